This design comes from an exercise in tuning for small area on the open sky130 flow, not from production work. Only simulation tests tie the RTL to the original design; equivalence was not proved. The runs stand in the order in which they began. Some may have run side by side, so a run need not build on the results above it, and the first need not be the original design. Some runs may be left out. An edit can pass the tests and still lose a function that they never use. Power is estimated from default activity; no workload was simulated.

===== constraint.sdc =====
create_clock -name core_clock -period 10.0 [get_ports {clk}]
set_input_delay 2.0000 -clock core_clock [delete_from_list [all_inputs] [get_ports {clk}]]
set_output_delay 2.0000 -clock core_clock [all_outputs]
set_load 0.01 [all_outputs]

===== run.sh =====
#!/bin/bash
# synth_recipe.tcl (not shown) runs the flow's synth.tcl, then flattens the netlist and writes it again
# the make line also repeats each setting of config.mk as NAME=value (left out here)
make -C /OpenROAD-flow-scripts/flow DESIGN_CONFIG=/design/flow/config.mk WORK_HOME=/design/flow/orfs CLKGATE_MAP_FILE= SYNTH_SCRIPT=/design/flow/synth_recipe.tcl finish

===== design.v =====
module i2c_slave_regfile #(
  parameter logic [6:0] DEV_ADDR = 7'h39,
  parameter logic [7:0] RST_VAL  = 8'h00
) (
  input  logic       clk,
  input  logic       reset,
  input  logic       scl_in,
  input  logic       sda_in,
  output logic       sda_oen,
  output logic       wr_strobe,
  output logic [7:0] wr_addr,
  output logic [7:0] wr_data,
  input  logic [7:0] host_addr,
  output logic [7:0] host_data,
  output logic       busy
);
  localparam logic [2:0] S_IDLE = 3'd0;
  localparam logic [2:0] S_ADDR = 3'd1;
  localparam logic [2:0] S_REG  = 3'd2;
  localparam logic [2:0] S_WR   = 3'd3;
  localparam logic [2:0] S_RD   = 3'd4;
  localparam logic [2:0] S_IGN  = 3'd5;
  logic       scl_p0, scl_p1, scl_p2;
  logic       sda_p0, sda_p1, sda_p2;
  logic [2:0] state;
  logic [2:0] bit_cnt;
  logic [7:0] shift;
  logic [7:0] ptr;
  logic       ack_ph;     
  logic       ack_seen;   
  logic       ack_go;     
  logic [7:0] mem [256];
  logic       scl_rise, scl_fall, start_cond, stop_cond, active, mem_we;
  logic [7:0] rx_byte;
  always_ff @(posedge clk) begin
    if (reset) begin
      scl_p0 <= 1'b1; scl_p1 <= 1'b1; scl_p2 <= 1'b1;
      sda_p0 <= 1'b1; sda_p1 <= 1'b1; sda_p2 <= 1'b1;
    end else begin
      scl_p0 <= scl_in; scl_p1 <= scl_p0; scl_p2 <= scl_p1;
      sda_p0 <= sda_in; sda_p1 <= sda_p0; sda_p2 <= sda_p1;
    end
  end
  assign scl_rise   = scl_p1 & ~scl_p2;
  assign scl_fall   = ~scl_p1 & scl_p2;
  assign start_cond = scl_p1 & scl_p2 & ~sda_p1 & sda_p2;
  assign stop_cond  = scl_p1 & scl_p2 & sda_p1 & ~sda_p2;
  assign active     = (state == S_ADDR) || (state == S_REG) ||
                      (state == S_WR)   || (state == S_RD);
  assign rx_byte    = {shift[6:0], sda_p1};
  assign mem_we     = !start_cond && !stop_cond && active && scl_rise &&
                      !ack_ph && (bit_cnt == 3'd7) && (state == S_WR);
  always_ff @(posedge clk) begin
    if (reset) begin
      state     <= S_IDLE;
      bit_cnt   <= 3'd0;
      shift     <= 8'h00;
      ptr       <= 8'h00;
      ack_ph    <= 1'b0;
      ack_seen  <= 1'b0;
      ack_go    <= 1'b0;
      sda_oen   <= 1'b1;
      busy      <= 1'b0;
      wr_strobe <= 1'b0;
      wr_addr   <= 8'h00;
      wr_data   <= 8'h00;
    end else begin
      wr_strobe <= 1'b0;
      if (start_cond) begin
        state    <= S_ADDR;
        bit_cnt  <= 3'd0;
        ack_ph   <= 1'b0;
        ack_seen <= 1'b0;
        ack_go   <= 1'b0;
        sda_oen  <= 1'b1;
        busy     <= 1'b1;
      end else if (stop_cond) begin
        state    <= S_IDLE;
        bit_cnt  <= 3'd0;
        ack_ph   <= 1'b0;
        ack_seen <= 1'b0;
        ack_go   <= 1'b0;
        sda_oen  <= 1'b1;
        busy     <= 1'b0;
      end else if (active && scl_rise) begin
        if (!ack_ph) begin
          shift   <= (state == S_RD) ? {shift[6:0], 1'b1} : rx_byte;
          bit_cnt <= bit_cnt + 3'd1;
          if (bit_cnt == 3'd7) begin
            ack_ph <= 1'b1;
            case (state)
              S_ADDR: begin
                if (rx_byte[7:1] == DEV_ADDR) begin
                  ack_go <= 1'b1;
                  state  <= rx_byte[0] ? S_RD : S_REG;
                end else begin
                  ack_ph <= 1'b0;
                  state  <= S_IGN;
                end
              end
              S_REG: begin
                ptr    <= rx_byte;
                ack_go <= 1'b1;
                state  <= S_WR;
              end
              S_WR: begin
                wr_strobe <= 1'b1;
                wr_addr   <= ptr;
                wr_data   <= rx_byte;
                ptr       <= ptr + 8'd1;
                ack_go    <= 1'b1;
              end
              default: begin
                ptr    <= ptr + 8'd1;
                ack_go <= 1'b0;
              end
            endcase
          end
        end else begin
          ack_seen <= 1'b1;
          if ((state == S_RD) && !ack_go && sda_p1) begin
            state    <= S_IGN;
            ack_ph   <= 1'b0;
            ack_seen <= 1'b0;
          end
        end
      end else if (active && scl_fall) begin
        if (ack_ph && !ack_seen) begin
          sda_oen <= ~ack_go;
        end else if (ack_ph) begin
          ack_ph   <= 1'b0;
          ack_seen <= 1'b0;
          ack_go   <= 1'b0;
          if (state == S_RD) begin
            shift   <= mem[ptr];
            sda_oen <= mem[ptr][7];
          end else begin
            sda_oen <= 1'b1;
          end
        end else if (state == S_RD) begin
          sda_oen <= shift[7];
        end
      end
    end
  end
  always_ff @(posedge clk) begin
    if (reset) begin
      for (int i = 0; i < 256; i++) mem[i] <= RST_VAL;
      host_data <= RST_VAL;
    end else begin
      if (mem_we) mem[ptr] <= rx_byte;
      host_data <= mem[host_addr];
    end
  end
endmodule

===== config.mk =====
export PLATFORM = sky130hd
export DESIGN_NAME = i2c_slave_regfile
export DESIGN_NICKNAME = i2c_slave_regfile
export VERILOG_FILES = /design/flow/design.v
export SDC_FILE = /design/flow/constraint.sdc
export NUM_CORES = 4
export LEC_CHECK = 0
export CAP_MARGIN = 20
export CORE_MARGIN = 2
export CORE_UTILIZATION = 40
export SLEW_MARGIN = 20

==> impl_metrics.ini, run 1 <==
[critical_path]
reg2regPathDepth = 11
cp.required_ns = 10.75
rrSetupSlack_ns = 4.57
r2r-end = mem[28][5]
worst-setup-path-type = in2reg
cp_top_family = compound AO/OA/AOI/OAI gates
timing.rr.start = state[1]
slowest_delay_ns = 0.78
critPathMaxFanout = 57
crit_chain = buf_8 > buf_4 > buf_4 > mux4_2 > a22o_1 > a221oi_1 > o221ai_1 > a22oi_1 > a31oi_1
cp.buffers_inverters = 3
cp-startpoint = host_addr[0]
start_kind = input port
cpMostUsedCell = buf_4
critPathArrivalTime_ns = 6.60
critical_path.endpoint = host_data[6]
cp-end-kind = register
crit_cells = 9
cp_slowest_cell = a22oi_1

[floorplan]
fp.dieW_um = 537
core_um2 = 282000
rows = 195
dieArea_um2 = 288000
die_h_um = 537
ios = 39
start_util_pct = 40.2

[routing]
vias = 76900
wire_per_inst_um = 36.8
drt_iter0_drc = 12300
drt_wl_total_mm = 407
postRouteAntennaNets = 0
route.detailed.drc = 0
viasPerCell = 6.94
drt_first_pass_iters = 8

[global_routing]
grt_max_degree = 203
grtUsageTotal_pct = 27.9
use_met2_pct = 42.1
antenna_found_initial = 25
grtUsageMet1_pct = 37.3
first_global_vias = 75200
gr-total-overflow = 0
grt_first_pass_wirelength_mm = 577
use_met3_pct = 7.03
busiest_layer = met2

[power]
leakagePower_nw = 48.9
vdd_drop_max_uv = 194
power.density_nw_per_um2 = 163

[synth]
yosysTopAreaCellShare_pct = 54.1
yosysWarningCount = 1
synth_edf_count = 2048
syn-instance-count = 7813
synth-seq-cells = 2114
ys_async_sr_fraction_pct = 0
yosysTopAreaCell = edfxtp_1
synth_nets = 7833
synth_area_per_cell_um2 = 14.5
syn_area_um2 = 114000
ys_types = 79
synth-seq-area-share_pct = 55.3
synth_ff_type = edfxtp_1
netlist_top_cells_area = edfxtp_1, mux4_2, and3_1, clkbuf_1, a21o_1

[finish]
syn_to_final_growth_pct = 8.82
final_nets = 7158
drive_gt1_share_pct = 22.4
fillerInstances = 24600

[clocking]
clockBufferDepth = 3
cts_tree = done
clk_pin_slew_worst_paths_ns = 0.06
cts_setup_buffers = 0
cts_max_level = 4
clk_latency_ns = 0.93
post_cts_resized = 0
root_buffer = clkbuf_16
cts-hold-fix-buffers = 0
clock_sinks = 2114
cts-buffers-inserted = 226

[sta]
skew_ns = 0.0833
hold_viol = 0
finalSetupViolCount = 0
rsz0062_at_grt = no
fmax_mhz = 171
fin_crit_sh_pct = 58.5
finalWorstSetupSlack_ns = 4.15
worstMarginPinSlew_ns = 1.23
tns_ns = 0
max_slew_margin_pct = 17.7
fin_crit_ns = 5.85
slew_violations = 0

[placed_design]
place_ws_ns = 3.35
dp_hpwl_mm = 244
portBuffers = 38
gp_congestion = 0.929

[min_path]
hold_path_class = reg2reg

[run]
max_cap_violations = 0

[status]
run_status = finished clean
==> state kept, by name, indices dropped and copies added (netlist names), 3 cells and up, named ones only <==
| register | count |
|---|---|
| state | 3 |
| host_data | 8 |
| bit_cnt | 3 |
| wr_data | 8 |
| mem | 2048 |
| ptr | 8 |
| wr_addr | 8 |
| shift | 8 |
==> power by group <==
group / switching (mW) / internal, mW / total [mW]
sequential: 0.172 / 9.97 / 10.1
clock: 3.81 / 4.89 / 8.70
combinational: 0.773 / 0.490 / 1.26
==> kinds of logic after synthesis <==
logic type               after synthesis  synth area share [%]
AO/OA/AOI/OAI                       1005                  6.51
multiplexers                        1096                  20.9
flip-flops                          2114                  55.3
XOR/XNOR                               3                0.0231
adder cells (fa/ha/maj)                8                0.0881
AND/OR/NAND/NOR                     2446                  13.0
buffers and inverters               1141                  4.13
==> worst reg2reg max path, cell delays in order (launching register included) <==
cell,delay (ns)
dfxtp_1,0.50
or3_1,0.19
nand3_2,0.33
inv_2,0.45
nand4_1,0.16
buf_4,0.28
nor3_1,0.24
nand2_1,0.51
nor3_4,0.36
buf_4,0.63
buf_4,0.67
a21o_1,0.66
==> stage by stage <==
step	hold slack [ns]	cells	utilization [%]	cell area [um2]	power, mW
finish	0.425	11100	43.8	124000	20.1
floorplan	0.389	7813	-	114000	11.0
global route	0.445	11100	43.8	124000	20.5
detailed placement	0.407	10700	41.1	116000	11.6
CTS	0.429	11100	43.8	124000	20.1
global placement	0.401	10600	41.1	116000	11.5
==> worst min-delay path by stage <==
stage	from	end	slack, ns	depth (start not counted)
3_3_place_gp	sda_p0	sda_p1	0.40	1
3_5_place_dp	sda_p0	sda_p1	0.41	1
5_1_grt	sda_p0	sda_p1	0.45	1
6_report	sda_p0	sda_p1	0.42	1
2_1_floorplan	scl_p0	scl_p1	0.39	1
4_1_cts	sda_p0	sda_p1	0.43	1
==> routing by layer <==
metal,share of wire (%),wire (um)
met3,12,49900
met1,37,150000
met5,0.027,111
met2,45,184000
met4,5.8,23800
==> placed cells by master (no fill, tap or decap), types with 14 or more instances in the layout <==
master and n:
nor2_1 67, o22ai_1 40, nand3_1 25, clkbuf_1 51, clkbuf_8 15, o31ai_1 18, nor3_1 24, clkdlybuf4s50_1 35
buf_4 162, a21oi_1 123, or2_2 18, o21ai_0 36, clkbuf_16 228, mux2i_1 68, nor2_4 16, nand2b_1 14
clkinv_2 42, edfxtp_1 2048, clkinv_1 38, buf_12 25, and3_1 1995, mux4_2 1011, a21o_1 251, o221ai_1 29
bufinv_16 22, a221oi_1 95, a22o_1 90, and2_1 61, a22oi_1 249, dfxtp_1 52, nand2_1 133
==> synthesized netlist by cell type (10+ instances only) <==
cell type and number:
a21oi_1 123, buf_1 45, a31oi_1 11, a221oi_1 95
mux2i_1 68, a22o_1 90, clkbuf_2 11, o22ai_1 40
o211ai_1 10, clkbuf_1 887, nand3_1 25, nand2b_1 16
a211oi_1 13, o221ai_1 29, buf_2 142, nor3_1 25
nor2b_1 20, o21ai_0 36, a22oi_1 249, o31ai_1 19
or2_2 18, a21o_1 251, edfxtp_1 2048, dfxtp_1 66
mux4_1 10, buf_4 39, mux4_2 1011, nand4_1 10
nand2_1 134, nor2_1 77, and2_1 76, and3_1 1999
==> final cells by class <==
class	count	area, um2	share of cell area, %
clock inverters	129	1430	1.16
clock buffers	294	6100	4.94
repair buffers	228	2140	1.73
inverters	10	37.5	0.0304
diodes	7	17.5	0.0142
flip-flops and latches	2114	62900	50.8
multi-input cells	4558	46400	37.5
well taps	3743	4680	3.79
==> run 2: changes to the inputs <==
--- a/design.v
+++ b/design.v
@@ -25,12 +25,12 @@
   logic [2:0] state;
   logic [2:0] bit_cnt;
-  logic [7:0] shift;
+  logic [6:0] shift;      
   logic [7:0] ptr;
   logic       ack_ph;     
   logic       ack_seen;   
   logic       ack_go;     
-  logic [7:0] mem [256];
   logic       scl_rise, scl_fall, start_cond, stop_cond, active, mem_we;
   logic [7:0] rx_byte;
+  logic       tx_bit;
   always_ff @(posedge clk) begin
     if (reset) begin
@@ -48,12 +48,14 @@
   assign active     = (state == S_ADDR) || (state == S_REG) ||
                       (state == S_WR)   || (state == S_RD);
-  assign rx_byte    = {shift[6:0], sda_p1};
-  assign mem_we     = !start_cond && !stop_cond && active && scl_rise &&
-                      !ack_ph && (bit_cnt == 3'd7) && (state == S_WR);
+  assign rx_byte    = {shift, sda_p1};
+  assign mem_we     = scl_rise && !ack_ph && (bit_cnt == 3'd7) && (state == S_WR);
+  always_ff @(posedge clk) begin
+    if (reset)         shift <= 7'h00;
+    else if (scl_rise) shift <= rx_byte[6:0];
+  end
   always_ff @(posedge clk) begin
     if (reset) begin
       state     <= S_IDLE;
       bit_cnt   <= 3'd0;
-      shift     <= 8'h00;
       ptr       <= 8'h00;
       ack_ph    <= 1'b0;
@@ -85,5 +87,4 @@
       end else if (active && scl_rise) begin
         if (!ack_ph) begin
-          shift   <= (state == S_RD) ? {shift[6:0], 1'b1} : rx_byte;
           bit_cnt <= bit_cnt + 3'd1;
           if (bit_cnt == 3'd7) begin
@@ -132,24 +133,46 @@
           ack_seen <= 1'b0;
           ack_go   <= 1'b0;
-          if (state == S_RD) begin
-            shift   <= mem[ptr];
-            sda_oen <= mem[ptr][7];
-          end else begin
-            sda_oen <= 1'b1;
-          end
+          sda_oen  <= (state == S_RD) ? tx_bit : 1'b1;
         end else if (state == S_RD) begin
-          sda_oen <= shift[7];
+          sda_oen <= tx_bit;
         end
       end
     end
   end
-  always_ff @(posedge clk) begin
-    if (reset) begin
-      for (int i = 0; i < 256; i++) mem[i] <= RST_VAL;
-      host_data <= RST_VAL;
-    end else begin
-      if (mem_we) mem[ptr] <= rx_byte;
-      host_data <= mem[host_addr];
+  logic [7:0]   mem [256];
+  logic [15:0]  p_lo, p_hi, h_lo, h_hi;
+  logic [255:0] row_en;
+  logic [7:0]   wdata;
+  always_comb begin
+    for (int i = 0; i < 16; i++) begin
+      p_lo[i] = (ptr[3:0] == 4'(i));
+      p_hi[i] = (ptr[7:4] == 4'(i));
+      h_lo[i] = (host_addr[3:0] == 4'(i));
+      h_hi[i] = (host_addr[7:4] == 4'(i));
     end
   end
+  assign wdata = reset ? RST_VAL : rx_byte;
+  always_comb begin
+    for (int i = 0; i < 256; i++)
+      row_en[i] = reset | (mem_we & p_hi[i/16] & p_lo[i%16]);
+  end
+  for (genvar i = 0; i < 256; i++) begin : g_row
+    always_ff @(posedge clk) begin
+      if (row_en[i]) mem[i] <= wdata;
+    end
+  end
+  logic [7:0] h_rd, p_rd;
+  always_comb begin
+    h_rd = 8'h00;
+    p_rd = 8'h00;
+    for (int i = 0; i < 256; i++) begin
+      h_rd |= mem[i] & {8{h_hi[i/16] & h_lo[i%16]}};
+      p_rd |= mem[i] & {8{p_hi[i/16] & p_lo[i%16]}};
+    end
+  end
+  assign tx_bit = p_rd[~bit_cnt];
+  always_ff @(posedge clk) begin
+    if (reset) host_data <= RST_VAL;
+    else       host_data <= h_rd;
+  end
 endmodule
==> impl_metrics.ini, run 2 <==
[synth]
synth_edf_count = 2048
synth_ff_type = edfxtp_1
netlist_top_cells_area = edfxtp_1, a22oi_1, a22o_1, a221oi_1, a32oi_1
syn-instance-count = 6668
synth_nets = 6687
ys_top_cells_by_count = edfxtp_1, a22oi_1, nor2_1
synth_area_per_cell_um2 = 13.8
synth-seq-cells = 2105
syn_area_um2 = 92300
synth-seq-area-share_pct = 67.9
ys_types = 79
synth_most_common_cell = edfxtp_1
yosysWarningCount = 2
ys_async_sr_fraction_pct = 0
yosysTopAreaCell = edfxtp_1
yosysTopAreaCellShare_pct = 66.6

[floorplan]
rows = 176
ios = 39
start_util_pct = 40.2
fp.dieW_um = 484
die_h_um = 484

[clocking]
post_cts_resized = 0
cts-hold-fix-buffers = 0
root_buffer = clkbuf_16
cts-buffers-inserted = 231
clockBufferDepth = 3
cts_setup_buffers = 0
cts_max_level = 4
clock_sinks = 2105

[global_routing]
grtUsageTotal_pct = 109
grt_first_pass_wirelength_mm = 1660
grt_max_degree = 152
first_global_vias = 121000
gr-total-overflow = 24500

[status]
stop_stage = global routing (5_1_grt)
stop_error = [ERROR GRT-0116] Global routing finished with congestion. Check the congestion regions in the DRC Viewer.
run_status = did not finish

[placed_design]
gp_congestion = 1.76
portBuffers = 38
dp_hpwl_mm = 900
## run 2: cells by family after synthesis
group | synth area share [%]
flops | 67.9
buf+inv | 1.97
mux | 0.313
simple gates | 8.78
fa+ha+maj | 0.0949
xor+xnor | 0.0285
compound gates | 20.9
## run 2: worst max-delay path by stage
stage,from,endpoint
after floorplan,reset,mem[0][7]
after global placement,host_addr[3],host_data[6]
after detailed placement,host_addr[3],host_data[1]
after CTS,ptr[0],sda_oen
## run 2: power groups by stage
stage / clock network [mW] / registers (mW) / logic [mW]
after CTS: 8.81 / 10.9 / 0.934
after detailed placement: 0 / 11.1 / 0.933
after global placement: 0 / 11.1 / 0.927
after floorplan: 0 / 10.5 / 0.271
## run 2: stage by stage
| stage | worst slack, ns | std cells | area (um2) | hold WS [ns] |
|---|---|---|---|---|
| 2_1_floorplan | 0.0957 | 6668 | 92300 | 0.389 |
| 3_3_place_gp | 1.43 | 10000 | 102000 | 0.402 |
| 3_5_place_dp | 2.68 | 10000 | 102000 | 0.400 |
| 4_1_cts | 2.98 | 10500 | 110000 | 0.417 |
## run 2: metal layers
layer	track usage (%)	GRT overflow
met5	91.1	299
met4	107	3729
met2	123	12700
met3	101	3346
met1	104	4409
==> run 3: changes to the inputs <==
--- a/design.v
+++ b/design.v
@@ -20,5 +20,6 @@
   localparam logic [2:0] S_WR   = 3'd3;
   localparam logic [2:0] S_RD   = 3'd4;
-  localparam logic [2:0] S_IGN  = 3'd5;
+  localparam logic [2:0] S_RDA  = 3'd5;
+  localparam logic [2:0] S_IGN  = 3'd6;
   logic       scl_p0, scl_p1, scl_p2;
   logic       sda_p0, sda_p1, sda_p2;
@@ -30,5 +31,5 @@
   logic       ack_seen;   
   logic       ack_go;     
-  logic       scl_rise, scl_fall, start_cond, stop_cond, active, mem_we;
+  logic       scl_rise, scl_fall, start_cond, stop_cond, active, reading, mem_we;
   logic [7:0] rx_byte;
   logic       tx_bit;
@@ -46,6 +47,8 @@
   assign start_cond = scl_p1 & scl_p2 & ~sda_p1 & sda_p2;
   assign stop_cond  = scl_p1 & scl_p2 & sda_p1 & ~sda_p2;
-  assign active     = (state == S_ADDR) || (state == S_REG) ||
-                      (state == S_WR)   || (state == S_RD);
+  assign busy       = (state != S_IDLE);
+  assign active     = busy && (state != S_IGN);
+  assign reading    = (state == S_RD) || (state == S_RDA);
+  assign ack_go     = ack_ph && (state != S_RD);
   assign rx_byte    = {shift, sda_p1};
   assign mem_we     = scl_rise && !ack_ph && (bit_cnt == 3'd7) && (state == S_WR);
@@ -61,7 +64,5 @@
       ack_ph    <= 1'b0;
       ack_seen  <= 1'b0;
-      ack_go    <= 1'b0;
       sda_oen   <= 1'b1;
-      busy      <= 1'b0;
       wr_strobe <= 1'b0;
       wr_addr   <= 8'h00;
@@ -74,7 +75,5 @@
         ack_ph   <= 1'b0;
         ack_seen <= 1'b0;
-        ack_go   <= 1'b0;
         sda_oen  <= 1'b1;
-        busy     <= 1'b1;
       end else if (stop_cond) begin
         state    <= S_IDLE;
@@ -82,7 +81,5 @@
         ack_ph   <= 1'b0;
         ack_seen <= 1'b0;
-        ack_go   <= 1'b0;
         sda_oen  <= 1'b1;
-        busy     <= 1'b0;
       end else if (active && scl_rise) begin
         if (!ack_ph) begin
@@ -93,6 +90,5 @@
               S_ADDR: begin
                 if (rx_byte[7:1] == DEV_ADDR) begin
-                  ack_go <= 1'b1;
-                  state  <= rx_byte[0] ? S_RD : S_REG;
+                  state  <= rx_byte[0] ? S_RDA : S_REG;
                 end else begin
                   ack_ph <= 1'b0;
@@ -102,5 +98,4 @@
               S_REG: begin
                 ptr    <= rx_byte;
-                ack_go <= 1'b1;
                 state  <= S_WR;
               end
@@ -110,9 +105,7 @@
                 wr_data   <= rx_byte;
                 ptr       <= ptr + 8'd1;
-                ack_go    <= 1'b1;
               end
               default: begin
                 ptr    <= ptr + 8'd1;
-                ack_go <= 1'b0;
               end
             endcase
@@ -120,5 +113,5 @@
         end else begin
           ack_seen <= 1'b1;
-          if ((state == S_RD) && !ack_go && sda_p1) begin
+          if ((state == S_RD) && sda_p1) begin
             state    <= S_IGN;
             ack_ph   <= 1'b0;
@@ -132,6 +125,6 @@
           ack_ph   <= 1'b0;
           ack_seen <= 1'b0;
-          ack_go   <= 1'b0;
-          sda_oen  <= (state == S_RD) ? tx_bit : 1'b1;
+          if (state == S_RDA) state <= S_RD;
+          sda_oen  <= reading ? tx_bit : 1'b1;
         end else if (state == S_RD) begin
           sda_oen <= tx_bit;
@@ -140,35 +133,14 @@
     end
   end
-  logic [7:0]   mem [256];
-  logic [15:0]  p_lo, p_hi, h_lo, h_hi;
-  logic [255:0] row_en;
-  logic [7:0]   wdata;
-  always_comb begin
-    for (int i = 0; i < 16; i++) begin
-      p_lo[i] = (ptr[3:0] == 4'(i));
-      p_hi[i] = (ptr[7:4] == 4'(i));
-      h_lo[i] = (host_addr[3:0] == 4'(i));
-      h_hi[i] = (host_addr[7:4] == 4'(i));
+  logic [7:0] mem [256];
+  logic [7:0] wdata, h_rd, p_rd;
+  assign wdata = reset ? RST_VAL : rx_byte;
+  for (genvar i = 0; i < 256; i++) begin : g_row
+    always_ff @(posedge clk) begin
+      if (reset || (mem_we && ptr == 8'(i))) mem[i] <= wdata;
     end
   end
-  assign wdata = reset ? RST_VAL : rx_byte;
-  always_comb begin
-    for (int i = 0; i < 256; i++)
-      row_en[i] = reset | (mem_we & p_hi[i/16] & p_lo[i%16]);
-  end
-  for (genvar i = 0; i < 256; i++) begin : g_row
-    always_ff @(posedge clk) begin
-      if (row_en[i]) mem[i] <= wdata;
-    end
-  end
-  logic [7:0] h_rd, p_rd;
-  always_comb begin
-    h_rd = 8'h00;
-    p_rd = 8'h00;
-    for (int i = 0; i < 256; i++) begin
-      h_rd |= mem[i] & {8{h_hi[i/16] & h_lo[i%16]}};
-      p_rd |= mem[i] & {8{p_hi[i/16] & p_lo[i%16]}};
-    end
-  end
+  assign h_rd   = mem[host_addr];
+  assign p_rd   = mem[ptr];
   assign tx_bit = p_rd[~bit_cnt];
   always_ff @(posedge clk) begin
--- a/config.mk
+++ b/config.mk
@@ -9,3 +9,5 @@
 export CORE_MARGIN = 2
 export CORE_UTILIZATION = 40
+export CTS_CLUSTER_DIAMETER = 100
+export CTS_CLUSTER_SIZE = 20
 export SLEW_MARGIN = 20
==> impl_metrics.ini, run 3 <==
[status]
run_status = did not finish
stop_stage = global routing (5_1_grt)
stop_error = [ERROR GRT-0116] Global routing finished with congestion. Check the congestion regions in the DRC Viewer.

[synth]
synth_nets = 6918
netlist_top_cells_area = edfxtp_1, a22oi_1, a22o_1, a221oi_1, nor2_1
ys_top_cells_by_count = edfxtp_1, a22oi_1, nor2_1
synth-xor-area-share_pct = 0.0373
synth_ff_type = edfxtp_1
synth-seq-area-share_pct = 66.7
synthSimpleGateAreaFrac_pct = 9.28
yosysTopAreaCellShare_pct = 65.5
synth_edf_count = 2048
synth_comb_area_leader = compound AO/OA/AOI/OAI gates
ys_types = 89
synth_compound_area_share_pct = 21.5
yosysWarningCount = 2
yosysTopAreaCell = edfxtp_1
yosys.area_share.adder_pct = 0.0799
ys_async_sr_fraction_pct = 0
synthMuxAreaShare_pct = 0.250
syn_area_um2 = 93900
syn-instance-count = 6900
synth_most_common_cell = edfxtp_1
synth_area_per_cell_um2 = 13.6
synth-seq-cells = 2103

[clocking]
cts-buffers-inserted = 131
cts_setup_buffers = 0
cts-hold-fix-buffers = 0
post_cts_resized = 0
clock_sinks = 2103
clockBufferDepth = 3
root_buffer = clkbuf_16
cts_max_level = 4

[floorplan]
start_util_pct = 40.3
fp.dieW_um = 489
ios = 39
rows = 177
die_h_um = 489

[global_routing]
grt_max_degree = 150
grtUsageTotal_pct = 111
grt_first_pass_wirelength_mm = 1700
first_global_vias = 124000
gr-total-overflow = 27600

[placed_design]
gp_congestion = 1.82
dp_hpwl_mm = 945
portBuffers = 38
place_inst = 10400
==> run 3: changes by cell type after synthesis, sizes merged, moves of 32 or more <==
cell | before | now
a221oi | 232 | 296
a32oi | 228 | 178
nand3 | 394 | 311
a22o | 269 | 322
o21bai | 1 | 37
nor2 | 454 | 490
a22oi | 1086 | 995
o21ai | 31 | 66
a21oi | 103 | 135
nand4 | 196 | 262
==> run 3: through the flow <==
stage | power, mW | hold slack (ns) | TNS, ns | cell area [um2] | worst slack, ns
floorplan | 10.7 | 0.389 | -88.84 | 93900 | -0.0871
global placement | 12.2 | 0.403 | 0 | 104000 | 1.52
detailed placement | 12.1 | 0.403 | 0 | 104000 | 2.46
CTS | 17.8 | 0.433 | 0 | 108000 | 3.34
==> run 3: power by group through the flow <==
stage	registers, mW	clock network, mW	logic, mW
3_3_place_gp	11.2	0	0.929
3_5_place_dp	11.2	0	0.933
4_1_cts	11.0	5.83	0.934
2_1_floorplan	10.5	0	0.289
==> run 3: worst max path at each step <==
stage                             from            to  depth (start not counted)  slack [ns]
after CTS                 host_addr[2]  host_data[7]                         12        3.34
after detailed placement  host_addr[2]  host_data[7]                         12        2.46
after global placement    host_addr[6]  host_data[3]                         10        1.52
after floorplan                  reset     mem[0][6]                          3       -0.09
==> run 3: routing by layer <==
layer / track usage, % / overflow
met3: 103 / 4032
met4: 109 / 3799
met1: 105 / 5329
met5: 91.0 / 347
met2: 126 / 14100
==> run 3: kinds of logic after synthesis <==
family                   Yosys count
buffers and inverters            472
multiplexers                      23
AO/OA/AOI/OAI                   2608
AND/OR/NAND/NOR                 1684
XOR/XNOR                           4
adder cells (fa/ha/maj)            6
flip-flops                      2103
==> run 4: changes to the inputs <==
--- a/design.v
+++ b/design.v
@@ -133,14 +133,34 @@
     end
   end
-  logic [7:0] mem [256];
-  logic [7:0] wdata, h_rd, p_rd;
+  logic [7:0]   mem [256];
+  logic [15:0]  p_lo_n, p_hi_n, w_lo_n, w_hi_n;
+  logic [255:0] row_en;
+  logic [7:0]   wdata;
+  always_comb begin
+    for (int i = 0; i < 16; i++) begin
+      p_lo_n[i] = (ptr[3:0] != 4'(i));
+      p_hi_n[i] = (ptr[7:4] != 4'(i));
+      w_lo_n[i] = !(reset || !p_lo_n[i]);
+      w_hi_n[i] = !(reset || (mem_we && !p_hi_n[i]));
+    end
+  end
+  for (genvar i = 0; i < 256; i++) begin : g_dec
+    i2c_rf_nor2 u_w (.a(w_hi_n[i/16]), .b(w_lo_n[i%16]), .y(row_en[i]));
+  end
   assign wdata = reset ? RST_VAL : rx_byte;
   for (genvar i = 0; i < 256; i++) begin : g_row
     always_ff @(posedge clk) begin
-      if (reset || (mem_we && ptr == 8'(i))) mem[i] <= wdata;
-    end
-  end
-  assign h_rd   = mem[host_addr];
-  assign p_rd   = mem[ptr];
+      if (row_en[i]) mem[i] <= wdata;
+    end
+  end
+  logic [7:0] h_rd, p_rd;
+  for (genvar b = 0; b < 8; b++) begin : g_bit
+    logic [255:0] col;
+    for (genvar i = 0; i < 256; i++) begin : g_c
+      assign col[i] = mem[i][b];
+    end
+    i2c_rf_mux256 u_h (.d(col), .a(host_addr), .y(h_rd[b]));
+    i2c_rf_mux256 u_p (.d(col), .a(ptr), .y(p_rd[b]));
+  end
   assign tx_bit = p_rd[~bit_cnt];
   always_ff @(posedge clk) begin
@@ -149,2 +169,34 @@
   end
 endmodule
+module i2c_rf_mux256 (
+  input  logic [255:0] d,
+  input  logic [7:0]   a,
+  output logic         y
+);
+  logic [63:0] l1;
+  logic [15:0] l2;
+  logic [3:0]  l3;
+  for (genvar k = 0; k < 64; k++) begin : g_l1
+    i2c_rf_mux4 u (.d(d[4*k +: 4]), .s(a[1:0]), .y(l1[k]));
+  end
+  for (genvar k = 0; k < 16; k++) begin : g_l2
+    i2c_rf_mux4 u (.d(l1[4*k +: 4]), .s(a[3:2]), .y(l2[k]));
+  end
+  for (genvar k = 0; k < 4; k++) begin : g_l3
+    i2c_rf_mux4 u (.d(l2[4*k +: 4]), .s(a[5:4]), .y(l3[k]));
+  end
+  i2c_rf_mux4 u_l4 (.d(l3), .s(a[7:6]), .y(y));
+endmodule
+module i2c_rf_mux4 (
+  input  logic [3:0] d,
+  input  logic [1:0] s,
+  output logic       y
+);
+  assign y = d[s];
+endmodule
+module i2c_rf_nor2 (
+  input  logic a, b,
+  output logic y
+);
+  assign y = ~(a | b);
+endmodule
--- a/config.mk
+++ b/config.mk
@@ -12,2 +12,3 @@
 export CTS_CLUSTER_SIZE = 20
 export SLEW_MARGIN = 20
+export SYNTH_HIERARCHICAL = 1
==> impl_metrics.ini, run 4 <==
[floorplan]
start_util_pct = 40.3
fp.dieW_um = 493
dieArea_um2 = 244000
ios = 39
die_h_um = 493
core_um2 = 238000
rows = 179

[clocking]
cts_max_level = 3
clock_sinks = 2103
post_cts_resized = 0
cts-hold-fix-buffers = 0
clockBufferDepth = 3
clk_pin_slew_worst_paths_ns = 0.09
root_buffer = clkbuf_16
cts_tree = done
cts_setup_buffers = 0
clk_latency_ns = 0.81
cts-buffers-inserted = 116

[global_routing]
first_global_vias = 49900
grt_first_pass_wirelength_mm = 393
grtUsageTotal_pct = 22.9
busiest_layer = met2
use_met3_pct = 4.74
grt_max_degree = 150
antenna_found_initial = 19
use_met2_pct = 36.9
grtUsageMet1_pct = 31.6
gr-total-overflow = 0

[finish]
final_nets = 4311
mostFrequentLayoutCell = edfxtp_1
fillerInstances = 19900
largest_reg_flops = 2048
final_cell_mix = edfxtp_1, mux4_2, nor2_1
regMostFlops = mem
syn_to_final_growth_pct = 9.84
drive_gt1_share_pct = 40.0

[routing]
drt_first_pass_iters = 6
route.detailed.drc = 0
vias = 49100
viasPerCell = 6.50
drt_wl_total_mm = 279
postRouteAntennaNets = 0
wire_per_inst_um = 37.0
drt_iter0_drc = 6643

[power]
p_clk_share_pct = 30.2
vdd_drop_max_uv = 143
combPwrFrac_pct = 9.3
leakagePower_nw = 31.9
p_sw_share_pct = 23.4
power.density_nw_per_um2 = 160
pwr-share-seq_pct = 60.5
p_sw_mw = 3.94
p_int_mw = 12.9

[synth]
ys_async_sr_fraction_pct = 0
synth_nets = 4019
synth_most_common_cell = edfxtp_1
syn-instance-count = 4001
synth-seq-cells = 2103
ys_top_cells_by_count = edfxtp_1, mux4_2, nor2_1
netlist_top_cells_area = edfxtp_1, mux4_2, dfxtp_1, nor2_1, a21oi_1
synth_ff_type = edfxtp_1
synth_edf_count = 2048
yosysTopAreaCellShare_pct = 64.2
syn_area_um2 = 95800
ys_types = 54
yosysTopAreaCell = edfxtp_1
yosysWarningCount = 8
synth_area_per_cell_um2 = 24.0
synth-seq-area-share_pct = 65.3

[sta]
fmax_mhz = 181
skew_ns = 0.0380
slew_violations = 0
fin_crit_ns = 5.51
hold_ws_ns = 0.436
hold_viol = 0
finalSetupViolCount = 0
fin_crit_sh_pct = 55.1
rsz0062_at_grt = no
max_slew_margin_pct = 20.9
tns_ns = 0
worstMarginPinSlew_ns = 1.18

[critical_path]
worst-setup-path-type = reg2reg
critPathArrivalTime_ns = 6.21
critPathMaxFanout = 100
start_kind = register
reg2regPathDepth = 10
cp-end-kind = register
cp.required_ns = 10.70

[placed_design]
dp_hpwl_mm = 171
portBuffers = 38
gp_congestion = 0.840

[status]
run_status = finished clean

[min_path]
whs_path_depth = 1
hold_path_class = reg2reg

[run]
max_cap_violations = 0
run 4: cell types whose count changed after synthesis, sizes merged, moves of 227 or more:
| cell | previous run | this run |
|---|---|---|
| a21o | 227 | 0 |
| a221oi | 296 | 0 |
| a22o | 322 | 0 |
| a22oi | 995 | 0 |
| clkbuf | 239 | 12 |
| mux4 | 0 | 1362 |
| nand3 | 311 | 4 |
| nand4 | 262 | 3 |
run 4: worst paths after layout:
check | start | to | slack (ns)
worst min register to register | sda_p0 | sda_p1 | 0.44
worst max register to register | ptr[0] | sda_oen | 4.49
worst max-delay path | ptr[0] | sda_oen | 4.49
worst min-delay path | sda_p0 | sda_p1 | 0.44
run 4: worst max-delay path, stage by stage (launching register included):
cell and delay, ns:
dfxtp_4 0.90, buf_12 0.75, buf_4 0.50, mux4_2 0.57
mux4_2 0.56, mux4_2 0.59, mux4_2 0.50, mux4_2 0.46
mux2i_1 0.15, nand2_1 0.07, a311o_1 0.30
run 4: power groups by stage:
stage	sequential (mW)	clock, mW	combinational (mW)
3_3_place_gp	10.3	0	1.55
3_5_place_dp	10.4	0	1.56
6_report	10.2	5.07	1.57
2_1_floorplan	10.3	0	0.826
5_1_grt	10.2	5.47	1.62
4_1_cts	10.2	5.19	1.57
run 4: area by class of cell:
| type | count | area (um2) | area share [%] |
|---|---|---|---|
| Antenna cell | 15 | 37.5 | 0.0357 |
| Clock buffer | 188 | 3200 | 3.04 |
| Clock inverter | 10 | 101 | 0.0963 |
| Inverter | 6 | 22.5 | 0.0214 |
| Multi-Input combinational cell | 1867 | 33500 | 31.8 |
| Sequential cell | 2103 | 62600 | 59.5 |
| Tap cell | 3167 | 3960 | 3.76 |
| Timing Repair Buffer | 199 | 1850 | 1.76 |
run 4: metal layers:
metal | vias to the layer above | share of wire [%]
met5 | - | 0.020
met4 | 12 | 3.3
met3 | 392 | 8.9
met2 | 2304 | 49
met1 | 27300 | 39
li1 | 19100 | -
run 4: per-stage QoR:
step | instances | cell area, um2 | util, % | worst slack [ns] | power [mW]
6_report | 7555 | 105000 | 44.2 | 4.49 | 16.8
5_1_grt | 7541 | 105000 | 44.2 | 4.13 | 17.3
4_1_cts | 7526 | 105000 | 44.1 | 4.37 | 16.9
3_5_place_dp | 7328 | 102000 | 42.7 | 3.82 | 11.9
3_3_place_gp | 7323 | 102000 | 42.7 | 3.82 | 11.9
2_1_floorplan | 4001 | 95800 | - | 0.0973 | 11.1
run 4: cells by family after synthesis:
| group | share of synthesized area, % |
|---|---|
| AOI/OAI and AO/OA | 0.614 |
| xor gates and xnor gates | 0.0444 |
| adders and majority gates | 0.0783 |
| buffers and inverters | 0.154 |
| DFF | 65.3 |
| muxes | 32.0 |
| and+or+nand+nor | 1.75 |
run 4: modules after synthesis, one instance, submodules excluded, a selection:
module / flops+latches / cell area (um2) / times used
i2c_slave_regfile: 2103 / 64300 / 1
i2c_rf_mux4: 0 / 22.5 / 1360
i2c_rf_nor2: 0 / 3.75 / 256
==> run 5: changes to the inputs <==
--- a/design.v
+++ b/design.v
@@ -134,6 +134,6 @@
   end
   logic [7:0]   mem [256];
-  logic [15:0]  p_lo_n, p_hi_n, w_lo_n, w_hi_n;
-  logic [255:0] row_en;
+  logic [15:0]  p_lo_n, p_hi_n, h_lo_n, h_hi_n, w_lo_n, w_hi_n;
+  logic [255:0] row_en, h_sel;
   logic [7:0]   wdata;
   always_comb begin
@@ -141,4 +141,6 @@
       p_lo_n[i] = (ptr[3:0] != 4'(i));
       p_hi_n[i] = (ptr[7:4] != 4'(i));
+      h_lo_n[i] = (host_addr[3:0] != 4'(i));
+      h_hi_n[i] = (host_addr[7:4] != 4'(i));
       w_lo_n[i] = !(reset || !p_lo_n[i]);
       w_hi_n[i] = !(reset || (mem_we && !p_hi_n[i]));
@@ -147,4 +149,5 @@
   for (genvar i = 0; i < 256; i++) begin : g_dec
     i2c_rf_nor2 u_w (.a(w_hi_n[i/16]), .b(w_lo_n[i%16]), .y(row_en[i]));
+    i2c_rf_nor2 u_h (.a(h_hi_n[i/16]), .b(h_lo_n[i%16]), .y(h_sel[i]));
   end
   assign wdata = reset ? RST_VAL : rx_byte;
@@ -160,5 +163,5 @@
       assign col[i] = mem[i][b];
     end
-    i2c_rf_mux256 u_h (.d(col), .a(host_addr), .y(h_rd[b]));
+    i2c_rf_sel256 u_h (.d(col), .s(h_sel), .y(h_rd[b]));
     i2c_rf_mux256 u_p (.d(col), .a(ptr), .y(p_rd[b]));
   end
@@ -168,4 +171,23 @@
     else       host_data <= h_rd;
   end
+endmodule
+module i2c_rf_sel256 (
+  input  logic [255:0] d,
+  input  logic [255:0] s,
+  output logic         y
+);
+  logic [85:0] t_n;
+  for (genvar k = 0; k < 85; k++) begin : g_t
+    i2c_rf_aoi222 u (.a1(d[3*k]), .a2(s[3*k]), .b1(d[3*k+1]), .b2(s[3*k+1]),
+                     .c1(d[3*k+2]), .c2(s[3*k+2]), .y(t_n[k]));
+  end
+  assign t_n[85] = ~(d[255] & s[255]);
+  assign y = ~&t_n;
+endmodule
+module i2c_rf_aoi222 (
+  input  logic a1, a2, b1, b2, c1, c2,
+  output logic y
+);
+  assign y = ~((a1 & a2) | (b1 & b2) | (c1 & c2));
 endmodule
 module i2c_rf_mux256 (
==> impl_metrics.ini, run 5 <==
[synth]
synth_edf_count = 2048
synth_ff_type = edfxtp_1
netlist_top_cells_area = edfxtp_1, mux4_2, a222oi_1, nor2_1, dfxtp_1
syn_area_um2 = 90100
ys_types = 65
yosysWarningCount = 8
synth_area_per_cell_um2 = 19.9
synth_nets = 4549
ys_top_cells_by_count = edfxtp_1, mux4_2, a222oi_1
synth-seq-area-share_pct = 69.5
synth_most_common_cell = edfxtp_1
syn-instance-count = 4531
synth-seq-cells = 2103
yosysTopAreaCellShare_pct = 68.3
yosysTopAreaCell = edfxtp_1
ys_async_sr_fraction_pct = 0

[clocking]
clockBufferDepth = 3
cts-buffers-inserted = 115
clk_pin_slew_worst_paths_ns = 0.08
cts_max_level = 3
cts_tree = done
post_cts_resized = 0
root_buffer = clkbuf_16
cts_setup_buffers = 0
clk_latency_ns = 0.83
clock_sinks = 2103
cts-hold-fix-buffers = 0

[floorplan]
start_util_pct = 40.1
core_um2 = 224000
ios = 39
die_h_um = 479
rows = 174
fp.dieW_um = 479
dieArea_um2 = 229000

[global_routing]
antenna_found_initial = 36
first_global_vias = 55000
gr-total-overflow = 0
grt_first_pass_wirelength_mm = 469
grt_max_degree = 176
grtUsageTotal_pct = 29.5

[critical_path]
cp.required_ns = 10.67
cp-startpoint = host_addr[1]
r2r-end = sda_oen
reg2regPathDepth = 10
critPathArrivalTime_ns = 7.81
worst-setup-path-type = in2reg
rrSetupSlack_ns = 3.98
start_kind = input port
timing.rr.start = ptr[0]
critPathMaxFanout = 9
cp-end-kind = register

[placed_design]
gp_congestion = 0.979
portBuffers = 38
postPlaceCellArea_um2 = 95700
dp_hpwl_mm = 239
place_inst = 7672
place_ws_ns = 2.35

[sta]
worstMarginPinSlew_ns = 1.28
fin_crit_sh_pct = 71.3
fin_crit_ns = 7.13
max_slew_margin_pct = 14.7
skew_ns = 0.0429
rsz0062_at_grt = no
hold_viol = 0
fmax_mhz = 140
slew_violations = 0
finalSetupViolCount = 0
finalWorstSetupSlack_ns = 2.87

[min_path]
hold_path_class = reg2reg
hold_start = sda_p0
holdPathEnd = sda_p1
whs_path_depth = 1

[routing]
drt_wl_total_mm = 346
wire_per_inst_um = 44.0
drt_iter0_drc = 13600
viasPerCell = 7.48
route.detailed.drc = 0
drt_first_pass_iters = 17
postRouteAntennaNets = 0
vias = 58700

[power]
leakagePower_nw = 29.6
vdd_drop_max_uv = 133
power.density_nw_per_um2 = 163

[finish]
final_cell_mix = edfxtp_1, mux4_2, a222oi_1
final_cells = 7855
design_area_um2 = 99000
mostFrequentLayoutCell = edfxtp_1
final_nets = 4816
fin_util_pct = 44.1
drive_gt1_share_pct = 21.5
largest_reg_flops = 2048
syn_to_final_growth_pct = 9.84
regMostFlops = mem

[run]
max_cap_violations = 0

[status]
run_status = finished clean
-- run 5: changes by cell type after synthesis, moves of 8 or more --
| cell | before | now |
|---|---|---|
| and4_1 | 0 | 9 |
| nand3_1 | 4 | 17 |
| nor4_1 | 1 | 25 |
| or4_1 | 0 | 17 |
| nand2_1 | 50 | 73 |
| nor2_1 | 283 | 538 |
| mux4_2 | 1362 | 682 |
| nand4_1 | 3 | 170 |
| a222oi_1 | 0 | 680 |
| a2111oi_2 | 0 | 8 |
| nor2b_1 | 20 | 29 |
-- run 5: how the worst max path moves through the flow --
stage                         endpoint  slack, ns  cells past startpoint
after floorplan              mem[0][0]      -0.06                      3
after CTS                 host_data[6]       3.22                     11
final                     host_data[6]       2.87                     11
after detailed placement  host_data[6]       2.35                     11
after global placement    host_data[2]       1.51                     11
after global routing      host_data[5]       3.07                     11
-- run 5: final cells by class --
| class | instances | area, um2 |
|---|---|---|
| antenna | 14 | 35.0 |
| clock buffer | 160 | 3070 |
| clock inverter | 8 | 119 |
| fill | 19100 | 126000 |
| inverter | 7 | 26.3 |
| multi-input combinational | 2393 | 27800 |
| sequential | 2103 | 62600 |
| tap | 2992 | 3740 |
| timing repair buffer | 178 | 1570 |
-- run 5: cell families (layout without fill, tap and decap cells) --
logic type                 Yosys count  count (layout)  share of synthesized area, %
other                                0              14                             0
muxes                              687             687                          17.1
DFF                               2103            2103                          69.5
and+or+nand+nor                    910             910                          4.70
AOI/OAI and AO/OA                  786             786                          8.42
adders and majority gates            6               6                        0.0833
buffers and inverters               35             353                         0.168
xor gates and xnor gates             4               4                        0.0389
-- run 5: per-module statistics from Yosys (local to each module, per instance), a selection --
module / flops+latches / copies in the design
i2c_rf_nor2: 0 / 512
i2c_rf_aoi222: 0 / 680
i2c_rf_sel256: 0 / 8
i2c_rf_mux4: 0 / 680
i2c_slave_regfile: 2103 / 1
-- run 5: metal layers --
layer  up-vias  track usage (%)  routed length, um
li1      21800                -                  -
met1     30900             40.0             123000
met2      5177             43.7             153000
met3       782             8.74              49500
met4        28             14.1              20500
met5         -                0                255
-- run 5: per-stage QoR --
step           setup TNS (ns)  power (mW)  hold slack, ns
2_1_floorplan          -15.97        10.7           0.389
6_report                    0        16.1           0.419
3_3_place_gp                0        11.2           0.401
3_5_place_dp                0        11.3           0.401
5_1_grt                     0        16.5           0.432
4_1_cts                     0        16.1           0.423
-- run 5: power breakdown --
part           internal (mW)  total, mW  switching (mW)
Combinational          0.224      0.841           0.617
Sequential              10.0       10.3           0.235
Clock                   2.17       5.02            2.85
Total                   12.4       16.1            3.70
-- run 5: worst max-delay path, stage by stage --
cell	delay, ns
clkdlybuf4s50_1	0.67
nor2b_1	0.34
nand2_1	0.81
buf_4	0.45
nor2_1	0.23
a222oi_1	0.64
nand4_1	0.44
or4_1	0.75
a2111oi_2	1.03
nand4_1	0.21
nor2b_1	0.20
==> run 6: changes to the inputs <==
--- a/design.v
+++ b/design.v
@@ -134,6 +134,6 @@
   end
   logic [7:0]   mem [256];
-  logic [15:0]  p_lo_n, p_hi_n, h_lo_n, h_hi_n, w_lo_n, w_hi_n;
-  logic [255:0] row_en, h_sel;
+  logic [15:0]  p_lo_n, p_hi_n, w_lo_n, w_hi_n;
+  logic [255:0] row_en;
   logic [7:0]   wdata;
   always_comb begin
@@ -141,6 +141,4 @@
       p_lo_n[i] = (ptr[3:0] != 4'(i));
       p_hi_n[i] = (ptr[7:4] != 4'(i));
-      h_lo_n[i] = (host_addr[3:0] != 4'(i));
-      h_hi_n[i] = (host_addr[7:4] != 4'(i));
       w_lo_n[i] = !(reset || !p_lo_n[i]);
       w_hi_n[i] = !(reset || (mem_we && !p_hi_n[i]));
@@ -149,5 +147,4 @@
   for (genvar i = 0; i < 256; i++) begin : g_dec
     i2c_rf_nor2 u_w (.a(w_hi_n[i/16]), .b(w_lo_n[i%16]), .y(row_en[i]));
-    i2c_rf_nor2 u_h (.a(h_hi_n[i/16]), .b(h_lo_n[i%16]), .y(h_sel[i]));
   end
   assign wdata = reset ? RST_VAL : rx_byte;
@@ -163,5 +160,5 @@
       assign col[i] = mem[i][b];
     end
-    i2c_rf_sel256 u_h (.d(col), .s(h_sel), .y(h_rd[b]));
+    i2c_rf_mux256 u_h (.d(col), .a(host_addr), .y(h_rd[b]));
     i2c_rf_mux256 u_p (.d(col), .a(ptr), .y(p_rd[b]));
   end
@@ -171,23 +168,4 @@
     else       host_data <= h_rd;
   end
-endmodule
-module i2c_rf_sel256 (
-  input  logic [255:0] d,
-  input  logic [255:0] s,
-  output logic         y
-);
-  logic [85:0] t_n;
-  for (genvar k = 0; k < 85; k++) begin : g_t
-    i2c_rf_aoi222 u (.a1(d[3*k]), .a2(s[3*k]), .b1(d[3*k+1]), .b2(s[3*k+1]),
-                     .c1(d[3*k+2]), .c2(s[3*k+2]), .y(t_n[k]));
-  end
-  assign t_n[85] = ~(d[255] & s[255]);
-  assign y = ~&t_n;
-endmodule
-module i2c_rf_aoi222 (
-  input  logic a1, a2, b1, b2, c1, c2,
-  output logic y
-);
-  assign y = ~((a1 & a2) | (b1 & b2) | (c1 & c2));
 endmodule
 module i2c_rf_mux256 (
--- a/config.mk
+++ b/config.mk
@@ -10,5 +10,5 @@
 export CORE_UTILIZATION = 40
 export CTS_CLUSTER_DIAMETER = 100
-export CTS_CLUSTER_SIZE = 20
+export CTS_CLUSTER_SIZE = 25
 export SLEW_MARGIN = 20
 export SYNTH_HIERARCHICAL = 1
==> impl_metrics.ini, run 6 <==
[sta]
fin_crit_ns = 5.54
fmax_mhz = 180
worstMarginPinSlew_ns = 1.21
rsz0062_at_grt = no
skew_ns = 0.0635
tns_ns = 0
fin_crit_sh_pct = 55.4
max_slew_margin_pct = 19.1
slew_violations = 0
finalSetupViolCount = 0
hold_viol = 0

[synth]
synthSimpleGateAreaFrac_pct = 1.75
synth_area_per_cell_um2 = 24.0
ys_types = 54
yosysTopAreaCellShare_pct = 64.2
synth_nets = 4019
ys_async_sr_fraction_pct = 0
ys_top_cells_by_count = edfxtp_1, mux4_2, nor2_1
synthMuxAreaShare_pct = 32.0
synth_edf_count = 2048
synth_compound_area_share_pct = 0.614
synth-seq-area-share_pct = 65.3
synth_most_common_cell = edfxtp_1
synth-seq-cells = 2103
yosysTopAreaCell = edfxtp_1
netlist_top_cells_area = edfxtp_1, mux4_2, dfxtp_1, nor2_1, a21oi_1
syn_area_um2 = 95800
synth_ff_type = edfxtp_1
syn-instance-count = 4001
synth-xor-area-share_pct = 0.0444
synth_comb_area_leader = multiplexers
yosysWarningCount = 8
yosys.area_share.adder_pct = 0.0783

[routing]
drt_first_pass_iters = 6
route.detailed.drc = 0
vias = 48800
wire_per_inst_um = 37.1
drt_iter0_drc = 6124
drt_wl_total_mm = 278
postRouteAntennaNets = 0
viasPerCell = 6.49

[finish]
drive_gt1_share_pct = 40.1
syn_to_final_growth_pct = 9.36
final_cells = 7510
final_nets = 4292
final_cell_mix = edfxtp_1, mux4_2, nor2_1
design_area_um2 = 105000
fin_util_pct = 44.0
regMostFlops = mem
largest_reg_flops = 2048
mostFrequentLayoutCell = edfxtp_1

[global_routing]
grt_first_pass_wirelength_mm = 393
first_global_vias = 49600
antenna_found_initial = 16
grtUsageTotal_pct = 22.9
gr-total-overflow = 0
grt_max_degree = 150

[floorplan]
start_util_pct = 40.3
core_um2 = 238000
rows = 179
dieArea_um2 = 244000
fp.dieW_um = 493
ios = 39
die_h_um = 493

[clocking]
cts-buffers-inserted = 97
cts_max_level = 3
cts-hold-fix-buffers = 0
cts_tree = done
root_buffer = clkbuf_16
clock_sinks = 2103
clockBufferDepth = 3
cts_setup_buffers = 0
clk_latency_ns = 0.80
clk_pin_slew_worst_paths_ns = 0.10
post_cts_resized = 0

[critical_path]
critPathMaxFanout = 100
cp-end-kind = register
start_kind = register
worst-setup-path-type = reg2reg
critPathArrivalTime_ns = 6.22
cp.required_ns = 10.67

[min_path]
hold_path_class = reg2reg

[placed_design]
portBuffers = 38
gp_congestion = 0.840
postPlaceCellArea_um2 = 102000
dp_hpwl_mm = 171
place_inst = 7328

[power]
leakagePower_nw = 31.7
power.density_nw_per_um2 = 157
vdd_drop_max_uv = 141

[status]
run_status = finished clean

[run]
max_cap_violations = 0
[run 6: final timing paths]
path / start / end / slack [ns] / cells after the start
max: ptr[0] / sda_oen / 4.46 / 10
min: sda_p0 / sda_p1 / 0.44 / 1
max reg2reg: ptr[0] / sda_oen / 4.46 / 10
min reg2reg: sda_p0 / sda_p1 / 0.44 / 1
[run 6: layout make-up]
cell class | count | area [um2]
well taps | 3167 | 3960
flip-flops and latches | 2103 | 62600
repair buffers | 199 | 1850
diodes | 3 | 7.51
clock buffers | 152 | 2740
inverters | 6 | 22.5
clock inverters | 13 | 133
fillers | 19900 | 133000
multi-input cells | 1867 | 33500
[run 6: modules after synthesis, one instance, submodules excluded, a selection]
module / cell area (um2) / flip-flops and latches
i2c_slave_regfile: 64300 / 2103
i2c_rf_mux4: 22.5 / 0
i2c_rf_nor2: 3.75 / 0
[run 6: cells by family (layout without fill, tap and decap cells)]
group / after synthesis / in the layout
multiplexers: 1366 / 1366
buffers and inverters: 31 / 370
adder cells (fa/ha/maj): 6 / 6
AO/OA/AOI/OAI: 94 / 94
XOR/XNOR: 4 / 4
other: 0 / 3
AND/OR/NAND/NOR: 397 / 397
flip-flops: 2103 / 2103
[run 6: critical path, cell delays in order (launching register included)]
cell     delay (ns)
dfxtp_4        0.91
buf_12         0.73
buf_4          0.52
mux4_2         0.57
mux4_2         0.56
mux4_2         0.61
mux4_2         0.50
mux4_2         0.46
mux2i_1        0.15
nand2_1        0.07
a311o_1        0.30
[run 6: per-stage QoR]
stage          hold slack (ns)  total power, mW  worst slack, ns
3_5_place_dp             0.421             11.9             3.82
3_3_place_gp             0.406             11.9             3.82
5_1_grt                  0.472             16.9             4.12
4_1_cts                  0.446             16.6             4.35
6_report                 0.439             16.5             4.46
2_1_floorplan            0.389             11.1           0.0973
[run 6: power breakdown]
| group | total, mW | internal, mW | switching, mW | leakage (nW) |
|---|---|---|---|---|
| registers | 10.2 | 10.0 | 0.150 | 20.3 |
| logic | 1.57 | 0.654 | 0.915 | 9.99 |
| clock network | 4.73 | 1.92 | 2.80 | 1.38 |
[run 6: layer usage]
layer  GRT usage (%)  part of all wire (%)
met5               0                 0.033
met4            7.38                   3.5
met3            4.58                   8.6
met2            36.5                    49
met1            31.7                    39
==> run 7: changes to the inputs <==
--- a/design.v
+++ b/design.v
@@ -148,4 +148,18 @@
     i2c_rf_nor2 u_w (.a(w_hi_n[i/16]), .b(w_lo_n[i%16]), .y(row_en[i]));
   end
+  logic [7:0]  hg_lo_n, hg_hi_n, pg_lo_n, pg_hi_n;
+  logic [63:0] h_sel, p_sel;
+  always_comb begin
+    for (int i = 0; i < 8; i++) begin
+      hg_lo_n[i] = (host_addr[4:2] != 3'(i));
+      hg_hi_n[i] = (host_addr[7:5] != 3'(i));
+      pg_lo_n[i] = (ptr[4:2] != 3'(i));
+      pg_hi_n[i] = (ptr[7:5] != 3'(i));
+    end
+  end
+  for (genvar g = 0; g < 64; g++) begin : g_gdec
+    i2c_rf_nor2 u_h (.a(hg_hi_n[g/8]), .b(hg_lo_n[g%8]), .y(h_sel[g]));
+    i2c_rf_nor2 u_p (.a(pg_hi_n[g/8]), .b(pg_lo_n[g%8]), .y(p_sel[g]));
+  end
   assign wdata = reset ? RST_VAL : rx_byte;
   for (genvar i = 0; i < 256; i++) begin : g_row
@@ -160,6 +174,6 @@
       assign col[i] = mem[i][b];
     end
-    i2c_rf_mux256 u_h (.d(col), .a(host_addr), .y(h_rd[b]));
-    i2c_rf_mux256 u_p (.d(col), .a(ptr), .y(p_rd[b]));
+    i2c_rf_rd256 u_h (.d(col), .a(host_addr[1:0]), .s(h_sel), .y(h_rd[b]));
+    i2c_rf_rd256 u_p (.d(col), .a(ptr[1:0]), .s(p_sel), .y(p_rd[b]));
   end
   assign tx_bit = p_rd[~bit_cnt];
@@ -169,22 +183,27 @@
   end
 endmodule
-module i2c_rf_mux256 (
+module i2c_rf_rd256 (
   input  logic [255:0] d,
-  input  logic [7:0]   a,
+  input  logic [1:0]   a,
+  input  logic [63:0]  s,
   output logic         y
 );
-  logic [63:0] l1;
-  logic [15:0] l2;
-  logic [3:0]  l3;
-  for (genvar k = 0; k < 64; k++) begin : g_l1
-    i2c_rf_mux4 u (.d(d[4*k +: 4]), .s(a[1:0]), .y(l1[k]));
-  end
-  for (genvar k = 0; k < 16; k++) begin : g_l2
-    i2c_rf_mux4 u (.d(l1[4*k +: 4]), .s(a[3:2]), .y(l2[k]));
-  end
-  for (genvar k = 0; k < 4; k++) begin : g_l3
-    i2c_rf_mux4 u (.d(l2[4*k +: 4]), .s(a[5:4]), .y(l3[k]));
-  end
-  i2c_rf_mux4 u_l4 (.d(l3), .s(a[7:6]), .y(y));
+  logic [63:0] g;
+  logic [21:0] t_n;
+  for (genvar k = 0; k < 64; k++) begin : g_m
+    i2c_rf_mux4 u (.d(d[4*k +: 4]), .s(a), .y(g[k]));
+  end
+  for (genvar k = 0; k < 21; k++) begin : g_t
+    i2c_rf_aoi222 u (.a1(g[3*k]), .a2(s[3*k]), .b1(g[3*k+1]), .b2(s[3*k+1]),
+                     .c1(g[3*k+2]), .c2(s[3*k+2]), .y(t_n[k]));
+  end
+  assign t_n[21] = ~(g[63] & s[63]);
+  assign y = ~&t_n;
+endmodule
+module i2c_rf_aoi222 (
+  input  logic a1, a2, b1, b2, c1, c2,
+  output logic y
+);
+  assign y = ~((a1 & a2) | (b1 & b2) | (c1 & c2));
 endmodule
 module i2c_rf_mux4 (
--- a/config.mk
+++ b/config.mk
@@ -10,5 +10,5 @@
 export CORE_UTILIZATION = 40
 export CTS_CLUSTER_DIAMETER = 100
-export CTS_CLUSTER_SIZE = 25
+export CTS_CLUSTER_SIZE = 20
 export SLEW_MARGIN = 20
 export SYNTH_HIERARCHICAL = 1
==> impl_metrics.ini, run 7 <==
[power]
pwr-share-seq_pct = 61.3
p_clk_share_pct = 31.0
leakagePower_nw = 31.2
p_sw_share_pct = 23.0
p_int_mw = 12.8
p_sw_mw = 3.82
power.density_nw_per_um2 = 162
total_power_mw = 16.6
combPwrFrac_pct = 7.7
vdd_drop_max_uv = 150

[sta]
finalWorstSetupSlack_ns = 3.63
skew_ns = 0.0484
slew_violations = 0
hold_viol = 0
max_slew_margin_pct = 16.3
tns_ns = 0
finalSetupViolCount = 0
fmax_mhz = 157
fin_crit_sh_pct = 63.7
fin_crit_ns = 6.37
rsz0062_at_grt = no
worstMarginPinSlew_ns = 1.24

[synth]
synth_area_per_cell_um2 = 21.6
synth_most_common_cell = edfxtp_1
synth_nets = 4337
yosysTopAreaCellShare_pct = 66.0
ys_async_sr_fraction_pct = 0
yosysTopAreaCell = edfxtp_1
synth-seq-cells = 2103
synth_edf_count = 2048
syn-instance-count = 4319
ys_top_cells_by_count = edfxtp_1, mux4_2, nor2_1
netlist_top_cells_area = edfxtp_1, mux4_2, a222oi_1, nor2_1, dfxtp_1
synth-seq-area-share_pct = 67.1
syn_area_um2 = 93200
synth_ff_type = edfxtp_1
yosysWarningCount = 8
ys_types = 60

[finish]
regMostFlops = mem
largest_reg_flops = 2048
mostFrequentLayoutCell = edfxtp_1
syn_to_final_growth_pct = 9.86
fin_util_pct = 44.1
drive_gt1_share_pct = 29.4
final_nets = 4597
final_cells = 7692
final_cell_mix = edfxtp_1, mux4_2, nor2_1

[floorplan]
start_util_pct = 40.2
rows = 177
die_h_um = 487
dieArea_um2 = 237000
fp.dieW_um = 487
core_um2 = 232000
ios = 39

[critical_path]
slowest_delay_ns = 1.02
start_kind = input port
critPathMaxFanout = 8
crit_chain = clkdlybuf4s50_1 > nor2_1 > nand2_1 > nor2_1 > buf_4 > a222oi_1 > nand4_1 > nor4_2 > nand2_1 > nor2b_1
rrSetupSlack_ns = 3.81
cp_slowest_cell = nor4_2
critPathArrivalTime_ns = 7.03
worst-setup-path-type = in2reg
cp-end-kind = register
cp.required_ns = 10.66

[placed_design]
place_ws_ns = 3.27
place_inst = 7498
portBuffers = 38
dp_hpwl_mm = 184
gp_congestion = 1.01

[clocking]
cts_tree = done
cts-buffers-inserted = 117
clk_pin_slew_worst_paths_ns = 0.09
clock_sinks = 2103
root_buffer = clkbuf_16
cts_setup_buffers = 0
clockBufferDepth = 3
cts_max_level = 3
post_cts_resized = 0
cts-hold-fix-buffers = 0
clk_latency_ns = 0.81

[routing]
postRouteAntennaNets = 0
drt_wl_total_mm = 288
route.detailed.drc = 0
wire_per_inst_um = 37.4
drt_first_pass_iters = 12
vias = 52500
drt_iter0_drc = 8702
viasPerCell = 6.83

[global_routing]
grtUsageTotal_pct = 24.1
first_global_vias = 52900
grt_first_pass_wirelength_mm = 407
grt_max_degree = 233
antenna_found_initial = 8
gr-total-overflow = 0

[min_path]
hold_path_class = reg2reg

[status]
run_status = finished clean

[run]
max_cap_violations = 0
==> run 7: cell types whose count changed after synthesis, sizes merged, moves of 15 or more <==
| cell | delta |
|---|---|
| a222oi | +336 |
| mux4 | -336 |
| nand2 | +32 |
| nand3 | +24 |
| nand4 | +63 |
| nor2 | +126 |
| nor4 | +15 |
==> run 7: stage by stage <==
stage	hold WS, ns	area [um2]
floorplan	0.389	93200
global placement	0.408	98800
detailed placement	0.412	98900
CTS	0.433	102000
global route	0.454	102000
finish	0.430	102000
==> run 7: cell type report <==
cell class / instances / area [um2]
antenna: 11 / 27.5
clock buffer: 166 / 3200
clock inverter: 12 / 159
fill: 19600 / 130000
inverter: 13 / 48.8
multi-input combinational: 2174 / 30800
sequential: 2103 / 62600
tap: 3043 / 3810
timing repair buffer: 170 / 1770
==> run 7: routing by layer <==
metal	routed length [um]	track usage, %	up-vias	share of wire, %
met3	27900	4.90	544	9.7
met5	29	0	-	0.010
li1	-	-	20500	-
met2	136000	38.0	2981	47
met4	16200	11.3	6	5.6
met1	108000	32.2	28500	37
==> run 7: logic make-up after synthesis <==
logic type,share of synthesized area (%)
multiplexers,24.8
AND/OR/NAND/NOR,3.29
XOR/XNOR,0.0456
buffers and inverters,0.208
adder cells (fa/ha/maj),0.0805
AO/OA/AOI/OAI,4.41
flip-flops,67.1
==> run 7: modules after synthesis (local to each module, per instance) <==
module	area (um2)	flip-flops and latches	cells
i2c_slave_regfile	64600	2103	2431
i2c_rf_nor2	3.75	0	1
i2c_rf_aoi222	10.0	0	1
i2c_rf_rd256	51.3	0	9
i2c_rf_mux4	22.5	0	1
==> run 7: critical path, delay by kind of cell <==
| family | cells | cell delay [ns] |
|---|---|---|
| buf+inv | 2 | 1.00 |
| compound gates | 1 | 0.77 |
| simple gates | 7 | 3.24 |
==> run 7: path summary, 6_finish.rpt <==
kind / from / to / cells past startpoint
max: host_addr[4] / host_data[2] / 10
min: sda_p0 / sda_p1 / 1
max reg2reg: ptr[0] / sda_oen / 10
min reg2reg: sda_p0 / sda_p1 / 1
==> run 7: power groups by stage <==
stage | Clock, mW | Combinational [mW] | Sequential, mW
finish | 5.15 | 1.27 | 10.2
global route | 5.51 | 1.32 | 10.2
CTS | 5.24 | 1.26 | 10.2
detailed placement | 0 | 1.26 | 10.4
global placement | 0 | 1.25 | 10.3
floorplan | 0 | 0.676 | 10.3
==> run 8: changes to the inputs <==
--- a/config.mk
+++ b/config.mk
@@ -10,5 +10,5 @@
 export CORE_UTILIZATION = 40
 export CTS_CLUSTER_DIAMETER = 100
-export CTS_CLUSTER_SIZE = 20
+export CTS_CLUSTER_SIZE = 25
 export SLEW_MARGIN = 20
 export SYNTH_HIERARCHICAL = 1
==> impl_metrics.ini, run 8 <==
[critical_path]
cp-startpoint = host_addr[4]
cp_slowest_cell = nor4_2
critPathArrivalTime_ns = 7.02
worst-setup-path-type = in2reg
critPathMaxFanout = 8
timing.rr.start = ptr[0]
crit_chain = clkdlybuf4s50_1 > nor2_1 > nand2_1 > nor2_1 > buf_4 > a222oi_1 > nand4_1 > nor4_2 > nand2_1 > nor2b_1
cp-end-kind = register
cp.required_ns = 10.65
start_kind = input port
slowest_delay_ns = 1.03

[floorplan]
start_util_pct = 40.2
ios = 39
fp.dieW_um = 487
die_h_um = 487
dieArea_um2 = 237000
core_um2 = 232000
rows = 177

[power]
leakagePower_nw = 31.0
p_sw_share_pct = 23.6
total_power_mw = 16.2
p_clk_share_pct = 29.5
p_int_mw = 12.4
p_sw_mw = 3.83
power.density_nw_per_um2 = 159
combPwrFrac_pct = 7.9
vdd_drop_max_uv = 141
pwr-share-seq_pct = 62.7

[finish]
drive_gt1_share_pct = 29.4
regMostFlops = mem
final_nets = 4577
syn_to_final_growth_pct = 9.35
largest_reg_flops = 2048
final_cell_mix = edfxtp_1, mux4_2, nor2_1
fin_util_pct = 43.9
design_area_um2 = 102000
mostFrequentLayoutCell = edfxtp_1
final_cells = 7671

[placed_design]
dp_hpwl_mm = 184
place_ws_ns = 3.27
portBuffers = 38
place_inst = 7498
postPlaceCellArea_um2 = 98900
gp_congestion = 1.01

[synth]
syn-instance-count = 4319
synth_area_per_cell_um2 = 21.6
ys_types = 60
synth_nets = 4337
synth_ff_type = edfxtp_1
synth-seq-area-share_pct = 67.1
synth_edf_count = 2048
yosysTopAreaCellShare_pct = 66.0
yosysWarningCount = 8
synth_most_common_cell = edfxtp_1
netlist_top_cells_area = edfxtp_1, mux4_2, a222oi_1, nor2_1, dfxtp_1
yosysTopAreaCell = edfxtp_1
ys_top_cells_by_count = edfxtp_1, mux4_2, nor2_1
ys_async_sr_fraction_pct = 0
synth-seq-cells = 2103
syn_area_um2 = 93200

[sta]
hold_viol = 0
skew_ns = 0.0611
worstMarginPinSlew_ns = 1.24
fin_crit_sh_pct = 63.7
finalSetupViolCount = 0
hold_ws_ns = 0.433
finalWorstSetupSlack_ns = 3.63
fin_crit_ns = 6.37
fmax_mhz = 157
tns_ns = 0
max_slew_margin_pct = 17.3
slew_violations = 0
rsz0062_at_grt = no

[global_routing]
grtUsageTotal_pct = 24.0
use_met2_pct = 38.0
busiest_layer = met2
grt_first_pass_wirelength_mm = 406
grtUsageMet1_pct = 32.2
gr-total-overflow = 0
first_global_vias = 52700
use_met3_pct = 4.69
antenna_found_initial = 6
grt_max_degree = 233

[routing]
vias = 52600
drt_wl_total_mm = 287
wire_per_inst_um = 37.5
route.detailed.drc = 0
drt_iter0_drc = 8913
postRouteAntennaNets = 0
drt_first_pass_iters = 12
viasPerCell = 6.86

[clocking]
post_cts_resized = 0
cts-buffers-inserted = 99
clk_latency_ns = 0.83
clock_sinks = 2103
clockBufferDepth = 3
cts-hold-fix-buffers = 0
cts_setup_buffers = 0
root_buffer = clkbuf_16
cts_max_level = 3
clk_pin_slew_worst_paths_ns = 0.10
cts_tree = done

[run]
max_cap_violations = 0

[status]
run_status = finished clean

[min_path]
hold_path_class = reg2reg
hold_start = sda_p0
[run 8: logic make-up after synthesis]
| kind of cell | synth area share [%] |
|---|---|
| xor+xnor | 0.0456 |
| flops | 67.1 |
| buf+inv | 0.208 |
| mux | 24.8 |
| fa+ha+maj | 0.0805 |
| simple gates | 3.29 |
| compound gates | 4.41 |
[run 8: modules after synthesis (local to each module, per instance)]
module | copies in the design | flops+latches | cell area (um2)
i2c_slave_regfile | 1 | 2103 | 64600
i2c_rf_aoi222 | 336 | 0 | 10.0
i2c_rf_rd256 | 16 | 0 | 51.3
i2c_rf_mux4 | 1024 | 0 | 22.5
i2c_rf_nor2 | 384 | 0 | 3.75
[run 8: path summary, 6_finish.rpt]
check,depth (start not counted),endpoint,slack [ns]
max,10,host_data[2],3.63
min,1,sda_p1,0.43
min reg2reg,1,sda_p1,0.43
max reg2reg,10,sda_oen,3.93
[run 8: worst max-delay path: cells and delay by family]
kind / cells / cell delay, ns
AOI/OAI and AO/OA: 1 / 0.74
buffers and inverters: 2 / 0.99
and+or+nand+nor: 7 / 3.27
[run 8: area by class of cell]
type	instances	area (um2)
Antenna cell	14	35.0
Fill cell	19700	130000
Tap cell	3043	3810
Multi-Input combinational cell	2174	30800
Clock inverter	26	285
Timing Repair Buffer	168	1730
Inverter	13	48.8
Sequential cell	2103	62600
Clock buffer	130	2630
[run 8: power groups by stage]
stage	clock, mW	combinational [mW]	sequential, mW
global route	5.12	1.31	10.2
global placement	0	1.25	10.3
CTS	4.85	1.26	10.2
floorplan	0	0.676	10.3
detailed placement	0	1.26	10.4
finish	4.78	1.27	10.2
[run 8: layer usage]
layer | up-vias | wire (um) | part of all wire, %
met2 | 3022 | 137000 | 48
met1 | 28600 | 108000 | 37
met5 | - | 21 | 0.0073
li1 | 20500 | - | -
met4 | 4 | 15800 | 5.5
met3 | 515 | 27400 | 9.5
==> run 9: changes to the inputs <==
--- a/design.v
+++ b/design.v
@@ -134,6 +134,6 @@
   end
   logic [7:0]   mem [256];
-  logic [15:0]  p_lo_n, p_hi_n, w_lo_n, w_hi_n;
-  logic [255:0] row_en;
+  logic [15:0]  p_lo_n, p_hi_n, h_lo_n, h_hi_n, w_lo_n, w_hi_n;
+  logic [255:0] row_en, h_sel;
   logic [7:0]   wdata;
   always_comb begin
@@ -141,4 +141,6 @@
       p_lo_n[i] = (ptr[3:0] != 4'(i));
       p_hi_n[i] = (ptr[7:4] != 4'(i));
+      h_lo_n[i] = (host_addr[3:0] != 4'(i));
+      h_hi_n[i] = (host_addr[7:4] != 4'(i));
       w_lo_n[i] = !(reset || !p_lo_n[i]);
       w_hi_n[i] = !(reset || (mem_we && !p_hi_n[i]));
@@ -147,11 +149,10 @@
   for (genvar i = 0; i < 256; i++) begin : g_dec
     i2c_rf_nor2 u_w (.a(w_hi_n[i/16]), .b(w_lo_n[i%16]), .y(row_en[i]));
-  end
-  logic [7:0]  hg_lo_n, hg_hi_n, pg_lo_n, pg_hi_n;
-  logic [63:0] h_sel, p_sel;
+    i2c_rf_nor2 u_h (.a(h_hi_n[i/16]), .b(h_lo_n[i%16]), .y(h_sel[i]));
+  end
+  logic [7:0]  pg_lo_n, pg_hi_n;
+  logic [63:0] p_sel;
   always_comb begin
     for (int i = 0; i < 8; i++) begin
-      hg_lo_n[i] = (host_addr[4:2] != 3'(i));
-      hg_hi_n[i] = (host_addr[7:5] != 3'(i));
       pg_lo_n[i] = (ptr[4:2] != 3'(i));
       pg_hi_n[i] = (ptr[7:5] != 3'(i));
@@ -159,5 +160,4 @@
   end
   for (genvar g = 0; g < 64; g++) begin : g_gdec
-    i2c_rf_nor2 u_h (.a(hg_hi_n[g/8]), .b(hg_lo_n[g%8]), .y(h_sel[g]));
     i2c_rf_nor2 u_p (.a(pg_hi_n[g/8]), .b(pg_lo_n[g%8]), .y(p_sel[g]));
   end
@@ -174,5 +174,5 @@
       assign col[i] = mem[i][b];
     end
-    i2c_rf_rd256 u_h (.d(col), .a(host_addr[1:0]), .s(h_sel), .y(h_rd[b]));
+    i2c_rf_sel256 u_h (.d(col), .s(h_sel), .y(h_rd[b]));
     i2c_rf_rd256 u_p (.d(col), .a(ptr[1:0]), .s(p_sel), .y(p_rd[b]));
   end
@@ -182,4 +182,23 @@
     else       host_data <= h_rd;
   end
+endmodule
+module i2c_rf_sel256 (
+  input  logic [255:0] d,
+  input  logic [255:0] s,
+  output logic         y
+);
+  logic [85:0] t_n;
+  for (genvar k = 0; k < 85; k++) begin : g_t
+    i2c_rf_aoi222 u (.a1(d[3*k]), .a2(s[3*k]), .b1(d[3*k+1]), .b2(s[3*k+1]),
+                     .c1(d[3*k+2]), .c2(s[3*k+2]), .y(t_n[k]));
+  end
+  assign t_n[85] = ~(d[255] & s[255]);
+  assign y = ~&t_n;
+endmodule
+module i2c_rf_aoi222 (
+  input  logic a1, a2, b1, b2, c1, c2,
+  output logic y
+);
+  assign y = ~((a1 & a2) | (b1 & b2) | (c1 & c2));
 endmodule
 module i2c_rf_rd256 (
@@ -201,10 +220,4 @@
   assign y = ~&t_n;
 endmodule
-module i2c_rf_aoi222 (
-  input  logic a1, a2, b1, b2, c1, c2,
-  output logic y
-);
-  assign y = ~((a1 & a2) | (b1 & b2) | (c1 & c2));
-endmodule
 module i2c_rf_mux4 (
   input  logic [3:0] d,
==> impl_metrics.ini, run 9 <==
[critical_path]
critPathArrivalTime_ns = 7.52
cp-end-kind = register
critPathMaxFanout = 10
worst-setup-path-type = in2reg
cp.required_ns = 10.68
start_kind = input port

[floorplan]
core_um2 = 220000
ios = 39
start_util_pct = 40.3
fp.dieW_um = 475
rows = 172
dieArea_um2 = 226000
die_h_um = 475

[clocking]
post_cts_resized = 0
clock_sinks = 2103
clk_latency_ns = 0.82
cts_max_level = 3
cts-buffers-inserted = 100
cts_setup_buffers = 0
cts_tree = done
root_buffer = clkbuf_16
clockBufferDepth = 3
cts-hold-fix-buffers = 0
clk_pin_slew_worst_paths_ns = 0.10

[global_routing]
grtUsageMet1_pct = 42.1
use_met2_pct = 45.1
busiest_layer = met2
use_met3_pct = 7.74
antenna_found_initial = 23
gr-total-overflow = 0
first_global_vias = 56300
grtUsageTotal_pct = 30.8
grt_max_degree = 202
grt_first_pass_wirelength_mm = 480

[finish]
mostFrequentLayoutCell = edfxtp_1
fin_util_pct = 44.2
final_cell_mix = edfxtp_1, a222oi_1, nor2_1
drive_gt1_share_pct = 17.2
syn_to_final_growth_pct = 9.58
final_nets = 4938
regMostFlops = mem
largest_reg_flops = 2048

[synth]
synth_area_per_cell_um2 = 18.9
ys_async_sr_fraction_pct = 0
synth_most_common_cell = edfxtp_1
syn-instance-count = 4686
yosysWarningCount = 8
synth_edf_count = 2048
synth_ff_type = edfxtp_1
yosysTopAreaCellShare_pct = 69.3
ys_types = 70
synth-seq-cells = 2103
syn_area_um2 = 88800
yosysTopAreaCell = edfxtp_1
netlist_top_cells_area = edfxtp_1, mux4_2, a222oi_1, nor2_1, nand4_1
ys_top_cells_by_count = edfxtp_1, a222oi_1, nor2_1
synth_nets = 4704
synth-seq-area-share_pct = 70.5

[placed_design]
dp_hpwl_mm = 246
portBuffers = 38
gp_congestion = 1.08

[routing]
wire_per_inst_um = 44.5
postRouteAntennaNets = 0
vias = 60400
drt_iter0_drc = 15600
route.detailed.drc = 0
viasPerCell = 7.61
drt_wl_total_mm = 353
drt_first_pass_iters = 17

[status]
run_status = finished clean

[sta]
fmax_mhz = 146
max_slew_margin_pct = 6.62
skew_ns = 0.0548
worstMarginPinSlew_ns = 1.40
fin_crit_sh_pct = 68.4
finalSetupViolCount = 0
hold_viol = 0
hold_ws_ns = 0.422
tns_ns = 0
rsz0062_at_grt = no
fin_crit_ns = 6.84
slew_violations = 0

[run]
max_cap_violations = 0

[min_path]
hold_path_class = reg2reg

[power]
leakagePower_nw = 29.2
power.density_nw_per_um2 = 163
vdd_drop_max_uv = 156
run 9: cell types whose count changed in the layout (fill, tap and decap cells not counted), moves of 7 or more:
cell / previous run / this run
a222oi_1: 336 / 848
clkbuf_1: 29 / 11
nor4_1: 4 / 20
or4_1: 1 / 17
a211oi_1: 18 / 11
buf_12: 25 / 11
nor2b_1: 16 / 24
nand4_1: 66 / 203
nor2_1: 402 / 594
and4_1: 0 / 8
nand2_2: 0 / 10
mux4_2: 1026 / 513
a2111oi_2: 1 / 9
run 9: final cells by class:
cell class                 instances  area, um2
inverter                          12       45.0
fill                           18900     123000
antenna                           10       25.0
clock inverter                    31        389
sequential                      2103      62600
timing repair buffer             157       1440
tap                             2958       3700
clock buffer                     114       2600
multi-input combinational       2546      26400
run 9: worst paths after layout:
path         cells past startpoint         start            to  slack, ns
max                             11  host_addr[3]  host_data[2]       3.16
max reg2reg                     11        ptr[2]       sda_oen       3.30
min                              1        sda_p0        sda_p1       0.42
min reg2reg                      1        sda_p0        sda_p1       0.42
run 9: critical path: stages:
cell and delay [ns]:
clkdlybuf4s50_1 0.67, nor2b_1 0.34, nand2_2 0.42, buf_4 0.52, nor2_1 0.29, a222oi_1 1.04
nand4_1 0.42, or4_1 0.61, nor4_2 0.82, nand4_1 0.15, nor2b_1 0.18
run 9: power breakdown:
group | switching (mW) | internal [mW] | total [mW]
registers | 0.234 | 10.0 | 10.3
logic | 0.565 | 0.183 | 0.748
clock network | 2.90 | 1.99 | 4.88
run 9: cells by family after synthesis:
| family | share of synthesized area (%) |
|---|---|
| flops | 70.5 |
| simple gates | 5.54 |
| compound gates | 10.5 |
| mux | 13.1 |
| buf+inv | 0.193 |
| fa+ha+maj | 0.0846 |
| xor+xnor | 0.0479 |
run 9: routing by layer:
layer | up-vias | share of wire, % | wire [um]
li1 | 22500 | - | -
met1 | 31600 | 36 | 128000
met2 | 5396 | 43 | 154000
met3 | 864 | 14 | 49000
met4 | 20 | 6.5 | 22900
met5 | - | 0.050 | 178
run 9: Yosys stat by module (local to each module, per instance):
module	copies in the design	cell area, um2
i2c_slave_regfile	1	64600
i2c_rf_aoi222	848	10.0
i2c_rf_sel256	8	193
i2c_rf_mux4	512	22.5
i2c_rf_nor2	576	3.75
i2c_rf_rd256	8	51.3
run 9: metrics by stage:
step	instances	worst slack, ns	area [um2]	power [mW]
after floorplan	4686	0.103	88800	10.7
after global placement	7770	2.14	94100	11.2
after detailed placement	7771	2.54	94200	11.2
after CTS	7916	3.40	97100	15.9
after global routing	7922	3.27	97200	16.2
final	7931	3.16	97300	15.9

-- what the ideal ports hide --
The results above use ideal ports. As a check the final layouts listed here were re-extracted and re-timed, cells and wires unchanged.
Step 1 (the two cells are an assumption about what drives the block):
set clk [get_ports {clk}]
set_driving_cell -lib_cell sky130_fd_sc_hd__clkbuf_16 $clk
set_driving_cell -lib_cell sky130_fd_sc_hd__buf_2 [delete_from_list [all_inputs] $clk]
Step 2, shift: input delay + t, output delay - t, t = (earliest + latest rising clock arrival at the registers) / 2. This alone moves slack from input paths to output paths.
Slacks: no drivers / after step 1 / after step 2; pairs: no drivers / after step 1.
| run | shift t [ns] | setup slack, ns | worst setup path after step 2 | latest minus earliest clock arrival (ns) |
|---|---|---|---|---|
| run 1 | 1.002 | 4.149 / 4.192 / 3.190 | input to register | 0.086 / 0.085 |
| run 4 | 0.877 | 4.488 / 4.488 / 3.793 | input to register | 0.041 / 0.041 |
| run 5 | 0.904 | 2.867 / 2.933 / 2.029 | input to register | 0.044 / 0.044 |
| run 6 | 0.856 | 4.459 / 4.459 / 3.781 | input to register | 0.065 / 0.064 |
| run 7 | 0.885 | 3.629 / 3.692 / 2.807 | input to register | 0.050 / 0.050 |
| run 8 | 0.889 | 3.628 / 3.692 / 2.803 | input to register | 0.061 / 0.061 |
| run 9 | 0.908 | 3.162 / 3.242 / 2.334 | input to register | 0.065 / 0.065 |
After both steps setup and hold are still met in every run listed. For run 1, which loses most, drivers alone change the setup slack by +0.043 ns; drivers and shift together by -0.959 ns.
